This design comes from an exercise in tuning for small area on the open sky130 flow, not from production work.
In this exercise RTL edits were held to simulation tests only and were not proved equivalent to the original.
Order is by start time. A run may have started before the one above it ended, and the first run may already hold edits.
Not every run is shown, and edits may drop behaviour that the tests do not exercise.
Power figures rest on the tool's default switching activity, not on a simulated workload. No driver is modelled on the clock port, so clocking that relies on it looks cheaper here than on a real chip.

===== run.sh =====
#!/bin/bash
# synth_recipe.tcl (not shown) runs the flow's synth.tcl, then flattens the netlist and writes it again
# the make line also repeats each setting of config.mk as NAME=value (left out here)
make -C /OpenROAD-flow-scripts/flow DESIGN_CONFIG=/design/flow/config.mk WORK_HOME=/design/flow/orfs CLKGATE_MAP_FILE= SYNTH_SCRIPT=/design/flow/synth_recipe.tcl finish

===== design.v =====
module microcode_dualbank #(
  parameter int NUM_ADDRESS_LINES = 5,
  parameter int NUM_WORDS         = 32,
  parameter int NUM_STATE_BITS    = 4,
  parameter int NUM_CONTROL_BITS  = 32,
  parameter int STATE_CAPTURE_BIT = NUM_ADDRESS_LINES,
  parameter int READ_LATENCY      = 0,
  parameter int WORD_W            = NUM_CONTROL_BITS + 2*NUM_STATE_BITS
) (
  input  logic                         clk,
  input  logic                         rst,
  input  logic [NUM_ADDRESS_LINES-1:0] address,
  input  logic                         load_start,
  input  logic                         load_valid,
  input  logic [WORD_W-1:0]            load_data,
  output logic                         load_ready,
  input  logic                         swap_req,
  output logic                         loaded,
  output logic [WORD_W-1:0]            load_csum,
  output logic                         active_bank,
  output logic                         ready,
  output logic [NUM_CONTROL_BITS-1:0]  ctl_out,
  output logic [NUM_ADDRESS_LINES-1:0] jadr,
  output logic [NUM_STATE_BITS-1:0]    states
);
  localparam int AW = NUM_ADDRESS_LINES;
  localparam int SB = NUM_STATE_BITS;
  localparam logic [AW:0]   WORDS_EXT = (AW+1)'(NUM_WORDS);
  localparam logic [AW-1:0] LAST_PTR  = AW'(NUM_WORDS-1);
  typedef enum logic [1:0] {IDLE, LOADING, LOADED} load_state_t;
  load_state_t       load_state;
  logic [AW-1:0]     ptr;
  logic [WORD_W-1:0] bank [2][NUM_WORDS];
  logic              accept;
  logic              swap;
  logic              shadow_bank;
  logic [WORD_W-1:0] word_p0;
  logic [WORD_W-1:0] word;
  logic [SB-1:0]     state_value;
  logic [SB-1:0]     state_mask;
  assign accept = ~rst & ~load_start & load_valid & load_ready & (load_state == LOADING);
  assign swap   = ~load_start & (load_state == LOADED) & (~ready | swap_req);
  always_ff @(posedge clk) begin
    if (rst) begin
      load_state <= IDLE;
      ptr        <= '0;
      load_ready <= 1'b0;
      loaded     <= 1'b0;
      load_csum  <= '0;
    end else if (load_start) begin
      load_state <= LOADING;
      ptr        <= '0;
      load_ready <= 1'b1;
      loaded     <= 1'b0;
      load_csum  <= '0;
    end else begin
      case (load_state)
        LOADING: begin
          if (accept) begin
            load_csum <= load_csum ^ load_data;
            ptr       <= ptr + 1'b1;
            if (ptr == LAST_PTR) begin
              load_state <= LOADED;
              load_ready <= 1'b0;
              loaded     <= 1'b1;
            end
          end
        end
        LOADED: begin
          if (swap) begin
            load_state <= IDLE;
            loaded     <= 1'b0;
          end
        end
        default: ;
      endcase
    end
  end
  assign shadow_bank = ~active_bank;
  always_ff @(posedge clk) begin
    if (accept) bank[shadow_bank][ptr] <= load_data;
  end
  always_comb begin
    word_p0 = '0;
    if ({1'b0, address} < WORDS_EXT) word_p0 = bank[active_bank][address];
  end
  generate
    if (READ_LATENCY == 1) begin : g_reg
      logic [WORD_W-1:0] word_p1;
      always_ff @(posedge clk) begin
        if (rst) word_p1 <= '0;
        else     word_p1 <= word_p0;
      end
      assign word = word_p1;
    end else begin : g_comb
      assign word = word_p0;
    end
  endgenerate
  assign ctl_out     = word[WORD_W-1:2*SB];
  assign jadr        = ctl_out[AW-1:0];
  assign state_value = word[SB-1:0];
  assign state_mask  = word[2*SB-1:SB];
  always_ff @(posedge clk) begin
    if (rst) begin
      active_bank <= 1'b0;
      ready       <= 1'b0;
      states      <= '0;
    end else if (swap) begin
      active_bank <= ~active_bank;
      ready       <= 1'b1;
      states      <= '0;
    end else if (ready && ctl_out[STATE_CAPTURE_BIT]) begin
      states <= (states & ~state_mask) | (state_value & state_mask);
    end
  end
endmodule

===== constraint.sdc =====
create_clock -name core_clock -period 7.0 [get_ports {clk}]
set_input_delay 1.4000 -clock core_clock [delete_from_list [all_inputs] [get_ports {clk}]]
set_output_delay 1.4000 -clock core_clock [all_outputs]
set_load 0.01 [all_outputs]

===== config.mk =====
export PLATFORM = sky130hd
export DESIGN_NAME = microcode_dualbank
export DESIGN_NICKNAME = microcode_dualbank
export VERILOG_FILES = /design/flow/design.v
export SDC_FILE = /design/flow/constraint.sdc
export NUM_CORES = 4
export LEC_CHECK = 0
export CAP_MARGIN = 20
export CORE_MARGIN = 2
export CORE_UTILIZATION = 40
export PLACE_DENSITY = 0.6
export SLEW_MARGIN = 20

==> results of run 1 <==
## state kept, by name (all words and copies together), names as in the netlist, named ones only
register	flops
ptr	5
load_csum	40
load_state	2
bank	2560
ready	1
active_bank	1
load_ready	1
## power breakdown
part,leakage (nW),total [W],switching [W],internal [W]
Clock,3.90,0.0133,0.00577,0.00753
Combinational,7.80,0.00141,0.000809,0.000596
Sequential,23.4,0.0172,0.00000163,0.0172
Total,35.1,0.0319,0.00658,0.0253
## metrics by stage
stage / worst slack (ps) / total power (W) / instance area [um2] / util, %
6_report: 743 / 0.0319 / 115000 / 46.2
5_1_grt: 670 / 0.0327 / 115000 / 46.2
4_1_cts: 736 / 0.0321 / 115000 / 46.2
3_5_place_dp: 756 / 0.0189 / 107000 / 43.0
3_3_place_gp: 616 / 0.0189 / 107000 / 43.0
2_1_floorplan: 458 / 0.0183 / 99400 / -
## final cells by class
| cell class | count | area [um2] | share of cell area [%] |
|---|---|---|---|
| flip-flops and latches | 2614 | 78000 | 68.0 |
| well taps | 3330 | 4170 | 3.63 |
| clock buffers | 302 | 6430 | 5.61 |
| clock inverters | 145 | 1540 | 1.34 |
| diodes | 4 | 10.0 | 0.00873 |
| multi-input cells | 1277 | 20900 | 18.3 |
| repair buffers | 372 | 3580 | 3.13 |
| inverters | 4 | 22.5 | 0.0196 |
## critical path, stage by stage
cell and delay, ps:
buf_8 330, buf_12 260, buf_4 240, mux4_2 520, mux4_2 470, nor2b_1 150, a211oi_1 480, a31oi_2 260
clkdlybuf4s50_1 630
## Yosys cell counts (13+ instances only)
cell type and instances:
a211oi_1 19, a21oi_1 19, a22o_1 13, a22oi_1 30
a31oi_1 14, buf_1 26, buf_2 81, buf_4 14
clkbuf_1 101, dfxtp_1 54, edfxtp_1 2560, mux2_2 15
mux2i_1 14, mux4_2 777, nand2_1 98, nand3_1 18
nor2_1 119, nor2b_1 26, xor2_1 42
## cells by family (layout without fill, tap and decap cells)
kind of cell / count (synthesis) / in the layout / synth area share (%)
AOI/OAI and AO/OA: 127 / 127 / 0.919
muxes: 806 / 806 / 17.9
and+or+nand+nor: 298 / 298 / 1.31
buffers and inverters: 230 / 823 / 1.05
xor gates and xnor gates: 44 / 44 / 0.388
other: 0 / 4 / 0
adders and majority gates: 2 / 2 / 0.0252
DFF: 2614 / 2614 / 78.4
## metal layers
metal | part of all wire (%) | track usage (%) | vias up
li1 | - | - | 18500
met1 | 40 | 31.6 | 26500
met2 | 49 | 36.4 | 2463
met3 | 8.4 | 3.46 | 376
met4 | 2.6 | 5.89 | 2
met5 | 0.0057 | 0 | -
## how the worst max path moves through the flow
stage	startpoint	to	slack [ps]	cells after the start
3_5_place_dp	address[0]	ctl_out[10]	760	9
3_3_place_gp	address[0]	ctl_out[10]	620	9
5_1_grt	address[0]	ctl_out[10]	670	9
2_1_floorplan	load_start	bank[17][0]$_DFFE_PP_	460	3
6_report	address[0]	ctl_out[10]	740	9
4_1_cts	address[0]	ctl_out[10]	740	9
## layout by cell type, fill, tap and decap left out, types with 4 or more instances in the layout
cell	netlist	routed
mux4_2	777	777
buf_4	14	208
clkinv_2	0	42
mux2i_1	14	14
xor2_1	42	42
or3_1	6	6
buf_12	0	48
a21oi_1	19	19
a221oi_1	4	4
nor4_1	6	4
inv_16	0	5
a22oi_1	30	30
a211oi_1	19	19
mux2_2	15	15
inv_6	0	5
buf_2	81	23
nor2_1	119	58
o21ai_0	7	7
nand4_1	4	4
nand2_1	98	98
a31oi_1	14	13
clkbuf_8	0	11
nand3_1	18	18
clkbuf_16	0	244
a21boi_0	4	4
bufinv_16	0	28
nor2_4	0	61
clkdlybuf4s50_1	0	89
clkinvlp_4	0	6
diode_2	0	4
dfxtp_1	54	53
a22o_1	13	13
clkinv_1	0	56
o211ai_1	5	5
edfxtp_1	2560	2560
nor2b_1	26	24
clkbuf_1	101	47
==> results by group, run 1 <==
Floorplanning
  • Row cnt: 183
  • Chip Width: 503 um
  • Die area: 253000 um2
  • Initial Util: 40.1%
  • I/O pin cnt: 135
  • Die height: 503 um
  • Core Area: 248000 um2

Global route
  • Tot GR Track Use: 22.4%
  • First-pass GRT wire length: 389000 um
  • Initial antenna violation count: 10
  • Vias in the first global route: 47.4k
  • Total gr overflow: 0
  • Largest net degree at the start of global routing: 66

Clocking
  • Postcts setup bufs: 0
  • Root Buffer: clkbuf_16
  • CTS tree: built
  • CTS sink count: 2614
  • Post-CTS Resized: 0
  • Clock H-tree levels: 4
  • Hold Buf Count CTS: 0
  • Clk buf depth: 3
  • CTS Buf Count: 241
  • Clk Latency, worst-skew pair: 900 ps
  • Clock transition at the registers of the reported paths: 60 ps

Logic synthesis
  • Synthesized area per cell: 24.1 um2
  • Post-synth top area share: 77.3%
  • Post-Synthesis Cells: 4121
  • Post-synth top flop: edfxtp_1
  • Post-synth top area cell: edfxtp_1
  • Count of cell types in the netlist: 50
  • Number of flops mapped to enable cells by yosys: 2560
  • Synth Net Count: 4173
  • Top cells by area, synth: edfxtp_1 (77%), mux4_2 (18%), dfxtp_1 (1.1%), nor2_1 (0.45%), buf_2 (0.41%)
  • #FFs+latches synth: 2614
  • Yosys warns: 1
  • Netlist Area Pre-Place: 99400 um2
  • Share of async-settable or async-resettable flops after synthesis: 0%
  • Seq/Total Area, Yosys: 78.4%

Setup path
  • Arrival time at the worst endpoint: 4860 ps
  • Critical Path RT: 5600 ps
  • Crit. End Element: primary output
  • Startpoint Class: input pin
  • CP Class: input pin to primary output
  • Worst-path maximum fanout: 25
  • Reg2Reg Depth: 6
  • Worst reg-to-reg setup slack: 3360 ps
  • Worst R2R End: bank[13][23]$_DFFE_PP_
  • Reg-to-Reg Start: active_bank$_SDFFE_PP0P_

Route
  • Routed len/inst: 35.1 um
  • DR DRC count: 0
  • First DRT Iteration DRCs: 6704
  • Routed WL: 282000 um
  • ANT nets after route: 0
  • Via count: 47.8k
  • Drt first pass iters: 6
  • Vias/cell: 5.94

Final layout
  • Nets: 4562
  • Layout area overhead: 15.3%
  • FILL cells: 20.2k
  • Final Instance Count excl. Fillers: 8048
  • Share of layout cells above drive strength 1: 31.7%

Power and ir drop
  • LEAKAGE: 35.1 nW
  • Peak VDD IR: 0.220 mV
  • Power Dens Cells: 278 nW/um2

Timing
  • Minimum clock period: 6260 ps
  • Final setup viols: 0
  • Clk_skew: 36.6 ps
  • Pin slew with the least headroom to its limit: 1200 ps
  • Sum Neg Setup Slack: 0 ps
  • Ratio of final minimum period to clock period: 89.4%
  • F_max: 160 MHz
  • Final Hold Viols: 0
  • Fin. max-slew vios: 0
  • RSZ-0062 raised after global routing: no
  • Fin Hold WS: 505 ps
  • Slew headroom: 19.8%

Place
  • Dpl cells: 7597
  • DPL Wire Length: 156000 um
  • Port bufs: 134
  • GP Congestion: 0.782

Min path
  • Hold Crit Depth: 2
  • Min-Delay Path Class: flip-flop to flip-flop

Flow run
  • Max Cap Violations: 0

Status
  • Run status: no timing/DRC/antenna violations
==> run 2: changes to the inputs <==
==> design.v (replaced) <==
module microcode_dualbank #(
  parameter int NUM_ADDRESS_LINES = 5,
  parameter int NUM_WORDS         = 32,
  parameter int NUM_STATE_BITS    = 4,
  parameter int NUM_CONTROL_BITS  = 32,
  parameter int STATE_CAPTURE_BIT = NUM_ADDRESS_LINES,
  parameter int READ_LATENCY      = 0,
  parameter int WORD_W            = NUM_CONTROL_BITS + 2*NUM_STATE_BITS
) (
  input  logic                         clk,
  input  logic                         rst,
  input  logic [NUM_ADDRESS_LINES-1:0] address,
  input  logic                         load_start,
  input  logic                         load_valid,
  input  logic [WORD_W-1:0]            load_data,
  output logic                         load_ready,
  input  logic                         swap_req,
  output logic                         loaded,
  output logic [WORD_W-1:0]            load_csum,
  output logic                         active_bank,
  output logic                         ready,
  output logic [NUM_CONTROL_BITS-1:0]  ctl_out,
  output logic [NUM_ADDRESS_LINES-1:0] jadr,
  output logic [NUM_STATE_BITS-1:0]    states
);
  localparam int AW = NUM_ADDRESS_LINES;
  localparam int SB = NUM_STATE_BITS;
  localparam int CW = NUM_CONTROL_BITS;
  localparam int CB = STATE_CAPTURE_BIT;
  localparam int SW = CW - 1 + 7;
  logic [AW-1:0] ptr;
  logic          accept;
  logic          shift;
  logic          swap;
  assign accept = ~load_start & load_valid & load_ready;
  assign swap   = ~load_start & loaded & (~ready | swap_req);
  assign shift  = load_valid & load_ready;
  always_ff @(posedge clk) begin
    if (rst) begin
      ptr        <= '0;
      load_ready <= 1'b0;
      loaded     <= 1'b0;
      load_csum  <= '0;
    end else if (load_start) begin
      ptr        <= '0;
      load_ready <= 1'b1;
      loaded     <= 1'b0;
      load_csum  <= '0;
    end else begin
      if (accept) begin
        load_csum <= load_csum ^ load_data;
        ptr       <= ptr + 1'b1;
        if (&ptr) begin
          load_ready <= 1'b0;
          loaded     <= 1'b1;
        end
      end
      if (swap) loaded <= 1'b0;
    end
  end
  function automatic logic [SW-1:0] encode(input logic [WORD_W-1:0] w);
    logic [CW-1:0] c;
    logic [SB-1:0] m, v;
    logic [1:0]    x;
    logic [4:0]    g;
    c = w[WORD_W-1:2*SB];
    m = w[2*SB-1:SB];
    v = w[SB-1:0];
    x = c[CB] ? {m[3], m[3] & v[3]} : 2'b01;
    if (m[0] & v[0] & m[1] & v[1]) begin
      g = {2'b01, 1'b0, m[2], m[2] & v[2]};
    end else begin
      g[4:3] = {m[2], m[2] & v[2]};
      case ({m[0], m[1]})
        2'b00:   g[2:0] = 3'b000;
        2'b10:   g[2:0] = {2'b10, v[0]};
        2'b01:   g[2:0] = {2'b01, v[1]};
        default: g[2:0] = v[0] ? 3'b001 : {2'b11, v[1]};
      endcase
    end
    encode = {c[CW-1:CB+1], c[CB-1:0], x, g};
  endfunction
  logic [SW-1:0] shadow [NUM_WORDS];
  logic [SW-1:0] active [NUM_WORDS];
  always_ff @(posedge clk) begin
    if (shift) begin
      shadow[0] <= encode(load_data);
      for (int i = 1; i < NUM_WORDS; i++) shadow[i] <= shadow[i-1];
    end
  end
  always_ff @(posedge clk) begin
    if (swap)
      for (int k = 0; k < NUM_WORDS; k++) active[k] <= shadow[NUM_WORDS-1-k];
  end
  logic [SW-1:0] rd;
  logic          cap;
  logic [SB-1:0] state_mask;
  logic [SB-1:0] state_value;
  assign rd  = active[address];
  wire [1:0] x   = rd[6:5];
  wire [4:0] g   = rd[4:0];
  wire       esc = ~g[4] & g[3];
  assign cap            = x[1] | ~x[0];
  assign state_mask[3]  = x[1];
  assign state_value[3] = x[0];
  assign state_mask[2]  = esc ? g[1] : g[4];
  assign state_value[2] = esc ? g[0] : g[3];
  assign state_mask[0]  = esc | g[2] | (~g[1] & g[0]);
  assign state_value[0] = esc | (g[0] & ~(g[2] & g[1]));
  assign state_mask[1]  = esc | g[1] | (~g[2] & g[0]);
  assign state_value[1] = esc | (g[0] & (g[1] | g[2]));
  assign ctl_out = {rd[SW-1:7+CB], cap, rd[7+CB-1:7]};
  assign jadr    = ctl_out[AW-1:0];
  always_ff @(posedge clk) begin
    if (rst) begin
      active_bank <= 1'b0;
      ready       <= 1'b0;
      states      <= '0;
    end else if (swap) begin
      active_bank <= ~active_bank;
      ready       <= 1'b1;
      states      <= '0;
    end else if (ready && cap) begin
      states <= (states & ~state_mask) | (state_value & state_mask);
    end
  end
endmodule
--- a/config.mk
+++ b/config.mk
@@ -7,6 +7,7 @@
 export LEC_CHECK = 0
 export CAP_MARGIN = 20
 export CORE_MARGIN = 2
-export CORE_UTILIZATION = 40
-export PLACE_DENSITY = 0.6
+export CORE_UTILIZATION = 65
+export CTS_CLUSTER_SIZE = 30
+export PLACE_DENSITY = 0.75
 export SLEW_MARGIN = 20
==> run 2 against run 1 <==
  * Worst setup slack got worse by 430 ps
  * Critical path depth unchanged
  * Still clean on timing, DRC and antenna
  * Clock power down 14%
  * Sequential cell count shrank 129
  * Clock skew rose by 8.2 ps
==> results by group, run 2 <==
Floorplanning
  • Row cnt: 131
  • Die height: 362 um
  • Initial Util: 65.3%
  • Chip Width: 362 um
  • Core Area: 127000 um2
  • I/O pin cnt: 135
  • Die area: 131000 um2

Clocking
  • Postcts setup bufs: 0
  • Clock transition at the registers of the reported paths: 60 ps
  • Root Buffer: clkbuf_16
  • Clk buf depth: 3
  • Hold Buf Count CTS: 0
  • Clock H-tree levels: 4
  • CTS Buf Count: 222
  • CTS sink count: 2485
  • Post-CTS Resized: 0
  • Clk Latency, worst-skew pair: 850 ps
  • CTS tree: built

Logic synthesis
  • Number of flops mapped to enable cells by yosys: 2432
  • Share of async-settable or async-resettable flops after synthesis: 0%
  • Largest family of logic cells by synthesized area: compound AO/OA/AOI/OAI gates
  • Top cells by area, synth: edfxtp_1 (88%), a22oi_1 (3.8%), dfxtp_1 (1.3%), nand2_1 (1.1%), clkbuf_1 (0.53%)
  • Xor-xnor portion of the synthesized cell area: 0.464%
  • Top-count cell post-synth: edfxtp_1
  • Post-Synthesis Cells: 3946
  • Synthesized area per cell: 21.1 um2
  • Post-synth top cells: edfxtp_1 (2432), a22oi_1 (421), nand2_1 (242), clkbuf_1 (117), nor2_1 (110)
  • #FFs+latches synth: 2485
  • Synth Net Count: 3998
  • Post-synth top area cell: edfxtp_1
  • Compound-gate portion of the synthesized area: 5.93%
  • Post-synthesis simple-gate area fraction: 3.27%
  • Netlist Area Pre-Place: 83100 um2
  • Count of cell types in the netlist: 72
  • Post-synthesis adder-cell area fraction: 0.0301%
  • Post-synth top flop: edfxtp_1
  • Seq/Total Area, Yosys: 89.2%
  • Yosys warns: 3
  • Post-synth top area share: 87.9%
  • Post-synthesis mux area share: 0.309%

Place
  • DPL Wire Length: 108000 um
  • Port bufs: 134
  • GP Congestion: 0.871

Timing
  • Fin Hold WS: 406 ps
  • Final setup viols: 0
  • Fin. max-slew vios: 0
  • RSZ-0062 raised after global routing: no
  • Minimum clock period: 6680 ps
  • Final Hold Viols: 0
  • Ratio of final minimum period to clock period: 95.5%
  • Sum Neg Setup Slack: 0 ps
  • Slew headroom: 26.7%
  • Clk_skew: 44.9 ps
  • Pin slew with the least headroom to its limit: 1100 ps
  • F_max: 150 MHz

Final layout
  • Nets: 4363
  • Utilization after layout: 74.5%
  • Commonest non-fill, non-tap cell in the layout: edfxtp_1
  • Share of layout cells above drive strength 1: 11.7%
  • Layout area overhead: 14.0%
  • Biggest regs: active (1216), shadow (1216), load_csum (40)
  • Most frequent cells in the layout: edfxtp_1 (2432), a22oi_1 (421), nand2_1 (241), clkbuf_16 (225), clkdlybuf4s50_1 (133)

Global route
  • Vias in the first global route: 40.3k
  • First-pass GRT wire length: 276000 um
  • Total gr overflow: 0
  • Largest net degree at the start of global routing: 180
  • Initial antenna violation count: 3
  • Tot GR Track Use: 29.6%

Setup path
  • CP Class: input pin to primary output
  • Crit. End Element: primary output
  • Crit path cell chain: clkdlybuf4s50_1 > or2_2 > nor2_4 > buf_4 > a22oi_1 > nand2_1 > nor4_1 > a31oi_1 > clkdlybuf4s50_1
  • Worst path max stage delay: 790 ps
  • CP dominant cell by count: clkdlybuf4s50_1
  • CP max-delay cell: clkdlybuf4s50_1
  • CP Capture Point: ctl_out[24]
  • Reg-to-Reg Start: load_ready$_SDFFE_PP0P_
  • Critical Path RT: 5600 ps
  • Worst-path maximum fanout: 15
  • Reg2Reg Depth: 3
  • Arrival time at the worst endpoint: 5280 ps
  • Worst reg-to-reg setup slack: 4230 ps
  • Crit path launch: address[4]
  • Startpoint Class: input pin
  • Worst R2R End: shadow[18][30]$_DFFE_PP_

Route
  • ANT nets after route: 0
  • Via count: 40.9k
  • Drt first pass iters: 6
  • First DRT Iteration DRCs: 6408
  • Vias/cell: 6.64
  • Routed WL: 193000 um
  • Routed len/inst: 31.3 um
  • DR DRC count: 0

Power and ir drop
  • Peak VDD IR: 0.245 mV
  • Power Dens Cells: 305 nW/um2
  • Final Power: 0.0289 W
  • LEAKAGE: 30.6 nW

Flow run
  • Max Cap Violations: 0

Status
  • Run status: no timing/DRC/antenna violations

Min path
  • Min-Delay Path Class: flip-flop to flip-flop
==> run 2: cell count changes in the layout (fill, tap and decap cells not counted), moves of 44 or more <==
cell	change
mux4_2	-777
edfxtp_1	-128
clkdlybuf4s50_1	+44
buf_4	-95
a22oi_1	+391
nand2_1	+143
==> run 2: layout make-up <==
class	instances	area [um2]
Sequential cell	2485	74100
Timing Repair Buffer	297	3190
Clock inverter	111	845
Inverter	8	33.8
Tap cell	1662	2080
Clock buffer	298	5950
Multi-Input combinational cell	1297	8540
Fill cell	6647	32500
Antenna cell	1	2.50
==> run 2: critical path, delay by kind of cell <==
family / cells / cell delay (ps)
AOI/OAI and AO/OA: 2 / 540
buffers and inverters: 3 / 1780
and+or+nand+nor: 4 / 1530
==> run 2: worst min path at each step <==
stage | startpoint | endpoint | slack [ps] | cells past startpoint
4_1_cts | shadow[1][6]$_DFFE_PP_ | active[30][6]$_DFFE_PP_ | 410 | 0
5_1_grt | shadow[31][30]$_DFFE_PP_ | active[0][30]$_DFFE_PP_ | 420 | 0
2_1_floorplan | shadow[31][0]$_DFFE_PP_ | active[0][0]$_DFFE_PP_ | 400 | 0
3_5_place_dp | shadow[31][30]$_DFFE_PP_ | active[0][30]$_DFFE_PP_ | 400 | 0
3_3_place_gp | shadow[31][37]$_DFFE_PP_ | active[0][37]$_DFFE_PP_ | 400 | 0
6_report | shadow[1][6]$_DFFE_PP_ | active[30][6]$_DFFE_PP_ | 410 | 0
==> run 2: report_power, final <==
part	switching, W	internal, W	total (W)
sequential	0.000144	0.0165	0.0167
clock	0.00522	0.00630	0.0115
combinational	0.000475	0.000233	0.000708
==> run 2: kinds of logic after synthesis <==
family	count (synthesis)
DFF	2485
and+or+nand+nor	579
AOI/OAI and AO/OA	648
adders and majority gates	2
buffers and inverters	164
muxes	24
xor gates and xnor gates	44
==> run 2: routing by layer <==
| metal | up-vias | track usage [%] | wire (um) |
|---|---|---|---|
| met1 | 20500 | 43.3 | 72200 |
| met4 | 2 | 11.1 | 7900 |
| met3 | 490 | 6.35 | 24200 |
| met2 | 3120 | 45.1 | 88700 |
| met5 | - | 0 | 13 |
| li1 | 16700 | - | - |
==> run 2: per-stage QoR <==
| step | area (um2) | setup slack (ps) | std cells |
|---|---|---|---|
| after detailed placement | 87900 | 440 | 5749 |
| after global placement | 87900 | 496 | 5749 |
| after global routing | 94700 | 284 | 6158 |
| after CTS | 94700 | 408 | 6158 |
| after floorplan | 83100 | -16090 | 3946 |
| final | 94700 | 316 | 6159 |
==> run 3: changes to the inputs <==
--- a/config.mk
+++ b/config.mk
@@ -8,6 +8,7 @@
 export CAP_MARGIN = 20
 export CORE_MARGIN = 2
 export CORE_UTILIZATION = 65
+export CTS_CLUSTER_DIAMETER = 100
 export CTS_CLUSTER_SIZE = 30
 export PLACE_DENSITY = 0.75
 export SLEW_MARGIN = 20
==> run 3 against run 2 <==
  * Sequential share of layout area rose by 3.5 points
  * Global-route usage fell by 1.8 points
  * Critical path type unchanged
  * Still clean
  * Non-clock buffer count did not move
  * Clock power fell by 41%
  * Area after synthesis did not move
==> results by group, run 3 <==
Status
  • Run status: no timing/DRC/antenna violations

Setup path
  • Arrival time at the worst endpoint: 5260 ps
  • Largest delay share family, worst path: buffers and inverters
  • CP max-delay cell: clkdlybuf4s50_1
  • Reg2Reg Depth: 8
  • Worst-path maximum fanout: 15
  • Crit path launch: address[4]
  • Startpoint Class: input pin
  • CP Capture Point: ctl_out[24]
  • WP buf/inv: 3
  • Reg-to-Reg Start: active[2][4]$_DFFE_PP_
  • Worst path max stage delay: 780 ps
  • Crit. End Element: primary output
  • Worst reg-to-reg setup slack: 4270 ps
  • Critical Path RT: 5600 ps
  • CP Class: input pin to primary output
  • Crit path cell chain: clkdlybuf4s50_1 > or2_2 > nor2_4 > buf_4 > a22oi_1 > nand2_1 > nor4_1 > a31oi_1 > clkdlybuf4s50_1
  • CP dominant cell by count: clkdlybuf4s50_1
  • Critical path depth: 9

Place
  • Post-place setup slack: 440 ps
  • GP Congestion: 0.871
  • DPL Wire Length: 108000 um
  • Port bufs: 134
  • Dpl cells: 5749

Timing
  • Ratio of final minimum period to clock period: 95.1%
  • RSZ-0062 raised after global routing: no
  • Final Hold Viols: 0
  • Final setup viols: 0
  • Pin slew with the least headroom to its limit: 1060 ps
  • Worst Slack Setup Final: 344 ps
  • Minimum clock period: 6660 ps
  • Sum Neg Setup Slack: 0 ps
  • Fin. max-slew vios: 0
  • Clk_skew: 49.5 ps
  • F_max: 150 MHz
  • Slew headroom: 29.3%

Logic synthesis
  • #FFs+latches synth: 2485
  • Synth Net Count: 3998
  • Seq/Total Area, Yosys: 89.2%
  • Post-synth top area cell: edfxtp_1
  • Top cells by area, synth: edfxtp_1 (88%), a22oi_1 (3.8%), dfxtp_1 (1.3%), nand2_1 (1.1%), clkbuf_1 (0.53%)
  • Share of async-settable or async-resettable flops after synthesis: 0%
  • Post-synth top area share: 87.9%
  • Post-synth top flop: edfxtp_1
  • Top-count cell post-synth: edfxtp_1
  • Netlist Area Pre-Place: 83100 um2
  • Synthesized area per cell: 21.1 um2
  • Post-synth top cells: edfxtp_1 (2432), a22oi_1 (421), nand2_1 (242), clkbuf_1 (117), nor2_1 (110)
  • Number of flops mapped to enable cells by yosys: 2432
  • Yosys warns: 3
  • Post-Synthesis Cells: 3946
  • Count of cell types in the netlist: 72

Power and ir drop
  • Comb power frac: 2.9%
  • Register share of total power: 69.1%
  • Cell-internal power: 0.0194 W
  • Clock power share: 28.0%
  • Psw: 0.00472 W
  • Peak VDD IR: 0.293 mV
  • Sw frac: 19.6%
  • LEAKAGE: 28.6 nW
  • Power Dens Cells: 266 nW/um2

Final layout
  • Most frequent cells in the layout: edfxtp_1 (2432), a22oi_1 (421), nand2_1 (241), clkdlybuf4s50_1 (133), buf_4 (113)
  • Utilization after layout: 71.3%
  • Biggest regs: active (1216), shadow (1216), load_csum (40)
  • Share of layout cells above drive strength 1: 7.79%
  • Commonest non-fill, non-tap cell in the layout: edfxtp_1
  • Nets: 4234
  • Final Instance Count excl. Fillers: 5923
  • Layout area overhead: 9.11%

Route
  • DR DRC count: 0
  • ANT nets after route: 0
  • First DRT Iteration DRCs: 6243
  • Via count: 39.3k
  • Vias/cell: 6.64
  • Routed len/inst: 30.7 um
  • Routed WL: 182000 um
  • Drt first pass iters: 6

Global route
  • Largest net degree at the start of global routing: 180
  • Tot GR Track Use: 27.8%
  • Vias in the first global route: 37.9k
  • First-pass GRT wire length: 259000 um
  • Total gr overflow: 0
  • Initial antenna violation count: 1

Floorplanning
  • Die height: 362 um
  • Chip Width: 362 um
  • I/O pin cnt: 135
  • Row cnt: 131
  • Core Area: 127000 um2
  • Initial Util: 65.3%
  • Die area: 131000 um2

Flow run
  • Max Cap Violations: 0

Clocking
  • CTS sink count: 2485
  • CTS Buf Count: 93
  • Hold Buf Count CTS: 0
  • Clock H-tree levels: 3
  • Clk buf depth: 3
  • Clock transition at the registers of the reported paths: 110 ps
  • Post-CTS Resized: 0
  • Root Buffer: clkbuf_16
  • Postcts setup bufs: 0
  • CTS tree: built
  • Clk Latency, worst-skew pair: 760 ps

Min path
  • Min-Delay Path Class: flip-flop to flip-flop
  • Hold Crit Depth: 0
-- run 3: cell counts after synthesis --
Identical to the previous run, type by type.
-- run 3: how the worst min path moves through the flow --
stage / start / endpoint / slack [ps]
floorplan: shadow[31][0]$_DFFE_PP_ / active[0][0]$_DFFE_PP_ / 400
global placement: shadow[31][37]$_DFFE_PP_ / active[0][37]$_DFFE_PP_ / 400
detailed placement: shadow[31][30]$_DFFE_PP_ / active[0][30]$_DFFE_PP_ / 400
CTS: shadow[1][6]$_DFFE_PP_ / active[30][6]$_DFFE_PP_ / 410
global route: shadow[17][6]$_DFFE_PP_ / active[14][6]$_DFFE_PP_ / 420
finish: shadow[1][6]$_DFFE_PP_ / shadow[2][6]$_DFFE_PP_ / 400
-- run 3: area by class of cell --
type,instances,area [um2]
sequential,2485,74100
fill,7223,36500
multi-input combinational,1297,8540
timing repair buffer,297,3190
clock buffer,166,2650
tap,1662,2080
clock inverter,7,90.1
inverter,8,33.8
antenna,1,2.50
-- run 3: cells by family (layout without fill, tap and decap cells) --
kind of cell / count (synthesis) / in the layout / synth area share [%]
xor gates and xnor gates: 44 / 44 / 0.464
and+or+nand+nor: 579 / 579 / 3.27
DFF: 2485 / 2485 / 89.2
AOI/OAI and AO/OA: 648 / 648 / 5.93
muxes: 24 / 24 / 0.309
other: 0 / 1 / 0
buffers and inverters: 164 / 478 / 0.842
adders and majority gates: 2 / 2 / 0.0301
-- run 3: metal layers --
layer | part of all wire (%) | global-route usage [%]
met1 | 39 | 41.8
met2 | 46 | 42.5
met3 | 12 | 5.19
met4 | 3.4 | 8.64
met5 | 0 | 0
-- run 3: power groups by stage --
stage	Clock, W	Sequential, W	Combinational [W]
finish	0.00675	0.0167	0.000702
global route	0.00726	0.0167	0.000742
CTS	0.00683	0.0167	0.000701
detailed placement	0	0.0170	0.000701
global placement	0	0.0170	0.000689
floorplan	0	0.0172	0.000334
-- run 3: through the flow --
step                      hold slack, ps  cell area, um2  total power [W]
after CTS                            412           90700           0.0242
after global placement               400           87900           0.0177
after global routing                 421           90700           0.0247
after detailed placement             405           87900           0.0177
after floorplan                      400           83100           0.0175
final                                396           90700           0.0241
==> run 4: changes to the inputs <==
--- a/design.v
+++ b/design.v
@@ -1,3 +1,18 @@
+module mc_aoi222 (input logic a1, a2, b1, b2, c1, c2, output logic y);
+  assign y = ~((a1 & a2) | (b1 & b2) | (c1 & c2));
+endmodule
+module mc_aoi22 (input logic a1, a2, b1, b2, output logic y);
+  assign y = ~((a1 & a2) | (b1 & b2));
+endmodule
+module mc_sel32 (input logic [31:0] d, input logic [31:0] s, output logic y);
+  logic [10:0] p;
+  for (genvar k = 0; k < 10; k++) begin : g
+    mc_aoi222 u (.a1(d[3*k]), .a2(s[3*k]), .b1(d[3*k+1]), .b2(s[3*k+1]),
+                 .c1(d[3*k+2]), .c2(s[3*k+2]), .y(p[k]));
+  end
+  mc_aoi22 u10 (.a1(d[30]), .a2(s[30]), .b1(d[31]), .b2(s[31]), .y(p[10]));
+  assign y = ~&p;
+endmodule
 module microcode_dualbank #(
   parameter int NUM_ADDRESS_LINES = 5,
   parameter int NUM_WORDS         = 32,
@@ -96,7 +111,15 @@
   logic          cap;
   logic [SB-1:0] state_mask;
   logic [SB-1:0] state_value;
-  assign rd  = active[address];
+  logic [NUM_WORDS-1:0] sel;
+  always_comb for (int k = 0; k < NUM_WORDS; k++) sel[k] = (address == AW'(k));
+  for (genvar b = 0; b < SW; b++) begin : g_rd
+    logic [NUM_WORDS-1:0] col;
+    for (genvar k = 0; k < NUM_WORDS; k++) begin : g_col
+      assign col[k] = active[k][b];
+    end
+    mc_sel32 u_sel (.d(col), .s(sel), .y(rd[b]));
+  end
   wire [1:0] x   = rd[6:5];
   wire [4:0] g   = rd[4:0];
   wire       esc = ~g[4] & g[3];
--- a/config.mk
+++ b/config.mk
@@ -12,3 +12,4 @@
 export CTS_CLUSTER_SIZE = 30
 export PLACE_DENSITY = 0.75
 export SLEW_MARGIN = 20
+export SYNTH_HIERARCHICAL = 1
==> run 4 against run 3 <==
  * Sequential cell count did not move
  * Still clean
  * Power decreased by 0.81%
  * Sequential power about the same
  * Cell area shrank 2.5%
  * Clock skew down 17 ps
  * Routed wire length down 5.6%
  * Maximum frequency increased by 1.1%
  * Clock power decreased by 2%
==> results by group, run 4 <==
Setup path
  • Largest delay share family, worst path: buffers and inverters
  • CP Class: input pin to primary output
  • Startpoint Class: input pin
  • WP buf/inv: 4
  • Critical Path RT: 5600 ps
  • Arrival time at the worst endpoint: 5190 ps
  • Crit. End Element: primary output
  • Critical path depth: 9
  • Worst reg-to-reg setup slack: 4140 ps
  • Worst path max stage delay: 720 ps
  • CP max-delay cell: nor2_4
  • Reg2Reg Depth: 4
  • Worst-path maximum fanout: 17
  • Crit path cell chain: clkdlybuf4s50_1 > nand2b_1 > buf_4 > nor2_4 > buf_4 > a222oi_1 > nand3_1 > or3_1 > clkdlybuf4s50_1

Final layout
  • Utilization after layout: 71.4%
  • Commonest non-fill, non-tap cell in the layout: edfxtp_1
  • Share of layout cells above drive strength 1: 8.23%
  • Biggest regs: active (1216), shadow (1216), load_csum (40)
  • Nets: 3697
  • Most frequent cells in the layout: edfxtp_1 (2432), a222oi_1 (380), clkdlybuf4s50_1 (132), clkbuf_16 (95), buf_4 (87)
  • Layout area overhead: 8.92%
  • FILL cells: 6736

Timing
  • Final Hold Viols: 0
  • Clk_skew: 32.1 ps
  • Ratio of final minimum period to clock period: 94.1%
  • Minimum clock period: 6590 ps
  • Pin slew with the least headroom to its limit: 922 ps
  • Fin. max-slew vios: 0
  • RSZ-0062 raised after global routing: no
  • Sum Neg Setup Slack: 0 ps
  • Slew headroom: 38.5%
  • Fin Hold WS: 425 ps
  • F_max: 152 MHz
  • Final setup viols: 0

Status
  • Run status: no timing/DRC/antenna violations

Power and ir drop
  • Power Dens Cells: 270 nW/um2
  • Peak VDD IR: 0.247 mV
  • LEAKAGE: 27.0 nW
  • Final Power: 0.0239 W

Logic synthesis
  • Count of cell types in the netlist: 41
  • Top-count cell post-synth: edfxtp_1
  • Post-Synthesis Cells: 3354
  • Yosys warns: 9
  • Post-synth top area share: 90.0%
  • Post-synth top area cell: edfxtp_1
  • Post-synth top cells: edfxtp_1 (2432), a222oi_1 (380), nor2_1 (80), nand4_1 (78), dfxtp_1 (53)
  • Share of async-settable or async-resettable flops after synthesis: 0%
  • Post-synth top flop: edfxtp_1
  • #FFs+latches synth: 2485
  • Netlist Area Pre-Place: 81200 um2
  • Top cells by area, synth: edfxtp_1 (90%), a222oi_1 (4.7%), dfxtp_1 (1.3%), nand4_1 (0.60%), a22oi_2 (0.59%)
  • Synth Net Count: 3406
  • Seq/Total Area, Yosys: 91.3%
  • Number of flops mapped to enable cells by yosys: 2432
  • Synthesized area per cell: 24.2 um2

Flow run
  • Max Cap Violations: 0

Clocking
  • Post-CTS Resized: 0
  • Root Buffer: clkbuf_16
  • CTS Buf Count: 93
  • Postcts setup bufs: 0
  • CTS tree: built
  • CTS sink count: 2485
  • Hold Buf Count CTS: 0
  • Clk buf depth: 3
  • Clock H-tree levels: 3
  • Clock transition at the registers of the reported paths: 100 ps
  • Clk Latency, worst-skew pair: 730 ps

Route
  • Routed len/inst: 32.1 um
  • ANT nets after route: 0
  • Drt first pass iters: 9
  • Routed WL: 172000 um
  • Vias/cell: 6.91
  • First DRT Iteration DRCs: 7447
  • DR DRC count: 0
  • Via count: 36.9k

Floorplanning
  • Die area: 128000 um2
  • Die height: 357 um
  • Initial Util: 65.6%
  • Chip Width: 357 um
  • Core Area: 124000 um2
  • I/O pin cnt: 135
  • Row cnt: 129

Global route
  • Initial antenna violation count: 7
  • Largest net degree at the start of global routing: 164
  • Vias in the first global route: 36.1k
  • Total gr overflow: 0
  • First-pass GRT wire length: 245000 um
  • Tot GR Track Use: 26.9%

Place
  • Port bufs: 134
  • GP Congestion: 0.861
  • DPL Wire Length: 97200 um

Min path
  • Hold Crit Depth: 0
  • Min-Delay Path Class: flip-flop to flip-flop
## run 4: changes by cell type after synthesis, sizes merged, moves of 29 or more
cell    previous run  this run
a21oi             53        12
nor2             111        80
nand4             24        78
or3                3        40
nand4b             1        40
clkbuf           117         5
a221oi            37         0
nand2            244        16
a22o              50         0
a222oi             1       380
a22oi            421        38
nor4              29         0
nor3              35         1
and3              43         1
## run 4: cell families after synthesis
group / share of synthesized area (%)
AOI/OAI and AO/OA: 5.45
DFF: 91.3
adders and majority gates: 0.0308
and+or+nand+nor: 2.24
muxes: 0.0139
buffers and inverters: 0.543
xor gates and xnor gates: 0.453
## run 4: power breakdown
group          internal [W]  switching, W  total [W]
sequential           0.0165      0.000139     0.0167
clock               0.00259       0.00404    0.00663
combinational      0.000197      0.000422   0.000620
total                0.0193       0.00460     0.0239
## run 4: metrics by stage
step	area [um2]	instances	setup slack [ps]
3_3_place_gp	85700	5187	660
6_report	88400	5346	414
3_5_place_dp	85700	5187	540
2_1_floorplan	81200	3354	-13330
5_1_grt	88400	5345	376
4_1_cts	88400	5345	537
## run 4: cell type report
class                   count  area (um2)  share of cell area [%]
diodes                      1        2.50                 0.00283
clock buffers             150        2580                    2.92
repair buffers            256        2690                    3.04
well taps                1637        2050                    2.32
clock inverters             8        87.6                  0.0991
flip-flops and latches   2485       74100                    83.8
inverters                   4        18.8                  0.0212
multi-input cells         805        6900                    7.80
## run 4: layer usage
layer  vias up  GRT usage, %  routed length, um
met3       273          5.78              22900
met5         -             0                 42
met4         8          7.89               4760
met1     18900          40.0              64300
li1      15100             -                  -
met2      2585          41.2              79700
## run 4: path summary, 6_finish.rpt
check,start,endpoint
setup reg to reg,ready$_SDFFE_PP0P_,active[18][27]$_DFFE_PP_
setup / recovery,address[1],ctl_out[2]
hold reg to reg,shadow[31][18]$_DFFE_PP_,active[0][18]$_DFFE_PP_
hold / removal,shadow[31][18]$_DFFE_PP_,active[0][18]$_DFFE_PP_
## run 4: modules after synthesis (local to each module, per instance)
module	times used	area [um2]	flip-flops and latches
mc_sel32	38	23.8	0
mc_aoi222	380	10.0	0
mc_aoi22	38	12.5	0
microcode_dualbank	1	76000	2485
==> run 5: changes to the inputs <==
==> flow/run.sh (new file) <==
#!/bin/bash
# Layout flow: the standard ORFS flow with three changes that only save cell area:
#  - clock tree synthesis without dummy loads, with sinks clustered up to 25 to a leaf buffer;
#  - every input and output port is still buffered, but with the smallest buffer cell;
#  - after global routing, non-critical cells are sized down (RECOVER_POWER).
# Synthesis is the standard one (standard.sh runs it unchanged).
set -euo pipefail
bash standard.sh \
  "CTS_ARGS=-sink_clustering_enable -repair_clock_nets -dont_use_dummy_load -sink_clustering_size 25 -sink_clustering_max_diameter 100" \
  "BUFFER_PORTS_ARGS=-buffer_cell sky130_fd_sc_hd__buf_1" \
  "RECOVER_POWER=100" \
  finish > flow_standard.log 2>&1
==> standard.sh (new file) <==
#!/bin/bash
# synth_recipe.tcl (not shown) runs the flow's synth.tcl, then flattens the netlist and writes it again
# the make line also repeats each setting of config.mk as NAME=value (left out here)
make -C /OpenROAD-flow-scripts/flow DESIGN_CONFIG=/design/flow/config.mk WORK_HOME=/design/flow/orfs CLKGATE_MAP_FILE= SYNTH_SCRIPT=/design/flow/synth_recipe.tcl "${@:-finish}"
--- a/config.mk
+++ b/config.mk
@@ -8,8 +8,6 @@
 export CAP_MARGIN = 20
 export CORE_MARGIN = 2
 export CORE_UTILIZATION = 65
-export CTS_CLUSTER_DIAMETER = 100
-export CTS_CLUSTER_SIZE = 30
 export PLACE_DENSITY = 0.75
 export SLEW_MARGIN = 20
 export SYNTH_HIERARCHICAL = 1
removed: run.sh
==> run 5 against run 4 <==
  * Now fails the layout checks on max-capacitance violations, max-slew violations
  * Die area did not move
  * Hold slack worse by 17 ps
  * Worst setup slack improved by 64 ps
  * Final cell count fell by 1.4%
  * Sequential share of layout area rose by 1.4 points
  * Global-route usage shrank 1.3 points
==> results by group, run 5 <==
Logic synthesis
  • Seq/Total Area, Yosys: 91.3%
  • Top-count cell post-synth: edfxtp_1
  • Post-synth top area cell: edfxtp_1
  • Share of async-settable or async-resettable flops after synthesis: 0%
  • Post-synth top flop: edfxtp_1
  • #FFs+latches synth: 2485
  • Netlist Area Pre-Place: 81200 um2
  • Top cells by area, synth: edfxtp_1 (90%), a222oi_1 (4.7%), dfxtp_1 (1.3%), nand4_1 (0.60%), a22oi_2 (0.59%)
  • Number of flops mapped to enable cells by yosys: 2432
  • Post-synth top cells: edfxtp_1 (2432), a222oi_1 (380), nor2_1 (80), nand4_1 (78), dfxtp_1 (53)
  • Synthesized area per cell: 24.2 um2
  • Post-synth top area share: 90.0%
  • Post-Synthesis Cells: 3354
  • Synth Net Count: 3406
  • Yosys warns: 9
  • Count of cell types in the netlist: 41

Setup path
  • Arrival time at the worst endpoint: 5120 ps
  • Worst-path maximum fanout: 27
  • Crit path cell chain: clkbuf_1 > nand2b_1 > nor2_4 > clkbuf_2 > a222oi_1 > nand4_1 > or3_1 > buf_1
  • Startpoint Class: input pin
  • Reg2Reg Depth: 4
  • Crit. End Element: primary output
  • WP buf/inv: 3
  • Worst path max stage delay: 820 ps
  • Largest delay share family, worst path: simple AND/OR/NAND/NOR gates
  • CP max-delay cell: clkbuf_2
  • Critical Path RT: 5600 ps
  • CP Class: input pin to primary output
  • Critical path depth: 8

Final layout
  • Commonest non-fill, non-tap cell in the layout: edfxtp_1
  • Biggest regs: active (1216), shadow (1216), load_csum (40)
  • Utilization after layout: 70.3%
  • Layout area overhead: 7.19%
  • Nets: 3686
  • Most frequent cells in the layout: edfxtp_1 (2432), a222oi_1 (380), buf_1 (129), clkbuf_16 (109), nand4_1 (78)
  • Share of layout cells above drive strength 1: 7.27%
  • Final Cell Area: 87000 um2

Place
  • Port bufs: 134
  • Placed inst area: 84500 um2
  • DPL Wire Length: 96300 um
  • GP Congestion: 0.809

Timing
  • Final Hold Viols: 0
  • Fin Hold WS: 408 ps
  • Clk_skew: 32.8 ps
  • RSZ-0062 raised after global routing: no
  • Slew headroom: -190%
  • Minimum clock period: 6520 ps
  • Final setup viols: 0
  • Ratio of final minimum period to clock period: 93.2%
  • Fin. max-slew vios: 1509
  • Pin slew with the least headroom to its limit: 4350 ps
  • F_max: 153 MHz
  • Sum Neg Setup Slack: 0 ps

Global route
  • Tot GR Track Use: 25.6%
  • Total gr overflow: 0
  • Largest net degree at the start of global routing: 195
  • Initial antenna violation count: 6
  • Vias in the first global route: 34.7k
  • First-pass GRT wire length: 232000 um

Status
  • Failed Checks: max-capacitance violations, max-slew violations
  • Run status: failed layout checks

Route
  • Drt first pass iters: 8
  • Vias/cell: 6.78
  • DR DRC count: 0
  • Routed len/inst: 31.1 um
  • Routed WL: 164000 um
  • Via count: 35.7k
  • ANT nets after route: 0
  • First DRT Iteration DRCs: 6509

Clocking
  • CTS Buf Count: 109
  • Post-CTS Resized: 0
  • CTS tree: built
  • CTS sink count: 2485
  • Root Buffer: clkbuf_16
  • Clk buf depth: 3
  • Clock transition at the registers of the reported paths: 90 ps
  • Clock H-tree levels: 3
  • Postcts setup bufs: 0
  • Hold Buf Count CTS: 0
  • Clk Latency, worst-skew pair: 710 ps

Power and ir drop
  • LEAKAGE: 26.5 nW
  • Power Dens Cells: 275 nW/um2
  • Peak VDD IR: 0.210 mV

Floorplanning
  • I/O pin cnt: 135
  • Row cnt: 129
  • Chip Width: 357 um
  • Initial Util: 65.6%
  • Die height: 357 um
  • Die area: 128000 um2
  • Core Area: 124000 um2

Min path
  • Min-Delay Path Class: flip-flop to flip-flop
  • Hold Crit Depth: 0

Flow run
  • Max Cap Violations: 18
## run 5: cell count changes in the layout (fill, tap and decap cells not counted), sizes merged
| cell | change |
|---|---|
| clkinv | -1 |
| clkdlybuf4s50 | -132 |
| inv | -6 |
| clkinvlp | -1 |
| buf | +75 |
| clkbuf | -11 |
## run 5: where the power goes
part	switching (W)	internal, W	leakage, nW
sequential	0.000139	0.0165	22.6
combinational	0.000408	0.000121	2.51
clock	0.00400	0.00278	1.34
total	0.00454	0.0194	26.5
## run 5: worst reg2reg max path, stage by stage, from the launching register on
cell	delay (ps)
dfxtp_1	480
nor2b_2	260
nor2_1	1010
clkbuf_1	810
clkbuf_2	2610
## run 5: kinds of logic after synthesis
kind of cell / count (synthesis) / share of synthesized area (%)
multiplexers: 1 / 0.0139
AND/OR/NAND/NOR: 319 / 2.24
adder cells (fa/ha/maj): 2 / 0.0308
XOR/XNOR: 42 / 0.453
flip-flops: 2485 / 91.3
AO/OA/AOI/OAI: 441 / 5.45
buffers and inverters: 64 / 0.543
## run 5: final cells by class
class	count	area (um2)
sequential	2485	74100
antenna	1	2.50
inverter	4	16.3
fill	6959	36800
timing repair buffer	229	1250
multi-input combinational	805	6880
tap	1637	2050
clock buffer	109	2730
## run 5: final timing paths
| kind | start | end | slack [ps] |
|---|---|---|---|
| worst max-delay path | address[4] | ctl_out[0] | 480 |
| worst min-delay path | shadow[21][32]$_DFFE_PP_ | active[10][32]$_DFFE_PP_ | 410 |
| worst max register to register | ready$_SDFFE_PP0P_ | active[6][19]$_DFFE_PP_ | 1160 |
| worst min register to register | shadow[21][32]$_DFFE_PP_ | active[10][32]$_DFFE_PP_ | 410 |
## run 5: modules after synthesis, one instance, submodules excluded
module / flops+latches / cells inside / copies in the design
microcode_dualbank: 2485 / 2784 / 1
mc_sel32: 0 / 4 / 38
mc_aoi22: 0 / 1 / 38
mc_aoi222: 0 / 1 / 380
## run 5: metrics by stage
step,setup WS (ps),cells,power [W]
floorplan,-13330,3354,0.0175
CTS,1090,5269,0.0241
finish,478,5270,0.0240
detailed placement,1110,5160,0.0175
global route,429,5269,0.0246
global placement,1150,5160,0.0175
## run 5: per-layer routing
layer / up-vias / track usage [%] / share of wire (%)
met5: - / 0 / 0.0086
met4: 4 / 6.57 / 2.4
met1: 18200 / 37.7 / 38
met3: 229 / 7.89 / 14
li1: 15100 / - / -
met2: 2217 / 38.2 / 46
==> run 6: changes to the inputs <==
==> run.sh (new file) <==
#!/bin/bash
# synth_recipe.tcl (not shown) runs the flow's synth.tcl, then flattens the netlist and writes it again
# the make line also repeats each setting of config.mk as NAME=value (left out here)
make -C /OpenROAD-flow-scripts/flow DESIGN_CONFIG=/design/flow/config.mk WORK_HOME=/design/flow/orfs CLKGATE_MAP_FILE= SYNTH_SCRIPT=/design/flow/synth_recipe.tcl finish
--- a/config.mk
+++ b/config.mk
@@ -5,9 +5,11 @@
 export SDC_FILE = /design/flow/constraint.sdc
 export NUM_CORES = 4
 export LEC_CHECK = 0
-export CAP_MARGIN = 20
+export CAP_MARGIN = 5
 export CORE_MARGIN = 2
 export CORE_UTILIZATION = 65
+export CTS_CLUSTER_DIAMETER = 100
+export CTS_CLUSTER_SIZE = 25
 export PLACE_DENSITY = 0.75
-export SLEW_MARGIN = 20
+export SLEW_MARGIN = 5
 export SYNTH_HIERARCHICAL = 1
removed: flow/run.sh
removed: standard.sh
==> run 6 against run 5 <==
  * Now clean on timing, DRC and antenna
  * Synthesized cell count unchanged
  * First-iteration DRC count increased by 9.1%
  * Via count increased by 4.1%
  * Critical endpoint is now ctl_out[2]
==> results by group, run 6 <==
Setup path
  • Startpoint Class: input pin
  • WP buf/inv: 4
  • Crit path cell chain: clkdlybuf4s50_1 > nand2b_1 > buf_4 > nor2_4 > buf_4 > a222oi_1 > nand3_1 > or3_1 > clkdlybuf4s50_1
  • Crit. End Element: primary output
  • Largest delay share family, worst path: buffers and inverters
  • CP Class: input pin to primary output
  • Critical Path RT: 5600 ps
  • Worst-path maximum fanout: 17
  • Arrival time at the worst endpoint: 5230 ps
  • CP max-delay cell: nor2_4
  • Worst path max stage delay: 750 ps

Route
  • Via count: 37.2k
  • Highest routed layer: met5
  • Met2 wire length: 79800 um
  • M1 WL: 65000 um
  • Routed len/inst: 32.1 um
  • ANT nets after route: 0
  • Drt first pass iters: 10
  • Routed WL: 173000 um
  • Vias/cell: 6.92
  • First DRT Iteration DRCs: 7104
  • DR DRC count: 0
  • Met3 Routed Length: 23700 um

Logic synthesis
  • Number of flops mapped to enable cells by yosys: 2432
  • Post-synth top area cell: edfxtp_1
  • Post-synth top area share: 90.0%
  • Compound-gate portion of the synthesized area: 5.45%
  • Netlist Area Pre-Place: 81200 um2
  • Count of cell types in the netlist: 41
  • Seq/Total Area, Yosys: 91.3%
  • Yosys warns: 9
  • Xor-xnor portion of the synthesized cell area: 0.453%
  • #FFs+latches synth: 2485
  • Synth Net Count: 3406
  • Post-synthesis adder-cell area fraction: 0.0308%
  • Post-synthesis simple-gate area fraction: 2.24%
  • Post-synth top cells: edfxtp_1 (2432), a222oi_1 (380), nor2_1 (80), nand4_1 (78), dfxtp_1 (53)
  • Post-Synthesis Cells: 3354
  • Post-synth top flop: edfxtp_1
  • Post-synthesis mux area share: 0.0139%
  • Synthesized area per cell: 24.2 um2
  • Largest family of logic cells by synthesized area: compound AO/OA/AOI/OAI gates
  • Top-count cell post-synth: edfxtp_1
  • Top cells by area, synth: edfxtp_1 (90%), a222oi_1 (4.7%), dfxtp_1 (1.3%), nand4_1 (0.60%), a22oi_2 (0.59%)
  • Share of async-settable or async-resettable flops after synthesis: 0%

Flow run
  • Max Cap Violations: 0

Power and ir drop
  • Power Dens Cells: 276 nW/um2
  • Cell-internal power: 0.0198 W
  • Register share of total power: 68.0%
  • Sw frac: 19.3%
  • Psw: 0.00474 W
  • Comb power frac: 2.5%
  • LEAKAGE: 27.3 nW
  • Peak VDD IR: 0.207 mV
  • Clock power share: 29.5%

Final layout
  • Most frequent cells in the layout: edfxtp_1 (2432), a222oi_1 (380), clkdlybuf4s50_1 (132), clkbuf_16 (113), buf_4 (87)
  • Commonest non-fill, non-tap cell in the layout: edfxtp_1
  • Layout area overhead: 9.53%
  • Biggest regs: active (1216), shadow (1216), load_csum (40)
  • Share of layout cells above drive strength 1: 8.62%
  • Nets: 3714

Floorplanning
  • Chip Width: 357 um
  • Die area: 128000 um2
  • Die height: 357 um
  • Core Area: 124000 um2
  • Row cnt: 129
  • I/O pin cnt: 135
  • Initial Util: 65.6%

Clocking
  • Postcts setup bufs: 0
  • CTS sink count: 2485
  • CTS tree: built
  • Post-CTS Resized: 0
  • Clk buf depth: 3
  • Hold Buf Count CTS: 0
  • Clock transition at the registers of the reported paths: 100 ps
  • CTS Buf Count: 110
  • Clock H-tree levels: 3
  • Clk Latency, worst-skew pair: 740 ps
  • Root Buffer: clkbuf_16

Timing
  • Minimum clock period: 6630 ps
  • RSZ-0062 raised after global routing: no
  • Final Hold Viols: 0
  • Clk_skew: 33.9 ps
  • Pin slew with the least headroom to its limit: 1010 ps
  • Ratio of final minimum period to clock period: 94.7%
  • F_max: 151 MHz
  • Fin Hold WS: 424 ps
  • Sum Neg Setup Slack: 0 ps
  • Slew headroom: 32.5%
  • Fin. max-slew vios: 0
  • Final setup viols: 0

Global route
  • Vias in the first global route: 36.3k
  • First-pass GRT wire length: 247000 um
  • Largest net degree at the start of global routing: 164
  • Initial antenna violation count: 7
  • Tot GR Track Use: 27.0%
  • Total gr overflow: 0

Place
  • DPL Wire Length: 97200 um
  • GP Congestion: 0.861
  • Port bufs: 134

Status
  • Run status: no timing/DRC/antenna violations

Min path
  • Min-Delay Path Class: flip-flop to flip-flop
run 6: modules after synthesis, one instance, submodules excluded:
module / cells / cell area (um2) / flops+latches / times used
mc_aoi22: 1 / 12.5 / 0 / 38
mc_sel32: 4 / 23.8 / 0 / 38
microcode_dualbank: 2784 / 76000 / 2485 / 1
mc_aoi222: 1 / 10.0 / 0 / 380
run 6: final timing paths:
kind                                 start                       end  slack, ps  cells past startpoint
setup / recovery                address[1]                ctl_out[2]        370                      9
hold / removal    shadow[31][18]$_DFFE_PP_   active[0][18]$_DFFE_PP_        420                      0
setup reg to reg        ready$_SDFFE_PP0P_  active[18][27]$_DFFE_PP_       4110                      4
hold reg to reg   shadow[31][18]$_DFFE_PP_   active[0][18]$_DFFE_PP_        420                      0
run 6: power groups by stage:
| stage | logic [W] | clock network (W) | registers (W) |
|---|---|---|---|
| 6_report | 0.000621 | 0.00722 | 0.0167 |
| 5_1_grt | 0.000653 | 0.00776 | 0.0167 |
| 3_5_place_dp | 0.000620 | 0 | 0.0170 |
| 2_1_floorplan | 0.000320 | 0 | 0.0172 |
| 3_3_place_gp | 0.000606 | 0 | 0.0170 |
| 4_1_cts | 0.000621 | 0.00730 | 0.0167 |
run 6: worst register-to-register path, cell delays in order (launching register included):
cell and delay [ps]:
dfxtp_1 490, nor2b_2 280, nor2_4 680, buf_4 470, buf_12 470
run 6: layout make-up:
class / count / area (um2)
sequential: 2485 / 74100
antenna: 2 / 5.00
tap: 1637 / 2050
multi-input combinational: 805 / 6900
clock buffer: 180 / 3080
timing repair buffer: 256 / 2690
inverter: 4 / 18.8
fill: 6666 / 34900
clock inverter: 7 / 83.8
run 6: stage by stage:
stage	power (W)	std cells	setup slack (ps)	utilization, %	cell area (um2)
after floorplan	0.0175	3354	-13330	-	81200
final	0.0245	5376	370	71.8	88900
after global placement	0.0176	5187	660	69.3	85700
after detailed placement	0.0176	5187	540	69.3	85700
after CTS	0.0246	5374	500	71.8	88900
after global routing	0.0251	5374	402	71.8	88900
run 6: logic make-up (layout without fill, tap and decap cells):
family / after synthesis / in the layout
flops: 2485 / 2485
compound gates: 441 / 441
simple gates: 319 / 319
buf+inv: 64 / 447
xor+xnor: 42 / 42
fa+ha+maj: 2 / 2
mux: 1 / 1
other cells: 0 / 2
run 6: routing by layer:
layer / GRT usage, % / up-vias
met4: 7.66 / 8
li1: - / 15200
met1: 40.8 / 19100
met2: 40.8 / 2650
met3: 6.10 / 257
met5: 0 / -
==> run 7: changes to the inputs <==
--- a/design.v
+++ b/design.v
@@ -1,17 +1,40 @@
 module mc_aoi222 (input logic a1, a2, b1, b2, c1, c2, output logic y);
   assign y = ~((a1 & a2) | (b1 & b2) | (c1 & c2));
 endmodule
-module mc_aoi22 (input logic a1, a2, b1, b2, output logic y);
-  assign y = ~((a1 & a2) | (b1 & b2));
+module mc_nand2 (input logic a, b, output logic y);
+  assign y = ~(a & b);
+endmodule
+module mc_nand4 (input logic a, b, c, d, output logic y);
+  assign y = ~(a & b & c & d);
+endmodule
+module mc_or3 (input logic a, b, c, output logic y);
+  assign y = a | b | c;
+endmodule
+module mc_nor2 (input logic a, b, output logic y);
+  assign y = ~(a | b);
+endmodule
+module mc_xor2 (input logic a, b, output logic y);
+  assign y = a ^ b;
 endmodule
 module mc_sel32 (input logic [31:0] d, input logic [31:0] s, output logic y);
-  logic [10:0] p;
+  logic [11:0] p;
+  logic [2:0]  q;
   for (genvar k = 0; k < 10; k++) begin : g
     mc_aoi222 u (.a1(d[3*k]), .a2(s[3*k]), .b1(d[3*k+1]), .b2(s[3*k+1]),
                  .c1(d[3*k+2]), .c2(s[3*k+2]), .y(p[k]));
   end
-  mc_aoi22 u10 (.a1(d[30]), .a2(s[30]), .b1(d[31]), .b2(s[31]), .y(p[10]));
-  assign y = ~&p;
+  mc_nand2 u10 (.a(d[30]), .b(s[30]), .y(p[10]));
+  mc_nand2 u11 (.a(d[31]), .b(s[31]), .y(p[11]));
+  mc_nand4 n0 (.a(p[0]), .b(p[1]), .c(p[2]),  .d(p[3]),  .y(q[0]));
+  mc_nand4 n1 (.a(p[4]), .b(p[5]), .c(p[6]),  .d(p[7]),  .y(q[1]));
+  mc_nand4 n2 (.a(p[8]), .b(p[9]), .c(p[10]), .d(p[11]), .y(q[2]));
+  mc_or3   o0 (.a(q[0]), .b(q[1]), .c(q[2]), .y(y));
+endmodule
+module mc_csum_bit (input logic q, d, acc, clr, output logic y);
+  logic n, x;
+  mc_nand2 u0 (.a(d), .b(acc), .y(n));
+  mc_xor2  u1 (.a(q), .b(n), .y(x));
+  mc_nor2  u2 (.a(clr), .b(x), .y(y));
 endmodule
 module microcode_dualbank #(
   parameter int NUM_ADDRESS_LINES = 5,
@@ -55,15 +78,12 @@
       ptr        <= '0;
       load_ready <= 1'b0;
       loaded     <= 1'b0;
-      load_csum  <= '0;
     end else if (load_start) begin
       ptr        <= '0;
       load_ready <= 1'b1;
       loaded     <= 1'b0;
-      load_csum  <= '0;
     end else begin
       if (accept) begin
-        load_csum <= load_csum ^ load_data;
         ptr       <= ptr + 1'b1;
         if (&ptr) begin
           load_ready <= 1'b0;
@@ -73,6 +93,14 @@
       if (swap) loaded <= 1'b0;
     end
   end
+  logic [WORD_W-1:0] csum_next;
+  logic              csum_clr;
+  assign csum_clr = rst | load_start;
+  for (genvar b = 0; b < WORD_W; b++) begin : g_csum
+    mc_csum_bit u (.q(load_csum[b]), .d(load_data[b]), .acc(accept), .clr(csum_clr),
+                   .y(csum_next[b]));
+  end
+  always_ff @(posedge clk) load_csum <= csum_next;
   function automatic logic [SW-1:0] encode(input logic [WORD_W-1:0] w);
     logic [CW-1:0] c;
     logic [SB-1:0] m, v;
==> flow/run.sh (new file) <==
#!/bin/bash
# Layout flow: the standard ORFS flow with two changes that only save cell area:
#  - clock tree synthesis without dummy loads, with sinks clustered up to 25 to a leaf buffer;
#  - every input and output port is still buffered, but with the smallest buffer cell.
# Synthesis is the standard one (standard.sh runs it unchanged).
set -euo pipefail
bash standard.sh \
  "CTS_ARGS=-sink_clustering_enable -repair_clock_nets -dont_use_dummy_load -sink_clustering_size 25 -sink_clustering_max_diameter 100" \
  "BUFFER_PORTS_ARGS=-buffer_cell sky130_fd_sc_hd__buf_1" \
  finish > flow_standard.log 2>&1
==> standard.sh (new file) <==
#!/bin/bash
# synth_recipe.tcl (not shown) runs the flow's synth.tcl, then flattens the netlist and writes it again
# the make line also repeats each setting of config.mk as NAME=value (left out here)
make -C /OpenROAD-flow-scripts/flow DESIGN_CONFIG=/design/flow/config.mk WORK_HOME=/design/flow/orfs CLKGATE_MAP_FILE= SYNTH_SCRIPT=/design/flow/synth_recipe.tcl "${@:-finish}"
--- a/config.mk
+++ b/config.mk
@@ -8,8 +8,6 @@
 export CAP_MARGIN = 5
 export CORE_MARGIN = 2
 export CORE_UTILIZATION = 65
-export CTS_CLUSTER_DIAMETER = 100
-export CTS_CLUSTER_SIZE = 25
 export PLACE_DENSITY = 0.75
 export SLEW_MARGIN = 5
 export SYNTH_HIERARCHICAL = 1
removed: run.sh
==> run 7 against run 6 <==
  * Still clean on timing, DRC and antenna
  * Clock skew is 6.2 ps higher
  * Via count is 7.5% lower
  * Count of clock-buffer cells in the layout is 71 lower
  * Register-to-register slack hardly changed
  * Sequential share of layout area is 2.1 points higher
  * Sequential cell count stayed put
  * Critical endpoint is now ctl_out[28]
==> results by group, run 7 <==
Place
  • Post-place setup slack: 1060 ps
  • Dpl cells: 5175
  • Port bufs: 134
  • GP Congestion: 0.789
  • DPL Wire Length: 84000 um

Logic synthesis
  • Seq/Total Area, Yosys: 91.8%
  • Post-synth top area cell: edfxtp_1
  • Netlist Area Pre-Place: 80700 um2
  • Top-count cell post-synth: edfxtp_1
  • Post-synth top flop: edfxtp_1
  • Top cells by area, synth: edfxtp_1 (91%), a222oi_1 (4.7%), dfxtp_1 (1.3%), nand4_1 (0.89%), nand2_1 (0.60%)
  • Synth Net Count: 3424
  • Synthesized area per cell: 23.9 um2
  • Post-Synthesis Cells: 3372
  • Post-synth top area share: 90.5%
  • Count of cell types in the netlist: 35
  • Share of async-settable or async-resettable flops after synthesis: 0%
  • Yosys warns: 9
  • Number of flops mapped to enable cells by yosys: 2432
  • #FFs+latches synth: 2485
  • Post-synth top cells: edfxtp_1 (2432), a222oi_1 (380), nand2_1 (130), nand4_1 (115), nor2_1 (77)

Min path
  • Hold endpoint: active[0][17]$_DFFE_PP_
  • Min-Delay Path Class: flip-flop to flip-flop
  • Hold_sp: shadow[31][17]$_DFFE_PP_
  • Hold Crit Depth: 0

Clocking
  • CTS Buf Count: 109
  • CTS sink count: 2485
  • Clock transition at the registers of the reported paths: 90 ps
  • Clk buf depth: 3
  • Hold Buf Count CTS: 0
  • Root Buffer: clkbuf_16
  • Clk Latency, worst-skew pair: 710 ps
  • Post-CTS Resized: 0
  • Clock H-tree levels: 3
  • CTS tree: built
  • Postcts setup bufs: 0

Floorplanning
  • Die area: 127000 um2
  • Die height: 356 um
  • I/O pin cnt: 135
  • Core Area: 123000 um2
  • Initial Util: 65.4%
  • Chip Width: 356 um
  • Row cnt: 129

Timing
  • Minimum clock period: 6060 ps
  • Ratio of final minimum period to clock period: 86.6%
  • Clk_skew: 40.1 ps
  • F_max: 165 MHz
  • Pin slew with the least headroom to its limit: 1240 ps
  • Worst Slack Setup Final: 941 ps
  • Final setup viols: 0
  • Sum Neg Setup Slack: 0 ps
  • RSZ-0062 raised after global routing: no
  • Slew headroom: 17.3%
  • Fin. max-slew vios: 0
  • Final Hold Viols: 0

Setup path
  • Critical Path RT: 5600 ps
  • Worst-path maximum fanout: 26
  • Reg-to-Reg Start: ready$_SDFFE_PP0P_
  • CP Class: input pin to primary output
  • Crit. End Element: primary output
  • Reg2Reg Depth: 3
  • Worst reg-to-reg setup slack: 4120 ps
  • Startpoint Class: input pin
  • Arrival time at the worst endpoint: 4660 ps
  • Worst R2R End: active[23][31]$_DFFE_PP_

Global route
  • Tot GR Track Use: 21.9%
  • First-pass GRT wire length: 208000 um
  • Total gr overflow: 0
  • Initial antenna violation count: 25
  • Largest net degree at the start of global routing: 201
  • Vias in the first global route: 33.8k

Power and ir drop
  • Power Dens Cells: 275 nW/um2
  • Final Power: 0.0239 W
  • LEAKAGE: 26.3 nW
  • Peak VDD IR: 0.220 mV

Final layout
  • Most frequent cells in the layout: edfxtp_1 (2432), a222oi_1 (380), buf_1 (134), nand2_1 (130), nand4_1 (115)
  • Nets: 3701
  • Layout area overhead: 7.46%
  • Final Instance Count excl. Fillers: 5290
  • Biggest regs: active (1216), shadow (1216), load_csum (40)
  • Commonest non-fill, non-tap cell in the layout: edfxtp_1
  • Share of layout cells above drive strength 1: 6.14%

Flow run
  • Max Cap Violations: 0

Route
  • Routed WL: 140000 um
  • Vias/cell: 6.51
  • DR DRC count: 0
  • Drt first pass iters: 10
  • Routed len/inst: 26.4 um
  • Via count: 34.4k
  • ANT nets after route: 0
  • First DRT Iteration DRCs: 5954

Status
  • Run status: no timing/DRC/antenna violations
-- run 7: cell types whose count changed in the layout (fill, tap and decap cells not counted), moves of 18 or more --
cell,previous run,this run
nand2_1,15,130
nand4_1,78,115
nand4b_1,40,0
clkdlybuf4s50_1,132,0
clkbuf_1,67,0
buf_4,87,57
a22oi_2,38,0
nand3_1,43,6
buf_12,35,17
buf_1,0,134
-- run 7: cells by family after synthesis --
family / count (synthesis) / synth area share, %
adders and majority gates: 2 / 0.0310
AOI/OAI and AO/OA: 405 / 4.90
xor gates and xnor gates: 42 / 0.456
and+or+nand+nor: 393 / 2.41
buffers and inverters: 45 / 0.383
DFF: 2485 / 91.8
-- run 7: per-stage QoR --
stage | util (%) | instance area, um2 | hold WS, ps
after floorplan | - | 80700 | 400
after global placement | 68.0 | 84000 | 401
after detailed placement | 68.0 | 84000 | 406
after CTS | 70.2 | 86700 | 404
after global routing | 70.2 | 86700 | 421
final | 70.2 | 86700 | 409
-- run 7: cell type report --
cell class | count | area [um2]
fill | 6977 | 36800
clock buffer | 109 | 2730
multi-input combinational | 842 | 6550
inverter | 3 | 15.0
antenna | 6 | 15.0
sequential | 2485 | 74100
timing repair buffer | 208 | 1270
tap | 1637 | 2050
-- run 7: worst max-delay path by stage --
stage                             endpoint  slack, ps  startpoint
global route                   ctl_out[28]        810  address[4]
detailed placement             ctl_out[28]       1060  address[4]
CTS                            ctl_out[28]       1060  address[4]
floorplan           shadow[0][0]$_DFFE_PP_     -13200  load_valid
global placement                ctl_out[5]       1140  address[4]
finish                         ctl_out[28]        940  address[4]
-- run 7: modules after synthesis (local to each module, per instance), excerpt --
module	cell area, um2	times used	cells inside	flip-flops and latches
mc_nor2	3.75	40	1	0
mc_or3	6.26	38	1	0
microcode_dualbank	75000	1	2644	2485
mc_aoi222	10.0	380	1	0
mc_xor2	8.76	40	1	0
mc_nand4	6.26	114	1	0
mc_nand2	3.75	116	1	0
-- run 7: layer usage --
layer | track usage, % | share of wire [%]
met3 | 5.03 | 10
met4 | 5.29 | 1.9
met1 | 33.0 | 41
met2 | 33.5 | 47
met5 | 0 | 0.052
-- run 7: worst max-delay path, stage by stage --
cell      delay, ps
buf_1           140
nand2b_1        750
nor2_4          380
buf_4           330
a222oi_1        380
nand4_1         510
or3_1           590
buf_1           160
-- run 7: power breakdown --
part / switching (W) / internal, W
clock: 0.00394 / 0.00278
combinational: 0.000394 / 0.000118
sequential: 0.000117 / 0.0165
total: 0.00445 / 0.0194
==> run 8: changes to the inputs <==
==> flow/run.sh (replaced) <==
#!/bin/bash
# Layout flow: the standard ORFS flow with two changes that only save cell area:
#  - clock tree synthesis without dummy loads, with sinks clustered up to 30 to a leaf buffer;
#  - every input and output port is still buffered, but with the smallest buffer cell.
# Synthesis is the standard one (standard.sh runs it unchanged).
set -euo pipefail
bash standard.sh \
  "CTS_ARGS=-sink_clustering_enable -repair_clock_nets -dont_use_dummy_load -sink_clustering_size 30 -sink_clustering_max_diameter 100" \
  "BUFFER_PORTS_ARGS=-buffer_cell sky130_fd_sc_hd__buf_1" \
  finish > flow_standard.log 2>&1
==> config.mk (replaced) <==
export PLATFORM = sky130hd
export DESIGN_NAME = microcode_dualbank
export DESIGN_NICKNAME = microcode_dualbank
export VERILOG_FILES = /design/flow/design.v
export SDC_FILE = /design/flow/constraint.sdc
export NUM_CORES = 4
export LEC_CHECK = 0
export CAP_MARGIN = 20
export CORE_MARGIN = 2
export CORE_UTILIZATION = 70
export PLACE_DENSITY = 0.8
export SLEW_MARGIN = 20
export SYNTH_HIERARCHICAL = 1
==> run 8 against run 7 <==
  * Still clean
  * Register-to-register slack got worse by 160 ps
  * First-iteration DRC count up 13%
  * Critical path depth did not move
  * Power fell by 1.6%
  * Clock power is 5.8% lower
  * Sequential cell count unchanged
  * Count of clock-buffer cells in the layout shrank 16
  * Cell area shrank 0.62%
  * Via count grew 3.7%
  * Non-clock buffer count decreased by 1
  * Core utilization increased by 5.1 points
  * Largest power group unchanged
==> results by group, run 8 <==
Status
  • Run status: no timing/DRC/antenna violations

Logic synthesis
  • Top cells by area, synth: edfxtp_1 (91%), a222oi_1 (4.7%), dfxtp_1 (1.3%), nand4_1 (0.89%), nand2_1 (0.60%)
  • Post-synth top flop: edfxtp_1
  • Yosys warns: 9
  • Top-count cell post-synth: edfxtp_1
  • Post-synth top area cell: edfxtp_1
  • Post-synth top cells: edfxtp_1 (2432), a222oi_1 (380), nand2_1 (130), nand4_1 (115), nor2_1 (77)
  • Synthesized area per cell: 23.9 um2
  • Count of cell types in the netlist: 35
  • Seq/Total Area, Yosys: 91.8%
  • #FFs+latches synth: 2485
  • Netlist Area Pre-Place: 80700 um2
  • Post-synth top area share: 90.5%
  • Number of flops mapped to enable cells by yosys: 2432
  • Synth Net Count: 3424
  • Share of async-settable or async-resettable flops after synthesis: 0%
  • Post-Synthesis Cells: 3372

Timing
  • Final setup viols: 0
  • Ratio of final minimum period to clock period: 88.6%
  • Pin slew with the least headroom to its limit: 1160 ps
  • F_max: 161 MHz
  • Fin. max-slew vios: 0
  • RSZ-0062 raised after global routing: no
  • Clk_skew: 77.4 ps
  • Worst Slack Setup Final: 798 ps
  • Slew headroom: 22.3%
  • Sum Neg Setup Slack: 0 ps
  • Minimum clock period: 6200 ps
  • Final Hold Viols: 0

Power and ir drop
  • Power Dens Cells: 273 nW/um2
  • Register share of total power: 70.9%
  • Peak VDD IR: 0.206 mV
  • Comb power frac: 2.2%
  • Sw frac: 19.0%
  • Clock power share: 26.9%
  • Psw: 0.00445 W
  • Cell-internal power: 0.0190 W
  • LEAKAGE: 26.1 nW

Final layout
  • Final Cell Area: 86200 um2
  • Layout area overhead: 6.80%
  • Share of layout cells above drive strength 1: 5.70%
  • Biggest regs: active (1216), shadow (1216), load_csum (40)
  • Final Instance Count excl. Fillers: 5143
  • Commonest non-fill, non-tap cell in the layout: edfxtp_1
  • Most frequent cells in the layout: edfxtp_1 (2432), a222oi_1 (380), buf_1 (134), nand2_1 (130), nand4_1 (115)
  • Nets: 3684

Route
  • Via count: 35.7k
  • Drt first pass iters: 10
  • Routed WL: 151000 um
  • ANT nets after route: 0
  • Vias/cell: 6.94
  • First DRT Iteration DRCs: 6727
  • DR DRC count: 0
  • Routed len/inst: 29.4 um

Min path
  • Min-Delay Path Class: flip-flop to flip-flop

Clocking
  • Postcts setup bufs: 0
  • Post-CTS Resized: 0
  • Clock transition at the registers of the reported paths: 100 ps
  • Clk Latency, worst-skew pair: 730 ps
  • Clk buf depth: 3
  • CTS Buf Count: 93
  • Hold Buf Count CTS: 0
  • Clock H-tree levels: 3
  • CTS sink count: 2485
  • CTS tree: built
  • Root Buffer: clkbuf_16

Setup path
  • Critical Path RT: 5600 ps
  • Arrival time at the worst endpoint: 4800 ps
  • WP buf/inv: 3
  • Largest delay share family, worst path: simple AND/OR/NAND/NOR gates
  • Crit. End Element: primary output
  • CP dominant cell by count: buf_1
  • CP Class: input pin to primary output
  • Startpoint Class: input pin
  • Crit path cell chain: buf_1 > nand2b_1 > nor2_4 > buf_4 > a222oi_1 > nand4_1 > or3_1 > buf_1
  • Worst path max stage delay: 750 ps
  • Worst-path maximum fanout: 22
  • CP max-delay cell: nand2b_1

Place
  • Dpl cells: 5049
  • Post-place setup slack: 916 ps
  • Port bufs: 134
  • Placed inst area: 83900 um2
  • DPL Wire Length: 88600 um
  • GP Congestion: 0.799

Global route
  • First-pass GRT wire length: 222000 um
  • Total gr overflow: 0
  • Largest net degree at the start of global routing: 164
  • Vias in the first global route: 34.9k
  • Tot GR Track Use: 25.7%
  • Initial antenna violation count: 11

Floorplanning
  • Initial Util: 70.6%
  • Die area: 118000 um2
  • Chip Width: 344 um
  • Row cnt: 124
  • Die height: 344 um
  • Core Area: 114000 um2
  • I/O pin cnt: 135

Flow run
  • Max Cap Violations: 0
==> run 8: cell count changes in the layout (fill, tap and decap cells not counted) <==
| cell | before | now |
|---|---|---|
| buf_12 | 17 | 20 |
| clkbuf_16 | 109 | 93 |
| diode_2 | 6 | 1 |
| buf_4 | 57 | 53 |
==> run 8: final cells by class <==
class / count / area (um2)
antenna: 1 / 2.50
clock buffer: 93 / 2330
fill: 5640 / 28200
inverter: 3 / 15.0
multi-input combinational: 842 / 6550
sequential: 2485 / 74100
tap: 1512 / 1890
timing repair buffer: 207 / 1300
==> run 8: cells by family (layout without fill, tap and decap cells) <==
family                     Yosys count  in the layout  synth area share (%)
AOI/OAI and AO/OA                  405            405                  4.90
buffers and inverters               45            303                 0.383
adders and majority gates            2              2                0.0310
and+or+nand+nor                    393            393                  2.41
xor gates and xnor gates            42             42                 0.456
other                                0              1                     0
DFF                               2485           2485                  91.8
==> run 8: final timing paths <==
check	startpoint	to	slack, ps	depth (start not counted)
setup / recovery	address[4]	ctl_out[31]	800	8
hold reg to reg	shadow[31][9]$_DFFE_PP_	active[0][9]$_DFFE_PP_	340	0
setup reg to reg	ready$_SDFFE_PP0P_	active[19][19]$_DFFE_PP_	3960	4
hold / removal	shadow[31][9]$_DFFE_PP_	active[0][9]$_DFFE_PP_	340	0
==> run 8: metrics by stage <==
stage	hold slack [ps]	power [W]	utilization, %
floorplan	400	0.0175	-
global placement	401	0.0174	73.3
global route	370	0.0240	75.4
CTS	347	0.0235	75.4
detailed placement	405	0.0175	73.3
finish	344	0.0235	75.4
==> run 8: metal layers <==
| layer | routed length [um] | GRT usage, % |
|---|---|---|
| met1 | 58200 | 38.5 |
| met2 | 73400 | 40.7 |
| met3 | 16200 | 4.28 |
| met4 | 3510 | 6.80 |
| met5 | 11 | 0 |
==> run 8: modules after synthesis (local to each module, per instance), a selection <==
module	area, um2	flip-flops and latches
mc_nor2	3.75	0
microcode_dualbank	75000	2485
mc_nand4	6.26	0
mc_nand2	3.75	0
mc_or3	6.26	0
mc_aoi222	10.0	0
==> run 8: power groups by stage <==
stage,sequential (W),combinational (W),clock (W)
final,0.0167,0.000518,0.00632
after floorplan,0.0172,0.000299,0
after global routing,0.0167,0.000550,0.00678
after global placement,0.0169,0.000500,0
after CTS,0.0166,0.000518,0.00638
after detailed placement,0.0170,0.000513,0
==> run 9: changes to the inputs <==
--- a/design.v
+++ b/design.v
@@ -29,6 +29,9 @@
   mc_nand4 n1 (.a(p[4]), .b(p[5]), .c(p[6]),  .d(p[7]),  .y(q[1]));
   mc_nand4 n2 (.a(p[8]), .b(p[9]), .c(p[10]), .d(p[11]), .y(q[2]));
   mc_or3   o0 (.a(q[0]), .b(q[1]), .c(q[2]), .y(y));
+endmodule
+module mc_dec32 (input logic [4:0] a, output logic [31:0] s);
+  always_comb for (int k = 0; k < 32; k++) s[k] = (a == 5'(k));
 endmodule
 module mc_csum_bit (input logic q, d, acc, clr, output logic y);
   logic n, x;
@@ -139,14 +142,18 @@
   logic          cap;
   logic [SB-1:0] state_mask;
   logic [SB-1:0] state_value;
-  logic [NUM_WORDS-1:0] sel;
-  always_comb for (int k = 0; k < NUM_WORDS; k++) sel[k] = (address == AW'(k));
+  localparam int RD_GROUP = 10;
+  localparam int RD_DECS  = (SW + RD_GROUP - 1) / RD_GROUP;
+  logic [NUM_WORDS-1:0] sel [RD_DECS];
+  for (genvar g = 0; g < RD_DECS; g++) begin : g_dec
+    mc_dec32 u_dec (.a(address), .s(sel[g]));
+  end
   for (genvar b = 0; b < SW; b++) begin : g_rd
     logic [NUM_WORDS-1:0] col;
     for (genvar k = 0; k < NUM_WORDS; k++) begin : g_col
       assign col[k] = active[k][b];
     end
-    mc_sel32 u_sel (.d(col), .s(sel), .y(rd[b]));
+    mc_sel32 u_sel (.d(col), .s(sel[b / RD_GROUP]), .y(rd[b]));
   end
   wire [1:0] x   = rd[6:5];
   wire [4:0] g   = rd[4:0];
==> run 9 against run 8 <==
  * Still clean
  * Sequential cell count stayed put
  * Combinational power shrank 1%
  * Cell area increased by 0.29%
  * Sequential power barely moved
  * Final cell count up 2.4%
  * Hold slack better by 45 ps
  * Largest power group unchanged
==> results by group, run 9 <==
Status
  • Run status: no timing/DRC/antenna violations

Setup path
  • Arrival time at the worst endpoint: 4870 ps
  • Reg-to-Reg Start: ready$_SDFFE_PP0P_
  • CP Class: input pin to primary output
  • Worst-path maximum fanout: 10
  • Startpoint Class: input pin
  • Crit path launch: address[4]
  • Reg2Reg Depth: 4
  • CP Capture Point: ctl_out[5]
  • Worst reg-to-reg setup slack: 4090 ps
  • Worst R2R End: active[2][20]$_DFFE_PP_
  • Crit. End Element: primary output
  • Critical Path RT: 5600 ps

Logic synthesis
  • Top cells by area, synth: edfxtp_1 (90%), a222oi_1 (4.7%), dfxtp_1 (1.3%), nand4_1 (0.88%), nor2_1 (0.79%)
  • Share of async-settable or async-resettable flops after synthesis: 0%
  • #FFs+latches synth: 2485
  • Post-synth top flop: edfxtp_1
  • Yosys warns: 13
  • Post-Synthesis Cells: 3512
  • Top-count cell post-synth: edfxtp_1
  • Number of flops mapped to enable cells by yosys: 2432
  • Count of cell types in the netlist: 35
  • Post-synth top area cell: edfxtp_1
  • Post-synth top area share: 89.8%
  • Seq/Total Area, Yosys: 91.1%
  • Post-synth top cells: edfxtp_1 (2432), a222oi_1 (380), nor2_1 (172), nand2_1 (132), nand4_1 (115)
  • Netlist Area Pre-Place: 81400 um2
  • Synth Net Count: 3564
  • Synthesized area per cell: 23.2 um2

Timing
  • Pin slew with the least headroom to its limit: 1070 ps
  • Ratio of final minimum period to clock period: 89.6%
  • F_max: 160 MHz
  • Final Hold Viols: 0
  • Slew headroom: 28.4%
  • RSZ-0062 raised after global routing: no
  • Fin. max-slew vios: 0
  • Sum Neg Setup Slack: 0 ps
  • Worst Slack Setup Final: 731 ps
  • Minimum clock period: 6270 ps
  • Fin Hold WS: 390 ps
  • Clk_skew: 38.0 ps
  • Final setup viols: 0

Clocking
  • Clk Latency, worst-skew pair: 710 ps
  • Postcts setup bufs: 0
  • Root Buffer: clkbuf_16
  • CTS tree: built
  • Hold Buf Count CTS: 0
  • Clock transition at the registers of the reported paths: 100 ps
  • Post-CTS Resized: 0
  • Clock H-tree levels: 3
  • CTS Buf Count: 93
  • CTS sink count: 2485
  • Clk buf depth: 3

Power and ir drop
  • Final Power: 0.0234 W
  • Power Dens Cells: 271 nW/um2
  • LEAKAGE: 26.2 nW
  • Peak VDD IR: 0.282 mV

Place
  • Post-place setup slack: 865 ps
  • DPL Wire Length: 87100 um
  • GP Congestion: 0.865
  • Port bufs: 134

Route
  • DR DRC count: 0
  • Routed WL: 138000 um
  • Drt first pass iters: 12
  • ANT nets after route: 0
  • Vias/cell: 6.63
  • Via count: 35.0k
  • Routed len/inst: 26.2 um
  • First DRT Iteration DRCs: 5743

Floorplanning
  • Die height: 345 um
  • Die area: 119000 um2
  • Row cnt: 125
  • Core Area: 116000 um2
  • I/O pin cnt: 135
  • Initial Util: 70.3%
  • Chip Width: 345 um

Global route
  • Total gr overflow: 0
  • Largest net degree at the start of global routing: 183
  • First-pass GRT wire length: 205000 um
  • Vias in the first global route: 34.3k
  • Initial antenna violation count: 9
  • Tot GR Track Use: 23.1%

Final layout
  • Layout area overhead: 6.22%
  • Biggest regs: active (1216), shadow (1216), load_csum (40)
  • Nets: 3795
  • Share of layout cells above drive strength 1: 4.60%
  • Most frequent cells in the layout: edfxtp_1 (2432), a222oi_1 (380), nor2_1 (171), nand2_1 (132), buf_1 (130)
  • Commonest non-fill, non-tap cell in the layout: edfxtp_1

Min path
  • Min-Delay Path Class: flip-flop to flip-flop

Flow run
  • Max Cap Violations: 0
## run 9: cell count changes in the layout (fill, tap and decap cells not counted), moves of 4 or more
cell,previous run,this run
nor2_4,33,1
or3b_4,0,12
nor2_1,44,171
buf_4,53,35
nand3b_1,3,12
nand2b_1,3,9
buf_1,134,130
## run 9: metrics by stage
step / instances / util (%) / instance area [um2]
floorplan: 3512 / - / 81400
global placement: 5172 / 72.7 / 84100
detailed placement: 5172 / 72.7 / 84100
CTS: 5265 / 74.7 / 86400
global route: 5267 / 74.7 / 86400
finish: 5268 / 74.7 / 86400
## run 9: worst min path at each step
stage	startpoint	endpoint	slack, ps	cells past startpoint
after floorplan	shadow[31][0]$_DFFE_PP_	active[0][0]$_DFFE_PP_	400	0
after global placement	shadow[31][31]$_DFFE_PP_	active[0][31]$_DFFE_PP_	400	0
after detailed placement	shadow[31][30]$_DFFE_PP_	active[0][30]$_DFFE_PP_	400	0
after CTS	shadow[31][20]$_DFFE_PP_	active[0][20]$_DFFE_PP_	400	0
after global routing	shadow[31][20]$_DFFE_PP_	active[0][20]$_DFFE_PP_	400	0
final	shadow[31][20]$_DFFE_PP_	active[0][20]$_DFFE_PP_	390	0
## run 9: worst max-delay path, cell delays in order
cell and delay, ps:
buf_1 720, buf_4 340, nand2b_1 330, nor2_1 270, a222oi_1 380, nand4_1 220
or3_1 490, nor2b_1 340, inv_1 190, buf_1 170
## run 9: modules after synthesis (local to each module, per instance), excerpt
module	times used	flip-flops and latches
mc_aoi222	380	0
mc_dec32	4	0
mc_nand2	116	0
mc_nand4	114	0
mc_nor2	40	0
mc_or3	38	0
mc_xor2	40	0
microcode_dualbank	1	2485
## run 9: per-layer routing
| metal | global-route usage [%] | up-vias | part of all wire [%] | routed length, um |
|---|---|---|---|---|
| met5 | 0 | - | 0.0094 | 13 |
| met4 | 5.97 | 2 | 2.2 | 3020 |
| met3 | 3.41 | 198 | 7.9 | 10900 |
| met2 | 39.0 | 1533 | 51 | 70400 |
| met1 | 32.4 | 17900 | 39 | 53500 |
| li1 | - | 15300 | - | - |
## run 9: where the power goes
group	internal [W]	switching, W
logic	0.000122	0.000390
clock network	0.00240	0.00387
registers	0.0165	0.000121
## run 9: logic make-up after synthesis
logic type / synth area share [%]
DFF: 91.1
AOI/OAI and AO/OA: 4.86
buffers and inverters: 0.421
xor gates and xnor gates: 0.452
and+or+nand+nor: 3.18
adders and majority gates: 0.0307
## run 9: area by class of cell
type                       count  area (um2)
timing repair buffer         187        1130
fill                        6052       29300
tap                         1524        1910
inverter                       3        15.0
clock buffer                  93        2330
multi-input combinational    973        6950
sequential                  2485       74100
antenna                        3        7.51
==> run 10: changes to the inputs <==
--- a/design.v
+++ b/design.v
@@ -29,9 +29,6 @@
   mc_nand4 n1 (.a(p[4]), .b(p[5]), .c(p[6]),  .d(p[7]),  .y(q[1]));
   mc_nand4 n2 (.a(p[8]), .b(p[9]), .c(p[10]), .d(p[11]), .y(q[2]));
   mc_or3   o0 (.a(q[0]), .b(q[1]), .c(q[2]), .y(y));
-endmodule
-module mc_dec32 (input logic [4:0] a, output logic [31:0] s);
-  always_comb for (int k = 0; k < 32; k++) s[k] = (a == 5'(k));
 endmodule
 module mc_csum_bit (input logic q, d, acc, clr, output logic y);
   logic n, x;
@@ -142,18 +139,14 @@
   logic          cap;
   logic [SB-1:0] state_mask;
   logic [SB-1:0] state_value;
-  localparam int RD_GROUP = 10;
-  localparam int RD_DECS  = (SW + RD_GROUP - 1) / RD_GROUP;
-  logic [NUM_WORDS-1:0] sel [RD_DECS];
-  for (genvar g = 0; g < RD_DECS; g++) begin : g_dec
-    mc_dec32 u_dec (.a(address), .s(sel[g]));
-  end
+  logic [NUM_WORDS-1:0] sel;
+  always_comb for (int k = 0; k < NUM_WORDS; k++) sel[k] = (address == AW'(k));
   for (genvar b = 0; b < SW; b++) begin : g_rd
     logic [NUM_WORDS-1:0] col;
     for (genvar k = 0; k < NUM_WORDS; k++) begin : g_col
       assign col[k] = active[k][b];
     end
-    mc_sel32 u_sel (.d(col), .s(sel[b / RD_GROUP]), .y(rd[b]));
+    mc_sel32 u_sel (.d(col), .s(sel), .y(rd[b]));
   end
   wire [1:0] x   = rd[6:5];
   wire [4:0] g   = rd[4:0];
--- a/config.mk
+++ b/config.mk
@@ -7,7 +7,7 @@
 export LEC_CHECK = 0
 export CAP_MARGIN = 20
 export CORE_MARGIN = 2
-export CORE_UTILIZATION = 70
-export PLACE_DENSITY = 0.8
+export CORE_UTILIZATION = 74
+export PLACE_DENSITY = 0.82
 export SLEW_MARGIN = 20
 export SYNTH_HIERARCHICAL = 1
==> run 10 against run 9 <==
  * Critical path type unchanged
  * Sequential cell count is the same
  * Worst setup slack better by 92 ps
  * Clock power increased by 3%
  * Routed wire length up 22%
  * Largest cell class unchanged
==> results by group, run 10 <==
Status
  • Run status: no timing/DRC/antenna violations

Final layout
  • Final Cell Area: 86000 um2
  • Nets: 3678
  • Share of layout cells above drive strength 1: 5.55%
  • Commonest non-fill, non-tap cell in the layout: edfxtp_1
  • Biggest regs: active (1216), shadow (1216), load_csum (40)
  • FILL cells: 4681
  • Layout area overhead: 6.52%
  • Most frequent cells in the layout: edfxtp_1 (2432), a222oi_1 (380), buf_1 (134), nand2_1 (130), nand4_1 (115)

Global route
  • Total gr overflow: 0
  • Initial antenna violation count: 21
  • Tot GR Track Use: 30.3%
  • Largest net degree at the start of global routing: 201
  • GR Util met1: 42.0%
  • First-pass GRT wire length: 245000 um
  • Most Used Layer, Global Route: met2
  • M3 GR Usage: 6.26%
  • Vias in the first global route: 37.0k
  • Met2 GRT Util: 49.2%

Logic synthesis
  • Yosys warns: 9
  • Share of async-settable or async-resettable flops after synthesis: 0%
  • Count of cell types in the netlist: 35
  • Seq/Total Area, Yosys: 91.8%
  • Post-synth top cells: edfxtp_1 (2432), a222oi_1 (380), nand2_1 (130), nand4_1 (115), nor2_1 (77)
  • Post-Synthesis Cells: 3372
  • Top cells by area, synth: edfxtp_1 (91%), a222oi_1 (4.7%), dfxtp_1 (1.3%), nand4_1 (0.89%), nand2_1 (0.60%)
  • Post-synth top flop: edfxtp_1
  • Synth Net Count: 3424
  • Post-synth top area cell: edfxtp_1
  • Post-synth top area share: 90.5%
  • Synthesized area per cell: 23.9 um2
  • #FFs+latches synth: 2485
  • Top-count cell post-synth: edfxtp_1
  • Number of flops mapped to enable cells by yosys: 2432
  • Netlist Area Pre-Place: 80700 um2

Setup path
  • Worst-path maximum fanout: 23
  • CP max-delay cell: nand2b_1
  • WP buf/inv: 3
  • Startpoint Class: input pin
  • Largest delay share family, worst path: simple AND/OR/NAND/NOR gates
  • Crit. End Element: primary output
  • CP Class: input pin to primary output
  • Critical Path RT: 5600 ps
  • Arrival time at the worst endpoint: 4780 ps
  • CP dominant cell by count: buf_1
  • Worst path max stage delay: 770 ps
  • Crit path cell chain: buf_1 > nand2b_1 > nor2_4 > a222oi_1 > nand4_1 > or3_1 > nor2b_1 > inv_1 > buf_1

Floorplanning
  • Row cnt: 121
  • Die area: 112000 um2
  • Initial Util: 74.3%
  • Die height: 334 um
  • I/O pin cnt: 135
  • Chip Width: 334 um
  • Core Area: 109000 um2

Timing
  • Sum Neg Setup Slack: 0 ps
  • Fin Hold WS: 404 ps
  • Slew headroom: 25.4%
  • F_max: 162 MHz
  • Clk_skew: 39.1 ps
  • Minimum clock period: 6180 ps
  • Fin. max-slew vios: 0
  • Pin slew with the least headroom to its limit: 1120 ps
  • Final Hold Viols: 0
  • RSZ-0062 raised after global routing: no
  • Ratio of final minimum period to clock period: 88.2%
  • Final setup viols: 0

Clocking
  • Root Buffer: clkbuf_16
  • Clock transition at the registers of the reported paths: 120 ps
  • Clk Latency, worst-skew pair: 720 ps
  • CTS tree: built
  • CTS Buf Count: 92
  • Post-CTS Resized: 0
  • Postcts setup bufs: 0
  • CTS sink count: 2485
  • Clock H-tree levels: 3
  • Hold Buf Count CTS: 0
  • Clk buf depth: 3

Power and ir drop
  • Power Dens Cells: 275 nW/um2
  • LEAKAGE: 26.0 nW
  • Final Power: 0.0236 W
  • Peak VDD IR: 0.261 mV

Route
  • Routed len/inst: 33.4 um
  • Drt first pass iters: 11
  • DR DRC count: 0
  • First DRT Iteration DRCs: 7920
  • Vias/cell: 7.41
  • ANT nets after route: 0
  • Routed WL: 169000 um
  • Via count: 37.4k

Place
  • DPL Wire Length: 89800 um
  • Placed inst area: 83600 um2
  • GP Congestion: 0.804
  • Port bufs: 134

Min path
  • Min-Delay Path Class: flip-flop to flip-flop

Flow run
  • Max Cap Violations: 0
## run 10: cell type report
class                      count  area, um2  area share (%)
inverter                       3       15.0          0.0175
sequential                  2485      74100            86.2
multi-input combinational    842       6550            7.62
tap                         1414       1770            2.06
antenna                        7       17.5          0.0204
clock buffer                  92       2300            2.68
timing repair buffer         202       1210            1.41
## run 10: kinds of logic after synthesis
kind of cell               share of synthesized area (%)
xor gates and xnor gates                           0.456
DFF                                                 91.8
AOI/OAI and AO/OA                                   4.90
and+or+nand+nor                                     2.41
buffers and inverters                              0.383
adders and majority gates                         0.0310
## run 10: final timing paths
path                                  from                 endpoint  slack (ps)  cells past startpoint
setup reg to reg        ready$_SDFFE_PP0P_  active[25][7]$_DFFE_PP_        3960                      4
hold reg to reg   shadow[31][30]$_DFFE_PP_  active[0][30]$_DFFE_PP_         400                      0
setup / recovery                address[4]               ctl_out[5]         820                      9
hold / removal    shadow[31][30]$_DFFE_PP_  active[0][30]$_DFFE_PP_         400                      0
## run 10: power breakdown
part / total, W / switching, W / internal [W]
Combinational: 0.000528 / 0.000416 / 0.000112
Clock: 0.00643 / 0.00405 / 0.00238
Sequential: 0.0167 / 0.000146 / 0.0165
Total: 0.0236 / 0.00462 / 0.0190
## run 10: Yosys stat by module, one instance, submodules excluded, excerpt
module              flops+latches  times used
mc_or3                          0          38
microcode_dualbank           2485           1
mc_nand4                        0         114
mc_xor2                         0          40
mc_nor2                         0          40
mc_nand2                        0         116
mc_aoi222                       0         380
## run 10: metrics by stage
stage / utilization (%) / setup WS (ps) / cells
after floorplan: - / -13200 / 3372
after CTS: 79.2 / 936 / 5038
final: 79.2 / 823 / 5045
after detailed placement: 77.0 / 1030 / 4946
after global placement: 77.0 / 1170 / 4944
after global routing: 79.2 / 781 / 5043
## run 10: metal layers
metal  share of wire (%)  routed length (um)
met1                  34               57900
met4                 3.4                5780
met2                  50               83800
met5               0.028                  48
met3                  12               21100
==> run 11: changes to the inputs <==
==> flow/run.sh (replaced) <==
#!/bin/bash
# Layout flow: the standard ORFS flow with two changes that only save cell area:
#  - clock tree synthesis without dummy loads, with sinks clustered up to 17 to a leaf clkbuf_8;
#  - every input and output port is still buffered, but with the smallest buffer cell.
# Synthesis is the standard one (standard.sh runs it unchanged).
set -euo pipefail
bash standard.sh \
  "CTS_ARGS=-sink_clustering_enable -repair_clock_nets -dont_use_dummy_load -sink_clustering_size 17 -sink_clustering_max_diameter 80 -buf_list sky130_fd_sc_hd__clkbuf_8" \
  "BUFFER_PORTS_ARGS=-buffer_cell sky130_fd_sc_hd__buf_1" \
  finish > flow_standard.log 2>&1
--- a/config.mk
+++ b/config.mk
@@ -7,7 +7,7 @@
 export LEC_CHECK = 0
 export CAP_MARGIN = 20
 export CORE_MARGIN = 2
-export CORE_UTILIZATION = 74
-export PLACE_DENSITY = 0.82
+export CORE_UTILIZATION = 70
+export PLACE_DENSITY = 0.8
 export SLEW_MARGIN = 20
 export SYNTH_HIERARCHICAL = 1
==> run 11 against run 10 <==
  * Cell area rose by 0.19%
  * Register-to-register slack improved by 20 ps
  * Worst setup slack got worse by 1.0 ps
  * Clock skew rose by 20 ps
  * Core utilization fell by 3.9 points
  * First-iteration DRC count fell by 23%
  * Still clean
  * Hold slack improved by 5.7 ps
  * Synthesized cell count did not move
  * Count of clock-buffer cells in the layout rose by 72
==> results by group, run 11 <==
Status
  • Run status: no timing/DRC/antenna violations

Floorplanning
  • Row cnt: 124
  • Initial Util: 70.6%
  • Die height: 344 um
  • Chip Width: 344 um
  • I/O pin cnt: 135
  • Die area: 118000 um2
  • Core Area: 114000 um2

Route
  • ANT nets after route: 0
  • First DRT Iteration DRCs: 6078
  • Routed WL: 144000 um
  • DR DRC count: 0
  • Routed len/inst: 27.6 um
  • Drt first pass iters: 10
  • Vias/cell: 6.74
  • Via count: 35.2k

Final layout
  • Final Instance Count excl. Fillers: 5216
  • Most frequent cells in the layout: edfxtp_1 (2432), a222oi_1 (380), clkbuf_8 (164), buf_1 (134), nand2_1 (130)
  • Layout area overhead: 6.72%
  • Commonest non-fill, non-tap cell in the layout: edfxtp_1
  • Utilization after layout: 75.3%
  • FILL cells: 5591
  • Share of layout cells above drive strength 1: 7.51%
  • Nets: 3755
  • Biggest regs: active (1216), shadow (1216), load_csum (40)

Logic synthesis
  • Post-Synthesis Cells: 3372
  • Share of async-settable or async-resettable flops after synthesis: 0%
  • Number of flops mapped to enable cells by yosys: 2432
  • Yosys warns: 9
  • Top cells by area, synth: edfxtp_1 (91%), a222oi_1 (4.7%), dfxtp_1 (1.3%), nand4_1 (0.89%), nand2_1 (0.60%)
  • Netlist Area Pre-Place: 80700 um2
  • Top-count cell post-synth: edfxtp_1
  • Synthesized area per cell: 23.9 um2
  • Post-synth top area cell: edfxtp_1
  • #FFs+latches synth: 2485
  • Post-synth top cells: edfxtp_1 (2432), a222oi_1 (380), nand2_1 (130), nand4_1 (115), nor2_1 (77)
  • Post-synth top area share: 90.5%
  • Count of cell types in the netlist: 35
  • Synth Net Count: 3424
  • Post-synth top flop: edfxtp_1
  • Seq/Total Area, Yosys: 91.8%

Min path
  • Min-Delay Path Class: flip-flop to flip-flop
  • Hold Crit Depth: 0

Place
  • Dpl cells: 5049
  • DPL Wire Length: 88600 um
  • Port bufs: 134
  • GP Congestion: 0.799
  • Post-place setup slack: 916 ps

Clocking
  • Clock H-tree levels: 4
  • CTS sink count: 2485
  • Clk Latency, worst-skew pair: 890 ps
  • CTS Buf Count: 164
  • Post-CTS Resized: 0
  • Root Buffer: clkbuf_8
  • CTS tree: built
  • Postcts setup bufs: 0
  • Clock transition at the registers of the reported paths: 100 ps
  • Clk buf depth: 3
  • Hold Buf Count CTS: 0

Timing
  • Worst Slack Setup Final: 822 ps
  • Final Hold Viols: 0
  • Minimum clock period: 6180 ps
  • Clk_skew: 59.2 ps
  • Slew headroom: 25.0%
  • Pin slew with the least headroom to its limit: 1120 ps
  • RSZ-0062 raised after global routing: no
  • Final setup viols: 0
  • F_max: 162 MHz
  • Fin. max-slew vios: 0
  • Sum Neg Setup Slack: 0 ps
  • Ratio of final minimum period to clock period: 88.3%

Global route
  • Largest net degree at the start of global routing: 164
  • M3 GR Usage: 5.82%
  • First-pass GRT wire length: 212000 um
  • Tot GR Track Use: 24.5%
  • Vias in the first global route: 34.5k
  • Most Used Layer, Global Route: met2
  • Total gr overflow: 0
  • GR Util met1: 36.8%
  • Met2 GRT Util: 37.1%
  • Initial antenna violation count: 16

Power and ir drop
  • LEAKAGE: 26.1 nW
  • Final Power: 0.0232 W
  • Comb power frac: 2.2%
  • Clock power share: 26.0%
  • Register share of total power: 71.8%
  • Cell-internal power: 0.0187 W
  • Peak VDD IR: 0.194 mV
  • Sw frac: 19.1%
  • Power Dens Cells: 269 nW/um2
  • Psw: 0.00443 W

Setup path
  • Crit. End Element: primary output
  • Worst-path maximum fanout: 22
  • CP Class: input pin to primary output
  • Critical Path RT: 5600 ps
  • Reg2Reg Depth: 4
  • Startpoint Class: input pin
  • Arrival time at the worst endpoint: 4780 ps

Flow run
  • Max Cap Violations: 0
[run 11: worst paths after layout]
| path | start | end | slack [ps] |
|---|---|---|---|
| min reg2reg | shadow[23][32]$_DFFE_PP_ | active[8][32]$_DFFE_PP_ | 410 |
| min | shadow[23][32]$_DFFE_PP_ | active[8][32]$_DFFE_PP_ | 410 |
| max reg2reg | ready$_SDFFE_PP0P_ | active[22][11]$_DFFE_PP_ | 3980 |
| max | address[4] | ctl_out[31] | 820 |
[run 11: logic make-up after synthesis]
logic type | Yosys count | share of synthesized area [%]
compound gates | 405 | 4.90
xor+xnor | 42 | 0.456
fa+ha+maj | 2 | 0.0310
buf+inv | 45 | 0.383
flops | 2485 | 91.8
simple gates | 393 | 2.41
[run 11: power by group through the flow]
stage	combinational (W)	sequential [W]	clock (W)
2_1_floorplan	0.000299	0.0172	0
5_1_grt	0.000548	0.0167	0.00656
4_1_cts	0.000513	0.0166	0.00613
6_report	0.000512	0.0166	0.00602
3_5_place_dp	0.000513	0.0170	0
3_3_place_gp	0.000500	0.0169	0
[run 11: layout make-up]
type / instances / area, um2 / share of cell area, %
clock buffer: 164 / 2260 / 2.62
timing repair buffer: 207 / 1300 / 1.51
inverter: 3 / 15.0 / 0.0174
tap: 1512 / 1890 / 2.20
antenna: 3 / 7.51 / 0.00872
multi-input combinational: 842 / 6550 / 7.61
sequential: 2485 / 74100 / 86.0
[run 11: worst max-delay path, cell delays in order]
cell	delay, ps
buf_1	200
nand2b_1	720
nor2_4	330
buf_4	350
a222oi_1	440
nand4_1	560
or3_1	600
buf_1	150
[run 11: routing by layer]
layer / vias up / wire [um]
met3: 229 / 16200
li1: 15100 / -
met2: 2043 / 67400
met5: - / 43
met4: 6 / 3320
met1: 17800 / 56800
[run 11: per-module statistics from Yosys, one instance, submodules excluded, a selection]
module / flops+latches / cells inside / times used
mc_aoi222: 0 / 1 / 380
mc_xor2: 0 / 1 / 40
mc_or3: 0 / 1 / 38
microcode_dualbank: 2485 / 2644 / 1
mc_nand4: 0 / 1 / 114
mc_nand2: 0 / 1 / 116
mc_nor2: 0 / 1 / 40
[run 11: stage by stage]
stage               area (um2)  hold slack (ps)
global placement         83900              401
global route             86100              428
finish                   86100              410
detailed placement       83900              405
floorplan                80700              400
CTS                      86100              404
==> run 12: changes to the inputs <==
--- a/config.mk
+++ b/config.mk
@@ -7,7 +7,7 @@
 export LEC_CHECK = 0
 export CAP_MARGIN = 20
 export CORE_MARGIN = 2
-export CORE_UTILIZATION = 70
-export PLACE_DENSITY = 0.8
+export CORE_UTILIZATION = 74
+export PLACE_DENSITY = 0.82
 export SLEW_MARGIN = 20
 export SYNTH_HIERARCHICAL = 1
==> run 12 against run 11 <==
  * Still clean
  * Combinational power is essentially flat
  * Hold slack lost 28 ps
  * Core utilization grew 3.9 points
  * Global-route usage grew 2.0 points
  * Register-to-register slack gained 90 ps
  * Final cell count shrank 1.9%
  * Sequential cell count is the same
  * Via count grew 2.3%
  * Sequential share of layout area grew 0.18 points
  * Count of clock-buffer cells in the layout is the same
  * Critical path type unchanged
  * Largest cell class unchanged
  * Highest routed layer unchanged
==> results by group, run 12 <==
Route
  • Routed len/inst: 29.2 um
  • Via count: 36.0k
  • Drt first pass iters: 10
  • M1 WL: 55600 um
  • First DRT Iteration DRCs: 7238
  • Routed WL: 149000 um
  • Vias/cell: 7.04
  • Met2 wire length: 72500 um
  • Highest routed layer: met5
  • Met3 Routed Length: 17500 um
  • DR DRC count: 0
  • ANT nets after route: 0

Logic synthesis
  • Count of cell types in the netlist: 35
  • Seq/Total Area, Yosys: 91.8%
  • Largest family of logic cells by synthesized area: compound AO/OA/AOI/OAI gates
  • Xor-xnor portion of the synthesized cell area: 0.456%
  • Netlist Area Pre-Place: 80700 um2
  • Share of async-settable or async-resettable flops after synthesis: 0%
  • Post-synthesis simple-gate area fraction: 2.41%
  • Post-synth top cells: edfxtp_1 (2432), a222oi_1 (380), nand2_1 (130), nand4_1 (115), nor2_1 (77)
  • #FFs+latches synth: 2485
  • Synth Net Count: 3424
  • Synthesized area per cell: 23.9 um2
  • Top-count cell post-synth: edfxtp_1
  • Post-synth top flop: edfxtp_1
  • Post-synth top area share: 90.5%
  • Yosys warns: 9
  • Number of flops mapped to enable cells by yosys: 2432
  • Top cells by area, synth: edfxtp_1 (91%), a222oi_1 (4.7%), dfxtp_1 (1.3%), nand4_1 (0.89%), nand2_1 (0.60%)
  • Post-synth top area cell: edfxtp_1
  • Post-synthesis mux area share: 0%
  • Compound-gate portion of the synthesized area: 4.90%
  • Post-synthesis adder-cell area fraction: 0.0310%
  • Post-Synthesis Cells: 3372

Setup path
  • Startpoint Class: input pin
  • CP Class: input pin to primary output
  • Critical Path RT: 5600 ps
  • CP dominant cell by count: buf_1
  • Worst-path maximum fanout: 21
  • Reg2Reg Depth: 4
  • Arrival time at the worst endpoint: 4720 ps
  • Worst path max stage delay: 710 ps
  • Crit path cell chain: buf_1 > nand2b_1 > nor2_4 > a222oi_1 > nand4_1 > or3_1 > nor2b_1 > inv_1 > buf_1
  • CP max-delay cell: nand2b_1
  • Crit. End Element: primary output

Power and ir drop
  • LEAKAGE: 26.1 nW
  • Sw frac: 19.2%
  • Power Dens Cells: 270 nW/um2
  • Clock power share: 26.0%
  • Peak VDD IR: 0.197 mV
  • Register share of total power: 71.8%
  • Comb power frac: 2.2%
  • Cell-internal power: 0.0187 W
  • Psw: 0.00446 W

Timing
  • Fin. max-slew vios: 0
  • Sum Neg Setup Slack: 0 ps
  • Pin slew with the least headroom to its limit: 1100 ps
  • Slew headroom: 26.7%
  • Ratio of final minimum period to clock period: 87.4%
  • Final setup viols: 0
  • F_max: 163 MHz
  • Clk_skew: 60.5 ps
  • Final Hold Viols: 0
  • RSZ-0062 raised after global routing: no
  • Minimum clock period: 6120 ps

Min path
  • Min-Delay Path Class: flip-flop to flip-flop
  • Hold Crit Depth: 0

Floorplanning
  • Die area: 112000 um2
  • Die height: 334 um
  • Initial Util: 74.3%
  • Row cnt: 121
  • Core Area: 109000 um2
  • Chip Width: 334 um
  • I/O pin cnt: 135

Clocking
  • CTS sink count: 2485
  • Clock transition at the registers of the reported paths: 100 ps
  • Hold Buf Count CTS: 0
  • Postcts setup bufs: 0
  • CTS Buf Count: 164
  • CTS tree: built
  • Clock H-tree levels: 4
  • Clk Latency, worst-skew pair: 880 ps
  • Clk buf depth: 3
  • Post-CTS Resized: 0
  • Root Buffer: clkbuf_8

Global route
  • Largest net degree at the start of global routing: 201
  • Total gr overflow: 0
  • Tot GR Track Use: 26.5%
  • Vias in the first global route: 35.6k
  • Initial antenna violation count: 19
  • First-pass GRT wire length: 218000 um

Place
  • Dpl cells: 4946
  • DPL Wire Length: 89800 um
  • GP Congestion: 0.804
  • Port bufs: 134

Final layout
  • Layout area overhead: 6.49%
  • Final Instance Count excl. Fillers: 5116
  • Commonest non-fill, non-tap cell in the layout: edfxtp_1
  • Most frequent cells in the layout: edfxtp_1 (2432), a222oi_1 (380), clkbuf_8 (164), buf_1 (134), nand2_1 (130)
  • Nets: 3751
  • Share of layout cells above drive strength 1: 7.41%
  • Biggest regs: active (1216), shadow (1216), load_csum (40)

Flow run
  • Max Cap Violations: 0

Status
  • Run status: no timing/DRC/antenna violations
run 12: cell counts after synthesis:
Identical to the previous run, type by type.
run 12: metrics by stage:
step                      util, %  area, um2  total power [W]  setup slack [ps]  hold WS [ps]
after floorplan                 -      80700           0.0175            -13200           400
after global placement       77.0      83600           0.0174              1170           403
after global routing         79.2      85900           0.0238               863           397
after CTS                    79.1      85900           0.0232              1010           388
after detailed placement     77.0      83600           0.0175              1030           405
final                        79.2      85900           0.0232               881           382
run 12: final cells by class:
type / instances / area [um2]
Fill cell: 4658 / 22600
Multi-Input combinational cell: 842 / 6550
Sequential cell: 2485 / 74100
Antenna cell: 5 / 12.5
Clock buffer: 164 / 2260
Timing Repair Buffer: 203 / 1240
Inverter: 3 / 15.0
Tap cell: 1414 / 1770
run 12: worst max-delay path: cells and delay by family:
family / cells / cell delay (ps)
buffers and inverters: 3 / 590
and+or+nand+nor: 5 / 2220
AOI/OAI and AO/OA: 1 / 490
run 12: final timing paths:
kind / start / end / slack (ps)
worst min-delay path: shadow[31][20]$_DFFE_PP_ / active[0][20]$_DFFE_PP_ / 380
worst max register to register: ready$_SDFFE_PP0P_ / active[30][7]$_DFFE_PP_ / 4070
worst min register to register: shadow[31][20]$_DFFE_PP_ / active[0][20]$_DFFE_PP_ / 380
worst max-delay path: address[4] / ctl_out[5] / 880
run 12: kinds of logic after synthesis:
kind of cell,Yosys count
DFF,2485
AOI/OAI and AO/OA,405
and+or+nand+nor,393
buffers and inverters,45
xor gates and xnor gates,42
adders and majority gates,2
run 12: Yosys stat by module (local to each module, per instance), excerpt:
| module | times used | cell area (um2) |
|---|---|---|
| mc_nand4 | 114 | 6.26 |
| mc_nor2 | 40 | 3.75 |
| mc_nand2 | 116 | 3.75 |
| microcode_dualbank | 1 | 75000 |
| mc_or3 | 38 | 6.26 |
| mc_aoi222 | 380 | 10.0 |
| mc_xor2 | 40 | 8.76 |
run 12: power groups by stage:
stage | registers [W] | clock network [W] | logic [W]
6_report | 0.0167 | 0.00603 | 0.000512
5_1_grt | 0.0167 | 0.00654 | 0.000543
4_1_cts | 0.0166 | 0.00609 | 0.000507
3_5_place_dp | 0.0170 | 0 | 0.000506
3_3_place_gp | 0.0169 | 0 | 0.000483
2_1_floorplan | 0.0172 | 0 | 0.000299
run 12: routing by layer:
layer	track usage, %	vias up
met3	5.37	264
li1	-	15100
met2	41.9	2560
met1	38.7	18100
met5	0	-
met4	8.41	4

[what the ideal ports hide]
How much do the figures lean on ideal ports? The routed layouts below were timed once more, with nothing changed but the port constraints.
Step 1 (the two cells are an assumption about what drives the block):
set clk [get_ports {clk}]
set_driving_cell -lib_cell sky130_fd_sc_hd__clkbuf_16 $clk
set_driving_cell -lib_cell sky130_fd_sc_hd__buf_2 [delete_from_list [all_inputs] $clk]
Step 2 moves the port delays by t, midway between the first and last clock arrival at a register: inputs arrive t later, outputs are due t later. That takes back most of the time a late clock gives input paths.
a / b / c = no drivers / after step 1 / after step 2; a / b = the first two.
run | t, ns | slack for setup (ns) | slew at the worst register clock pin (ns) | worst slew at a driven data input, ns | cell pins on the clock port's net
run 1 | 0.978 | 0.743 / 0.651 / 0.651 | 0.07 / 0.07 | 0.14 | 1
run 2 | 0.915 | 0.316 / 0.285 / 0.285 | 0.07 / 0.07 | 0.06 | 1
run 3 | 0.815 | 0.344 / 0.311 / 0.311 | 0.12 / 0.12 | 0.06 | 1
run 4 | 0.790 | 0.414 / 0.380 / 0.380 | 0.12 / 0.12 | 0.18 | 1
run 5 | 0.776 | 0.478 / 0.448 / -0.235 | 0.10 / 0.10 | 0.16 | 1
run 6 | 0.792 | 0.370 / 0.337 / 0.337 | 0.11 / 0.11 | 0.14 | 1
run 7 | 0.757 | 0.941 / 0.822 / 0.822 | 0.10 / 0.10 | 0.13 | 1
run 8 | 0.764 | 0.798 / 0.767 / 0.767 | 0.12 / 0.12 | 0.08 | 1
run 9 | 0.764 | 0.731 / 0.695 / 0.695 | 0.11 / 0.11 | 0.19 | 1
run 10 | 0.780 | 0.823 / 0.721 / 0.721 | 0.12 / 0.12 | 0.13 | 1
run 11 | 0.933 | 0.822 / 0.790 / 0.790 | 0.10 / 0.10 | 0.10 | 1
run 12 | 0.901 | 0.881 / 0.798 / 0.798 | 0.11 / 0.11 | 0.09 | 1
For run 5, which loses most, drivers alone change the setup slack by -0.030 ns; drivers and shift together by -0.713 ns.
